Context: an optimization exercise on an open-source flow, tuned for small area. The choices shown serve that exercise and are no tape-out recipe. The RTL was checked by simulation tests, not by an equivalence proof against the original design. The runs stand in the order in which they began. Some may have run side by side, so a run need not build on the results above it, and the first need not be the original design. The series may have gaps, and a smaller design here may also do less where the tests do not look. Power and IR drop assume default switching activity.

`flow/design.v`:
```
package fp32_matmul_pkg;
  localparam int unsigned FP32_W  = 32;
  localparam int unsigned VEC_LEN = 16;
  localparam logic [FP32_W-1:0] FP32_ZERO = 32'h0000_0000;
  localparam logic [FP32_W-1:0] FP32_ONE  = 32'h3F80_0000;
  typedef enum logic [1:0] {IDLE, ISSUE, DRAIN} seq_state_e;
endpackage
module fp32_tag_pipe #(
  parameter int unsigned Depth = 6,
  parameter int unsigned Width = 4
) (
  input  logic             clk,
  input  logic             rst,
  input  logic             in_valid,
  input  logic [Width-1:0] in_tag,
  output logic             out_valid,
  output logic [Width-1:0] out_tag
);
  logic [Depth-1:0] valid_q;
  logic [Width-1:0] tag_q [Depth];
  always_ff @(posedge clk or posedge rst) begin
    if (rst) begin
      valid_q <= '0;
      for (int s = 0; s < Depth; s++) tag_q[s] <= '0;
    end else begin
      valid_q  <= {valid_q[Depth-2:0], in_valid};
      tag_q[0] <= in_tag;
      for (int s = 1; s < Depth; s++) tag_q[s] <= tag_q[s-1];
    end
  end
  assign out_valid = valid_q[Depth-1];
  assign out_tag   = tag_q[Depth-1];
endmodule
module fp32_matmul_sequencer #(
  parameter int unsigned N       = 4,
  parameter int unsigned LATENCY = 5,
  parameter int unsigned IW      = $clog2(N)
) (
  input  logic                      clk,
  input  logic                      rst,
  input  logic                      a_wr_en,
  input  logic [IW-1:0]             a_wr_row,
  input  logic [3:0]                a_wr_col,
  input  logic [fp32_matmul_pkg::FP32_W-1:0]         a_wr_data,
  input  logic                      b_wr_en,
  input  logic [3:0]                b_wr_row,
  input  logic [IW-1:0]             b_wr_col,
  input  logic [fp32_matmul_pkg::FP32_W-1:0]         b_wr_data,
  input  logic                      start,
  output logic                      busy,
  output logic                      done,
  output logic [fp32_matmul_pkg::VEC_LEN*fp32_matmul_pkg::FP32_W-1:0] vec_a,
  output logic [fp32_matmul_pkg::VEC_LEN*fp32_matmul_pkg::FP32_W-1:0] vec_b,
  input  logic [fp32_matmul_pkg::FP32_W-1:0]         mul_result,
  output logic                      c_valid,
  output logic [IW-1:0]             c_row,
  output logic [IW-1:0]             c_col,
  output logic [fp32_matmul_pkg::FP32_W-1:0]         c_data
);
  localparam int unsigned PW = 2 * IW;
  logic [fp32_matmul_pkg::FP32_W-1:0] a_buf_q [N][fp32_matmul_pkg::VEC_LEN];
  logic [fp32_matmul_pkg::FP32_W-1:0] b_buf_q [fp32_matmul_pkg::VEC_LEN][N];
  fp32_matmul_pkg::seq_state_e        state_q;
  logic [PW-1:0]     pair_q;
  logic                      a_wr_ok, b_wr_ok;
  logic                      issue_fire, issue_last;
  logic [PW-1:0]             issue_p;
  logic [IW-1:0]             issue_i, issue_j;
  logic [fp32_matmul_pkg::VEC_LEN*fp32_matmul_pkg::FP32_W-1:0] row_a, col_b;
  logic                      tag_valid, done_d;
  logic [PW-1:0]             tag_p;
  assign a_wr_ok    = a_wr_en && (state_q == fp32_matmul_pkg::IDLE);
  assign b_wr_ok    = b_wr_en && (state_q == fp32_matmul_pkg::IDLE);
  assign issue_fire = ((state_q == fp32_matmul_pkg::IDLE) && start) || (state_q == fp32_matmul_pkg::ISSUE);
  assign issue_p    = (state_q == fp32_matmul_pkg::IDLE) ? '0 : pair_q;
  assign issue_i    = issue_p[PW-1:IW];
  assign issue_j    = issue_p[IW-1:0];
  assign issue_last = &issue_p;
  assign done_d     = tag_valid && (&tag_p);
  always_comb begin
    for (int k = 0; k < fp32_matmul_pkg::VEC_LEN; k++) begin
      row_a[k*fp32_matmul_pkg::FP32_W +: fp32_matmul_pkg::FP32_W] = a_buf_q[issue_i][k];
      col_b[k*fp32_matmul_pkg::FP32_W +: fp32_matmul_pkg::FP32_W] = b_buf_q[k][issue_j];
    end
    if (a_wr_ok && (a_wr_row == issue_i)) row_a[a_wr_col*fp32_matmul_pkg::FP32_W +: fp32_matmul_pkg::FP32_W] = a_wr_data;
    if (b_wr_ok && (b_wr_col == issue_j)) col_b[b_wr_row*fp32_matmul_pkg::FP32_W +: fp32_matmul_pkg::FP32_W] = b_wr_data;
  end
  always_ff @(posedge clk or posedge rst) begin
    if (rst) begin
      for (int r = 0; r < N; r++) begin
        for (int k = 0; k < fp32_matmul_pkg::VEC_LEN; k++) a_buf_q[r][k] <= fp32_matmul_pkg::FP32_ZERO;
      end
      for (int k = 0; k < fp32_matmul_pkg::VEC_LEN; k++) begin
        for (int c = 0; c < N; c++) b_buf_q[k][c] <= fp32_matmul_pkg::FP32_ZERO;
      end
    end else begin
      if (a_wr_ok) a_buf_q[a_wr_row][a_wr_col] <= a_wr_data;
      if (b_wr_ok) b_buf_q[b_wr_row][b_wr_col] <= b_wr_data;
    end
  end
  fp32_tag_pipe #(
    .Depth(LATENCY + 1),
    .Width(PW)
  ) u_tag_pipe (
    .clk      (clk),
    .rst      (rst),
    .in_valid (issue_fire),
    .in_tag   (issue_p),
    .out_valid(tag_valid),
    .out_tag  (tag_p)
  );
  always_ff @(posedge clk or posedge rst) begin
    if (rst) begin
      state_q <= fp32_matmul_pkg::IDLE;
      pair_q  <= '0;
      busy    <= 1'b0;
      done    <= 1'b0;
      vec_a   <= '0;
      vec_b   <= '0;
      c_valid <= 1'b0;
      c_row   <= '0;
      c_col   <= '0;
      c_data  <= fp32_matmul_pkg::FP32_ZERO;
    end else begin
      done    <= done_d;
      c_valid <= tag_valid;
      if (tag_valid) begin
        c_row  <= tag_p[PW-1:IW];
        c_col  <= tag_p[IW-1:0];
        c_data <= mul_result;
      end
      if (issue_fire) begin
        vec_a  <= row_a;
        vec_b  <= col_b;
        pair_q <= issue_p + 1'b1;
      end
      case (state_q)
        fp32_matmul_pkg::IDLE: begin
          if (start) begin
            state_q <= fp32_matmul_pkg::ISSUE;
            busy    <= 1'b1;
          end else if (done) begin
            busy <= 1'b0;
          end
        end
        fp32_matmul_pkg::ISSUE:   if (issue_last) state_q <= fp32_matmul_pkg::DRAIN;
        fp32_matmul_pkg::DRAIN:   if (done_d) state_q <= fp32_matmul_pkg::IDLE;
        default: state_q <= fp32_matmul_pkg::IDLE;
      endcase
    end
  end
endmodule
```
`flow/run.sh`:
```
#!/bin/bash
# synth_recipe.tcl (not shown) runs the flow's synth.tcl, then flattens the netlist and writes it again
# the make line also repeats each setting of config.mk as NAME=value (left out here)
make -C /OpenROAD-flow-scripts/flow DESIGN_CONFIG=/design/flow/config.mk WORK_HOME=/design/flow/orfs CLKGATE_MAP_FILE= SYNTH_SCRIPT=/design/flow/synth_recipe.tcl finish
```
`flow/config.mk`:
```
export PLATFORM = sky130hd
export DESIGN_NAME = fp32_matmul_sequencer
export DESIGN_NICKNAME = fp32_matmul_sequencer
export VERILOG_FILES = /design/flow/design.v
export SDC_FILE = /design/flow/constraint.sdc
export NUM_CORES = 4
export LEC_CHECK = 0
export CAP_MARGIN = 20
export CORE_MARGIN = 2
export CORE_UTILIZATION = 40
export PLACE_DENSITY = 0.6
export SLEW_MARGIN = 20
```
`flow/constraint.sdc`:
```
create_clock -name core_clock -period 5.0 [get_ports {clk}]
set_input_delay 1.0000 -clock core_clock [delete_from_list [all_inputs] [get_ports {clk}]]
set_output_delay 1.0000 -clock core_clock [all_outputs]
set_load 0.01 [all_outputs]
```
==> parameters.txt, run 1 <==
Parameter                              Value

Routing
  Routed wire length ... approximately 750000 um
  Number of vias per cell after detailed routing ... roughly 6.2
  Vias ... approximately 150k
  Remaining design rule violation count ... 0
  Iter 0 DRT Violations ... about 14000
  Routed length per placed instance ... 31.11 um
  Remaining antenna violation count ... 0
  Number of optimization iterations in the first detailed-route pass ... 6

Final layout
  Net count reported at finish ... between 15000 and 20000
  Fraction of final layout cells with drive strength greater than 1 ... between 30% and 40%
  Layout-stage area growth over the synthesis result ... 17.81%

CTS
  Count of cells resized by post-cts repair ... 0
  Clock latency on the worst-skew pair ... between 1 and 1.5 ns
  Clock-pin slew reported for the worst setup and hold paths after clock tree synthesis ... 0.06 ns
  Setup Buffers After CTS ... 0
  CTS tree ... built
  Number of clock sinks ... ~5200
  H-Tree Level Count ... 6
  Root Buffer Master ... clkbuf_16
  Number of buffers created by CTS ... 570
  Bufs on Longest Clock Path ... 4
  Total of hold buffers inserted after clock tree synthesis ... 0

Die
  Initial Util ... around two fifths
  Die width ... between 700 and 800 um
  Number of placed I/O pins ... 1176
  FP Rows ... ~270
  Floorplan core area ... roughly 0.54 mm2
  Die outline height ... around 740 um
  Area of the die ... 0.5532 mm2

Min path
  HP Class ... primary input to register
  Hold Crit Endpoint ... a_buf_q[15][0]
  Hold Path Origin ... a_wr_data[0]
  Hold Path Stages ... 2

STA
  RSZ-0062 raised after global routing ... no
  Final Max Slew Viols ... 0
  Sum Neg Setup Slack ... 0 ns
  Slew at the pin with the worst max-slew slack ... 1.350 ns
  Portion of the clock cycle consumed by the worst path in the final layout ... between 70% and 80%
  Final Hold Viols ... 0
  Max-slew headroom ... about a tenth
  F_max ... between 200 and 300 MHz
  Clock skew after layout ... between 0.06 and 0.07 ns
  Finish-stage setup viols ... 0
  Fin crit period ... around 3.8 ns

Synthesis
  Syn avg cell area ... between 10 and 15 um2
  Cell variety after synth ... 58
  Cell with the most instances after synthesis ... dfrtp_1
  Sequential area share after synthesis ... 59.38%
  Number of flops mapped to enable cells by yosys ... 0
  Post-synthesis sequential element count ... about 5200
  Synth warn ... 5
  Synth Net Count ... 16190
  Top flip-flop cell by instance count after synthesis ... dfrtp_1
  Netlist area before placement ... 0.2189 mm2
  Most frequent cells after synthesis ... dfrtp_1 (5195), mux2_2 (3697), clkbuf_1 (1448)
  Fraction of synthesized cell area taken by the top area cell type ... roughly 60%
  Number of cells produced by synthesis ... about 16000
  Top post-synthesis cells by area ... dfrtp_1 (59%), mux2_2 (19%), a221oi_1 (3.5%)
  Ys async rst share ... 100.0%
  Dominant cell type by area after synthesis ... dfrtp_1

Global routing
  Largest net degree at the start of global routing ... between 150 and 200
  Global-route met1 utilization ... a little under two fifths
  GRT Util Overall ... 26.54%
  GRT Max-Usage Layer ... met2
  Met2 layer usage reported by global route ... 41.09%
  Met3 Usage GRT ... ~5.4%
  Total grt overflow ... 0
  Number of global-route vias before repair ... ~150k
  Antenna violations before repair ... 46
  Global-route wire length before repair ... about 1100000 um

Placement
  HPWL after DPL ... ~460000 um
  Port bufs ... around 1200
  Placer congestion estimate ... 0.8111

Setup path
  Cell depth of the worst flop-to-flop path ... 9
  Critical path class ... register to register
  Critical-path cell with the highest stage delay ... a221oi_1
  Stages on the worst setup path ... 9
  Startpoint type of the worst setup path ... register
  Worst reg2reg path startpoint ... state_q[0]
  WP data required ... about 6.0 ns
  Cell family contributing the most delay on the critical path ... compound AO/OA/AOI/OAI gates
  Endpoint type of the worst setup path ... register
  Worst-case register-to-register setup slack ... approximately 1.2 ns
  Buffering stage count on the worst path with inverters included ... 2
  Worst path max stage delay ... 1.03 ns
  Maximum fanout encountered on the critical timing path ... 56
  Cell Chain, Critical Path ... or2_4 -> nand2_1 -> inv_1 -> ha_4 -> buf_4 -> a22o_1 -> a221oi_1 -> nor3_1 -> a221o_1
  R2r endpoint ... vec_b[234]
  WP data arrival ... 4.76 ns

Pwr
  Post-layout power ... 0.1203 W
  Leakage power of the design ... approximately 120 nW
  Worst IR Drop VDD ... between 400 and 500 uV
  PwrDens ... approximately 470 mW/mm2

Flow run
  Max-capacitance violation count ... 0

Run status
  Result of the run ... timing/DRC/antenna clean
## worst max path at each step
stage	start	to
2_1_floorplan	rst	a_buf_q[0][0]
3_3_place_gp	a_wr_col[3]	a_buf_q[48][14]
3_5_place_dp	a_wr_col[3]	a_buf_q[48][13]
4_1_cts	state_q[1]	vec_a[192]
5_1_grt	state_q[0]	vec_b[234]
6_report	state_q[0]	vec_b[234]
## cell families (layout without fill, tap and decap cells)
family,Yosys count,after routing,share of synthesized area [%]
muxes,4068,4068,20.93
DFF,5195,5195,59.38
buffers and inverters,1868,2758,3.377
adders and majority gates,5,5,0.02858
AOI/OAI and AO/OA,3085,3085,12.53
and+or+nand+nor,1855,1855,3.755
other,0,9,0
## final cells by class
class                   instances  area [um2]
well taps                    7234        9051
clock buffers                 843       16810
diodes                          9       22.52
multi-input cells            9013       82120
clock inverters               162        2327
flip-flops and latches       5195      130000
fillers                     48060      287000
inverters                       7       37.54
repair buffers               1746       17530
## per-stage QoR
| step | std cells | utilization [%] | setup WS, ns | hold slack (ns) | cell area [um2] |
|---|---|---|---|---|---|
| 3_5_place_dp | 23200 | 43.81 | 0.6836 | 0.3347 | 238700 |
| 2_1_floorplan | 16080 | - | -68.45 | 0.3312 | 218900 |
| 5_1_grt | 24200 | 47.33 | 1.099 | 0.2016 | 257900 |
| 3_3_place_gp | 23190 | 43.81 | 0.7473 | 0.3313 | 238700 |
| 6_report | 24210 | 47.33 | 1.200 | 0.2574 | 257900 |
| 4_1_cts | 24200 | 47.33 | 1.273 | 0.1759 | 257900 |
## worst register-to-register path: cells and delay by family, from the launching register on
family	cells	cell delay (ns)
compound gates	3	1.65
fa+ha+maj	1	0.31
buf+inv	2	0.59
flops	1	0.37
simple gates	3	0.81
## flip-flops by register name, indices dropped and copies added, names as in the netlist
signal	cells
b_buf_q	2048
c_valid	1
done	1
c_col	2
state_q	2
pair_q	4
c_data	32
u_tag_pipe.tag_q	24
vec_a	512
u_tag_pipe.valid_q	6
vec_b	512
c_row	2
a_buf_q	2048
busy	1
## per-layer routing
metal  wire, um  share of wire (%)  up-vias
li1           -                  -    61820
met1     322300                 43    81350
met2     342600                 45     5770
met3      59340                7.9     1127
met4      28620                3.8       36
met5        211              0.028        -
## placed cells by master, fill, tap and decap left out, types with 38 or more instances in the layout
cell type and instances:
a221o_1 352, nand2_1 991, nor2_1 174, dfrtp_1 5194, a22o_1 353, mux2_1 370, buf_12 137, clkbuf_8 141
o31ai_1 128, nor2_4 40, and3_1 128, a22oi_1 256, mux2_2 3697, clkinv_2 68, clkdlybuf4s50_1 1111, o221ai_1 512
a221oi_1 864, nand2_2 38, clkbuf_1 127, nor3_1 356, a32o_1 512, clkbuf_16 575, buf_4 464
## report_power, final
group | switching [W] | total, W | internal (W)
combinational | 0.0201 | 0.0281 | 0.00805
clock | 0.0181 | 0.0429 | 0.0247
sequential | 0.00330 | 0.0493 | 0.0460
total | 0.0415 | 0.120 | 0.0788
==> run 2: changes to the inputs <==
==> flow/design.v (replaced) <==
package fp32_matmul_pkg;
  localparam int unsigned FP32_W  = 32;
  localparam int unsigned VEC_LEN = 16;
  localparam logic [FP32_W-1:0] FP32_ZERO = 32'h0000_0000;
  localparam logic [FP32_W-1:0] FP32_ONE  = 32'h3F80_0000;
  typedef enum logic [1:0] {IDLE, ISSUE, DRAIN} seq_state_e;
endpackage
module fp32_matmul_sequencer #(
  parameter int unsigned N       = 4,
  parameter int unsigned LATENCY = 5,
  parameter int unsigned IW      = $clog2(N)
) (
  input  logic                      clk,
  input  logic                      rst,
  input  logic                      a_wr_en,
  input  logic [IW-1:0]             a_wr_row,
  input  logic [3:0]                a_wr_col,
  input  logic [fp32_matmul_pkg::FP32_W-1:0]         a_wr_data,
  input  logic                      b_wr_en,
  input  logic [3:0]                b_wr_row,
  input  logic [IW-1:0]             b_wr_col,
  input  logic [fp32_matmul_pkg::FP32_W-1:0]         b_wr_data,
  input  logic                      start,
  output logic                      busy,
  output logic                      done,
  output logic [fp32_matmul_pkg::VEC_LEN*fp32_matmul_pkg::FP32_W-1:0] vec_a,
  output logic [fp32_matmul_pkg::VEC_LEN*fp32_matmul_pkg::FP32_W-1:0] vec_b,
  input  logic [fp32_matmul_pkg::FP32_W-1:0]         mul_result,
  output logic                      c_valid,
  output logic [IW-1:0]             c_row,
  output logic [IW-1:0]             c_col,
  output logic [fp32_matmul_pkg::FP32_W-1:0]         c_data
);
  localparam int unsigned W  = fp32_matmul_pkg::FP32_W;
  localparam int unsigned K  = fp32_matmul_pkg::VEC_LEN;
  localparam int unsigned PW = 2 * IW;
  localparam int unsigned LAST = N * N + LATENCY;
  localparam int unsigned IDLE_CNT = LAST + 1;
  localparam int unsigned CW = $clog2(IDLE_CNT + 1);
  logic [CW-1:0] cnt_q;
  logic          idle, last, accept, wr_ok;
  assign idle   = (cnt_q == CW'(IDLE_CNT));
  assign last   = (cnt_q == CW'(LAST));
  assign wr_ok  = idle || last;
  assign accept = wr_ok && start;
  always_ff @(posedge clk or posedge rst) begin
    if (rst)         cnt_q <= CW'(IDLE_CNT);
    else if (accept) cnt_q <= '0;
    else if (!idle)  cnt_q <= cnt_q + 1'b1;
  end
  assign busy    = !idle;
  assign done    = last;
  assign c_valid = !idle && (cnt_q >= CW'(LATENCY + 1));
  logic [CW-1:0] tag;
  assign tag   = cnt_q - CW'(LATENCY + 1);
  assign c_row = tag[PW-1:IW];
  assign c_col = tag[IW-1:0];
  always_ff @(posedge clk) c_data <= mul_result;
  logic [W-1:0] a_buf_q [N][K];
  logic [W-1:0] b_buf_q [K][N];
  logic [K-1:0] a_vld_q [N];
  logic [K-1:0] b_vld_q [N];    
  logic a_we [N][K];
  logic b_we [N][K];            
  always_comb begin
    for (int r = 0; r < N; r++)
      for (int k = 0; k < K; k++) begin
        a_we[r][k] = a_wr_en && wr_ok && (a_wr_row == IW'(r)) && (a_wr_col == 4'(k));
        b_we[r][k] = b_wr_en && wr_ok && (b_wr_col == IW'(r)) && (b_wr_row == 4'(k));
      end
  end
  always_ff @(posedge clk) begin
    for (int r = 0; r < N; r++)
      for (int k = 0; k < K; k++) begin
        if (a_we[r][k]) a_buf_q[r][k] <= a_wr_data;
        if (b_we[r][k]) b_buf_q[k][r] <= b_wr_data;
      end
  end
  always_ff @(posedge clk or posedge rst) begin
    if (rst) begin
      for (int r = 0; r < N; r++) begin
        a_vld_q[r] <= '0;
        b_vld_q[r] <= '0;
      end
    end else begin
      for (int r = 0; r < N; r++)
        for (int k = 0; k < K; k++) begin
          if (a_we[r][k]) a_vld_q[r][k] <= 1'b1;
          if (b_we[r][k]) b_vld_q[r][k] <= 1'b1;
        end
    end
  end
  logic [IW-1:0] issue_i, issue_j;
  assign issue_i = cnt_q[PW-1:IW];
  assign issue_j = cnt_q[IW-1:0];
  always_comb begin
    for (int k = 0; k < K; k++) begin
      logic [W-1:0] acc_a, acc_b;
      acc_a = '0;
      acc_b = '0;
      for (int r = 0; r < N; r++) begin
        acc_a = acc_a | (a_buf_q[r][k] & {W{(issue_i == IW'(r)) && a_vld_q[r][k]}});
        acc_b = acc_b | (b_buf_q[k][r] & {W{(issue_j == IW'(r)) && b_vld_q[r][k]}});
      end
      vec_a[k*W +: W] = acc_a;
      vec_b[k*W +: W] = acc_b;
    end
  end
endmodule
==> flow/flow/run.sh (new file) <==
#!/bin/bash
# The standard layout (standard.sh) with two changes: port buffers use the smallest
# buffer cell, and CTS builds its tree from the given buffer without dummy loads.
export BUFFER_PORTS_ARGS="-buffer_cell sky130_fd_sc_hd__buf_1"
export CTS_ARGS="-sink_clustering_enable -repair_clock_nets -dont_use_dummy_load -buf_list sky130_fd_sc_hd__clkbuf_8 -sink_clustering_size 18 -sink_clustering_max_diameter 50"
bash standard.sh > standard.log 2>&1
==> flow/standard.sh (new file) <==
#!/bin/bash
# synth_recipe.tcl (not shown) runs the flow's synth.tcl, then flattens the netlist and writes it again
# the make line also repeats each setting of config.mk as NAME=value (left out here)
make -C /OpenROAD-flow-scripts/flow DESIGN_CONFIG=/design/flow/config.mk WORK_HOME=/design/flow/orfs CLKGATE_MAP_FILE= SYNTH_SCRIPT=/design/flow/synth_recipe.tcl "${@:-finish}"
==> flow/config.mk (replaced) <==
export PLATFORM = sky130hd
export DESIGN_NAME = fp32_matmul_sequencer
export DESIGN_NICKNAME = fp32_matmul_sequencer
export VERILOG_FILES = /design/flow/design.v
export SDC_FILE = /design/flow/constraint.sdc
export NUM_CORES = 4
export LEC_CHECK = 0
export CAP_MARGIN = 0
export CORE_MARGIN = 2
export CORE_UTILIZATION = 60
export PLACE_DENSITY = 0.7
export SLEW_MARGIN = 0
removed: flow/run.sh
==> run 2 against run 1 <==
Against the previous run: sequential cell count fell by 934; total power down 49%; core utilization rose by 19 points; hold slack improved by 0.047 ns; non-clock buffer count fell by 187; via count down 42%; sequential power decreased by about 20%; setup slack got worse by 1.1 ns; synthesized cell count is 48% lower; maximum frequency shrank 22%.
==> parameters.txt, run 2 <==
Parameter                              Value

Global routing
  Total grt overflow ... 0
  Number of global-route vias before repair ... about 84000
  GRT Util Overall ... between 30 and 40%
  Global-route wire length before repair ... 604900 um
  Largest net degree at the start of global routing ... 90
  Antenna violations before repair ... 22

Routing
  Remaining design rule violation count ... 0
  Number of optimization iterations in the first detailed-route pass ... 6
  Remaining antenna violation count ... 0
  Number of vias per cell after detailed routing ... approximately 6.6
  Vias ... 87120
  Routed wire length ... 433700 um
  Routed length per placed instance ... 33.03 um
  Iter 0 DRT Violations ... ~11000

STA
  Portion of the clock cycle consumed by the worst path in the final layout ... a little over nine tenths
  Fin crit period ... around 5 ns
  F_max ... 204.9 MHz
  Sum Neg Setup Slack ... 0 ns
  Max-slew headroom ... under 10%
  Final Max Slew Viols ... 0
  Slew at the pin with the worst max-slew slack ... 1.390 ns
  Final Hold Viols ... 0
  Finish-stage setup viols ... 0
  Clock skew after layout ... ~0.16 ns

Setup path
  Worst path max stage delay ... between 0.8 and 0.9 ns
  Critical-path cell with the highest stage delay ... and2_1
  Startpoint type of the worst setup path ... register
  Stages on the worst setup path ... 7
  Cell family contributing the most delay on the critical path ... simple AND/OR/NAND/NOR gates
  Cell depth of the worst flop-to-flop path ... 7
  Critical path class ... register to output port
  Dominant cell type by count on the critical path ... buf_4
  Cell Chain, Critical Path ... ha_1 -> buf_4 -> and2_1 -> buf_4 -> a22oi_1 -> nand2_1 -> buf_1
  WP data arrival ... roughly 3.9 ns
  Endpoint type of the worst setup path ... output port
  Maximum fanout encountered on the critical timing path ... 18
  Buffering stage count on the worst path with inverters included ... 3
  WP data required ... roughly 4.0 ns

Final layout
  Largest registers ranked by flip-flop count ... a_buf_q (2048), b_buf_q (2048)
  Net count reported at finish ... 9877
  Commonest cells after routing, fill and taps aside ... edfxtp_1 (4096), a22oi_1 (1828), buf_1 (1111)
  Fraction of final layout cells with drive strength greater than 1 ... under 10%
  Util after Layout ... between 60% and 70%
  Most common library cell in the layout ignoring fill and taps ... edfxtp_1
  Layout-stage area growth over the synthesis result ... 9.831%
  Non-filler cells in the finished layout ... 13130

Synthesis
  Synth Net Count ... between 8000 and 9000
  Syn avg cell area ... around 18 um2
  Fraction of synthesized cell area taken by the top area cell type ... between 80% and 90%
  Number of flops mapped to enable cells by yosys ... approximately 4100
  Dominant cell type by area after synthesis ... edfxtp_1
  Netlist area before placement ... 0.1529 mm2
  Post-synthesis sequential element count ... 4261
  Ys async rst share ... ~3.1%
  Synth warn ... 7
  Cell with the most instances after synthesis ... edfxtp_1
  Sequential area share after synthesis ... about 83%
  Number of cells produced by synthesis ... 8432
  Most frequent cells after synthesis ... edfxtp_1 (4096), a22oi_1 (1828), nand2_1 (623)
  Top post-synthesis cells by area ... edfxtp_1 (80%), a22oi_1 (9.0%), dfrtp_1 (2.1%)
  Top flip-flop cell by instance count after synthesis ... edfxtp_1
  Cell variety after synth ... 46

Die
  Floorplan core area ... roughly 0.25 mm2
  Area of the die ... roughly 0.26 mm2
  Number of placed I/O pins ... between 1000 and 1500
  FP Rows ... between 150 and 200
  Initial Util ... 60.25%
  Die width ... 508.7 um
  Die outline height ... roughly 500 um

Min path
  Hold Path Stages ... 3
  HP Class ... primary input to register

CTS
  Number of buffers created by CTS ... 363
  Setup Buffers After CTS ... 0
  Number of clock sinks ... 4261
  CTS tree ... built
  H-Tree Level Count ... 5
  Clock-pin slew reported for the worst setup and hold paths after clock tree synthesis ... 0.10 ns
  Clock latency on the worst-skew pair ... ~1.2 ns
  Root Buffer Master ... clkbuf_8
  Bufs on Longest Clock Path ... 4

Pwr
  PwrDens ... ~370 mW/mm2
  Leakage power of the design ... ~53 nW
  Worst IR Drop VDD ... 278.8 uV

Placement
  Placer congestion estimate ... 0.8448
  HPWL after DPL ... 265300 um
  Port bufs ... 1175
  Placed Instances ... 12730

Flow run
  Max-capacitance violation count ... 0

Run status
  Result of the run ... timing/DRC/antenna clean
run 2: changes by cell type in the layout (fill, tap and decap cells not counted), sizes merged, moves of 864 or more:
cell	change
a221oi	-864
clkdlybuf4s50	-1111
edfxtp	+4096
buf	+870
mux2	-4067
dfrtp	-5065
a22oi	+1572
run 2: through the flow:
step	power, W	cell area, um2	hold WS [ns]	setup WS, ns
final	0.06185	167900	0.3045	0.1184
after global routing	0.06336	167900	0.2676	-0.0007931
after CTS	0.06187	167900	0.1940	0.02852
after detailed placement	0.04565	162500	0.4536	1.092
after global placement	0.04556	162500	0.4498	1.065
after floorplan	0.04265	152900	0.4323	0.4506
run 2: cell type report:
type | count | area, um2
antenna | 8 | 20.02
clock buffer | 363 | 4996
fill | 17090 | 85810
inverter | 4 | 22.52
multi-input combinational | 3570 | 24040
sequential | 4261 | 127000
tap | 3366 | 4212
timing repair buffer | 1559 | 7619
run 2: kinds of logic (layout without fill, tap and decap cells):
logic type | Yosys count | in the layout | share of synthesized area (%)
compound gates | 2594 | 2594 | 12.26
xor+xnor | 3 | 3 | 0.01719
fa+ha+maj | 5 | 5 | 0.04093
buf+inv | 601 | 1926 | 1.790
flops | 4261 | 4261 | 83.06
mux | 1 | 1 | 0.006549
other cells | 0 | 8 | 0
simple gates | 967 | 967 | 2.821
run 2: what timing repair did:
item,CTS,global route
endpoints found under the hold margin,38,0
endpoints found under the setup margin,17,54
hold buffers,33,0
resized for setup,1,14
run 2: final timing paths:
| path | slack [ns] | start | end |
|---|---|---|---|
| max in group asynchronous | 3.11 | rst | a_vld_q[3][8] |
| setup reg to reg | 0.95 | cnt_q[0] | b_buf_q[52][15] |
| setup / recovery | 0.12 | cnt_q[0] | vec_b[224] |
| hold / removal | 0.30 | start | cnt_q[0] |
| hold reg to reg | 0.46 | b_vld_q[0][13] | b_vld_q[0][13] |
| min in group asynchronous | 0.67 | rst | b_vld_q[2][3] |
run 2: where the power goes:
part	switching [W]	internal, W
combinational	0.00430	0.00116
sequential	0.000258	0.0393
clock	0.0104	0.00648
run 2: worst reg2reg max path, stage by stage (launching register included):
cell and delay, ns:
dfrtp_1 0.48, ha_1 0.26, buf_4 0.42, or2_2 0.50
nand3_4 0.45, buf_4 0.47, nor2_4 0.87, buf_12 0.26
run 2: routing by layer:
metal,track usage (%),part of all wire [%],vias to the layer above
met3,11.64,14,760
li1,-,-,36520
met2,50.08,46,5262
met5,0,0.018,-
met1,42.97,35,44560
met4,14.54,4.9,14
==> run 3: changes to the inputs <==
==> flow/flow/run.sh (replaced) <==
#!/bin/bash
# The standard layout (standard.sh) with two changes: port buffers use the smallest
# buffer cell, and CTS builds its tree from the given buffer without dummy loads.
export BUFFER_PORTS_ARGS="-buffer_cell sky130_fd_sc_hd__buf_1"
export CTS_ARGS="-sink_clustering_enable -repair_clock_nets -dont_use_dummy_load -buf_list sky130_fd_sc_hd__clkbuf_16 -sink_clustering_size 30 -sink_clustering_max_diameter 70"
bash standard.sh > standard.log 2>&1
==> run 3 against run 2 <==
Against the previous run: largest cell class unchanged; still clean on timing, DRC and antenna; clock skew is 0.039 ns lower; design area is 0.46% lower; clock power is 2% lower; non-clock buffer count is 33 lower; core utilization is 0.30 points lower.
==> parameters.txt, run 3 <==
Parameter                              Value

Run status
  Result of the run ... timing/DRC/antenna clean

Final layout
  Filler Cell Count ... approximately 17000
  Net count reported at finish ... between 9000 and 10000
  Commonest cells after routing, fill and taps aside ... edfxtp_1 (4096), a22oi_1 (1828), buf_1 (1111)
  Largest registers ranked by flip-flop count ... a_buf_q (2048), b_buf_q (2048)
  Fraction of final layout cells with drive strength greater than 1 ... 7.911%
  Most common library cell in the layout ignoring fill and taps ... edfxtp_1
  Layout-stage area growth over the synthesis result ... 9.326%

Pwr
  Part of the power in the clock network ... about 27%
  Leakage power of the design ... approximately 52 nW
  Internal power ... 0.04694 W
  PwrDens ... 367.5 mW/mm2
  Register share of total power ... between 60 and 70%
  Worst IR Drop VDD ... 426.7 uV
  Power dissipated by switching net loads ... 0.01447 W
  Fraction of power spent switching nets ... 23.56%
  Combinational cell fraction of total power ... 8.9%

Setup path
  WP data arrival ... 3.79 ns
  Worst-case register-to-register setup slack ... about 1 ns
  Critical path class ... register to output port
  Startpoint type of the worst setup path ... register
  CP startpoint ... cnt_q[1]
  Worst reg2reg path startpoint ... cnt_q[0]
  Critical Path End ... vec_b[133]
  Cell depth of the worst flop-to-flop path ... 7
  R2r endpoint ... b_buf_q[52][5]
  Maximum fanout encountered on the critical timing path ... 17
  Endpoint type of the worst setup path ... output port
  WP data required ... approximately 4.0 ns

Die
  Floorplan core area ... 0.2537 mm2
  FP Rows ... around 190
  Die width ... just over 500 um
  Area of the die ... roughly 0.26 mm2
  Number of placed I/O pins ... approximately 1200
  Die outline height ... 508.7 um
  Initial Util ... 60.25%

CTS
  Setup Buffers After CTS ... 0
  Clock-pin slew reported for the worst setup and hold paths after clock tree synthesis ... 0.11 ns
  Total of hold buffers inserted after clock tree synthesis ... 0
  Number of clock sinks ... 4261
  Root Buffer Master ... clkbuf_16
  Bufs on Longest Clock Path ... 3
  CTS tree ... built
  H-Tree Level Count ... 4
  Clock latency on the worst-skew pair ... 0.87 ns
  Number of buffers created by CTS ... roughly 180
  Count of cells resized by post-cts repair ... 0

Flow run
  Max-capacitance violation count ... 0

Global routing
  Antenna violations before repair ... 23
  Total grt overflow ... 0
  Number of global-route vias before repair ... 82220
  Global-route wire length before repair ... ~600000 um
  GRT Util Overall ... about a third
  Largest net degree at the start of global routing ... 90

Synthesis
  Netlist area before placement ... around 0.15 mm2
  Number of cells produced by synthesis ... between 8000 and 9000
  Most frequent cells after synthesis ... edfxtp_1 (4096), a22oi_1 (1828), nand2_1 (623)
  Synth Net Count ... 8550
  Post-synthesis sequential element count ... about 4300
  Syn avg cell area ... 18.13 um2
  Sequential area share after synthesis ... a little over 80%
  Cell variety after synth ... 46
  Number of flops mapped to enable cells by yosys ... 4096
  Top post-synthesis cells by area ... edfxtp_1 (80%), a22oi_1 (9.0%), dfrtp_1 (2.1%)
  Ys async rst share ... roughly 3.1%
  Top flip-flop cell by instance count after synthesis ... edfxtp_1
  Dominant cell type by area after synthesis ... edfxtp_1
  Synth warn ... 7
  Fraction of synthesized cell area taken by the top area cell type ... approximately 80%
  Cell with the most instances after synthesis ... edfxtp_1

Min path
  HP Class ... primary input to register

Placement
  HPWL after DPL ... 265300 um
  Placer congestion estimate ... about 0.84
  Port bufs ... about 1200

Routing
  Number of optimization iterations in the first detailed-route pass ... 6
  Routed length per placed instance ... roughly 33 um
  Remaining design rule violation count ... 0
  Iter 0 DRT Violations ... 12080
  Remaining antenna violation count ... 0
  Vias ... about 86000
  Routed wire length ... between 400000 and 500000 um
  Number of vias per cell after detailed routing ... ~6.7

STA
  Portion of the clock cycle consumed by the worst path in the final layout ... 95.87%
  Finish-stage setup viols ... 0
  Slew at the pin with the worst max-slew slack ... about 1.4 ns
  Worst-case hold slack ... between 0.15 and 0.2 ns
  Clock skew after layout ... 0.1243 ns
  Max-slew headroom ... between 6 and 7%
  Sum Neg Setup Slack ... 0 ns
  F_max ... around 210 MHz
  Final Max Slew Viols ... 0
  Fin crit period ... 4.794 ns
  RSZ-0062 raised after global routing ... no
  Final Hold Viols ... 0
-- run 3: power by group through the flow --
stage,registers [W],clock network (W),logic (W)
final,0.0395,0.0165,0.00544
after global routing,0.0395,0.0176,0.00565
after CTS,0.0395,0.0165,0.00535
after detailed placement,0.0403,0,0.00534
after global placement,0.0403,0,0.00527
after floorplan,0.0401,0,0.00252
-- run 3: area by class of cell --
type / instances / area, um2 / share of cell area [%]
flip-flops and latches: 4261 / 127000 / 75.98
inverters: 4 / 22.52 / 0.01348
well taps: 3366 / 4212 / 2.520
repair buffers: 1526 / 7288 / 4.361
multi-input cells: 3570 / 24020 / 14.37
diodes: 5 / 12.51 / 0.007487
clock buffers: 183 / 4579 / 2.740
-- run 3: worst min path at each step --
stage | endpoint | cells after the start | slack [ns] | from
6_report | c_data[19] | 1 | 0.19 | mul_result[19]
5_1_grt | c_data[21] | 1 | 0.14 | mul_result[21]
4_1_cts | c_data[19] | 1 | 0.12 | mul_result[19]
3_5_place_dp | b_vld_q[0][15] | 1 | 0.45 | b_vld_q[0][15]
3_3_place_gp | a_vld_q[3][3] | 1 | 0.45 | a_vld_q[3][3]
2_1_floorplan | a_vld_q[0][13] | 1 | 0.43 | a_vld_q[0][13]
-- run 3: layer usage --
metal  vias up  track usage, %  routed length [um]
met4        16           13.65               21170
met2      5027           49.98              199600
met1     44340           43.01              150500
met5         -               0                 102
li1      36150               -                   -
met3       676           10.83               58430
-- run 3: critical path: stages, from the launching register on --
cell	delay (ns)
dfstp_2	0.57
ha_1	0.71
buf_4	0.26
and2_1	0.68
buf_4	0.34
a22oi_1	0.10
nand2_1	0.09
buf_1	0.18
-- run 3: logic make-up after synthesis --
group	Yosys count	share of synthesized area, %
compound gates	2594	12.26
xor+xnor	3	0.01719
fa+ha+maj	5	0.04093
buf+inv	601	1.790
flops	4261	83.06
mux	1	0.006549
simple gates	967	2.821
-- run 3: per-stage QoR --
stage | setup slack [ns] | total power, W | util, % | area (um2) | std cells
floorplan | 0.4506 | 0.04265 | - | 152900 | 8432
global placement | 1.065 | 0.04556 | 64.06 | 162500 | 12730
detailed placement | 1.092 | 0.04565 | 64.06 | 162500 | 12730
CTS | 0.1900 | 0.06135 | 65.87 | 167100 | 12910
global route | 0.03238 | 0.06280 | 65.87 | 167100 | 12910
finish | 0.2063 | 0.06141 | 65.87 | 167100 | 12920
==> run 4: changes to the inputs <==
--- a/flow/design.v
+++ b/flow/design.v
@@ -44,9 +44,8 @@
   assign wr_ok  = idle || last;
   assign accept = wr_ok && start;
   always_ff @(posedge clk or posedge rst) begin
-    if (rst)         cnt_q <= CW'(IDLE_CNT);
-    else if (accept) cnt_q <= '0;
-    else if (!idle)  cnt_q <= cnt_q + 1'b1;
+    if (rst) cnt_q <= CW'(IDLE_CNT);
+    else     cnt_q <= cnt_d;
   end
   assign busy    = !idle;
   assign done    = last;
@@ -90,17 +89,23 @@
         end
     end
   end
-  logic [IW-1:0] issue_i, issue_j;
-  assign issue_i = cnt_q[PW-1:IW];
-  assign issue_j = cnt_q[IW-1:0];
+  logic [CW-1:0] cnt_d;
+  logic [N-1:0]  i_hot_q, j_hot_q;
+  assign cnt_d = accept ? '0 : (idle ? cnt_q : cnt_q + 1'b1);
+  always_ff @(posedge clk) begin
+    for (int r = 0; r < N; r++) begin
+      i_hot_q[r] <= (cnt_d[PW-1:IW] == IW'(r));
+      j_hot_q[r] <= (cnt_d[IW-1:0] == IW'(r));
+    end
+  end
   always_comb begin
     for (int k = 0; k < K; k++) begin
       logic [W-1:0] acc_a, acc_b;
       acc_a = '0;
       acc_b = '0;
       for (int r = 0; r < N; r++) begin
-        acc_a = acc_a | (a_buf_q[r][k] & {W{(issue_i == IW'(r)) && a_vld_q[r][k]}});
-        acc_b = acc_b | (b_buf_q[k][r] & {W{(issue_j == IW'(r)) && b_vld_q[r][k]}});
+        acc_a = acc_a | (a_buf_q[r][k] & {W{i_hot_q[r] && a_vld_q[r][k]}});
+        acc_b = acc_b | (b_buf_q[k][r] & {W{j_hot_q[r] && b_vld_q[r][k]}});
       end
       vec_a[k*W +: W] = acc_a;
       vec_b[k*W +: W] = acc_b;
--- a/flow/config.mk
+++ b/flow/config.mk
@@ -8,5 +8,6 @@
 export CAP_MARGIN = 0
 export CORE_MARGIN = 2
 export CORE_UTILIZATION = 60
+export GPL_TIMING_DRIVEN = 0
 export PLACE_DENSITY = 0.7
 export SLEW_MARGIN = 0
==> run 4 against run 3 <==
Against the previous run: global-route usage grew 0.35 points; via count shrank 0.70%; core utilization grew 2.0 points; critical path type unchanged; sequential share of layout area shrank 1.5 points; sequential power is essentially flat; first-iteration DRC count shrank 8.5%; still clean on timing, DRC and antenna; wire length grew 0.11%; area after synthesis shrank 0.61%; largest power group unchanged.
==> parameters.txt, run 4 <==
Parameter                              Value

Final layout
  Area of the multi-input gates ... 0.02310 mm2
  Fraction of final layout cells with drive strength greater than 1 ... between 9 and 10%
  Sequential cell area in the final layout ... between 0.1 and 0.15 mm2
  Most common library cell in the layout ignoring fill and taps ... edfxtp_1
  Filler Cell Count ... between 15000 and 20000
  Net count reported at finish ... 10050
  Largest registers ranked by flip-flop count ... a_buf_q (2048), b_buf_q (2048)
  Commonest cells after routing, fill and taps aside ... edfxtp_1 (4096), a22oi_1 (2048), buf_1 (1111)
  Non-filler cells in the finished layout ... around 13000
  Layout-stage area growth over the synthesis result ... 12.36%

Synthesis
  Top flip-flop cell by instance count after synthesis ... edfxtp_1
  Cell with the most instances after synthesis ... edfxtp_1
  Number of cells produced by synthesis ... approximately 8400
  Post-synthesis sequential element count ... 4269
  Syn avg cell area ... 18.15 um2
  Most frequent cells after synthesis ... edfxtp_1 (4096), a22oi_1 (2048), nand2_1 (1042)
  Post-synthesis compound-gate area fraction ... between 10% and 20%
  Parity-gate share of the synthesized area counting xor and xnor cells ... 0.02306%
  Dominant cell type by area after synthesis ... edfxtp_1
  Synth Net Count ... around 8500
  Ys async rst share ... about 3.1%
  Synth warn ... 7
  Number of flops mapped to enable cells by yosys ... 4096
  Synthesized-area fraction occupied by and/or/nand/nor cells ... 3.707%
  Synthesized-area fraction occupied by adder cells ... less than 1%
  Main combinational cell family by area after synthesis ... compound AO/OA/AOI/OAI gates
  Top post-synthesis cells by area ... edfxtp_1 (81%), a22oi_1 (10%), nand2_1 (2.6%)
  Cell variety after synth ... just over 40
  Fraction of synthesized cell area taken by the top area cell type ... roughly four fifths
  Sequential area share after synthesis ... a little over four fifths
  Proportion of synthesized area in mux cells ... 0%
  Netlist area before placement ... between 0.15 and 0.2 mm2

Setup path
  Maximum fanout encountered on the critical timing path ... 10
  Critical path class ... register to output port
  WP data arrival ... 3.88 ns
  Buffering stage count on the worst path with inverters included ... 4
  Cell family contributing the most delay on the critical path ... buffers and inverters
  Endpoint type of the worst setup path ... output port
  Startpoint type of the worst setup path ... register
  Worst path max stage delay ... around 0.76 ns
  Cell Chain, Critical Path ... clkbuf_2 -> and2_1 -> clkbuf_1 -> buf_2 -> a22oi_1 -> nand2_1 -> buf_1
  WP data required ... about 4 ns
  Critical-path cell with the highest stage delay ... dfxtp_1

Pwr
  Leakage power of the design ... around 56 nW
  PwrDens ... roughly 350 mW/mm2
  Worst IR Drop VDD ... 383.8 uV

STA
  Final Hold Viols ... 0
  Portion of the clock cycle consumed by the worst path in the final layout ... between 90% and 100%
  F_max ... between 200 and 250 MHz
  Slew at the pin with the worst max-slew slack ... ~1.1 ns
  Fin crit period ... 4.881 ns
  Clock skew after layout ... 0.08954 ns
  Finish-stage setup viols ... 0
  Sum Neg Setup Slack ... 0 ns
  RSZ-0062 raised after global routing ... no
  Max-slew headroom ... between 20% and 30%
  Final Max Slew Viols ... 0

Routing
  Vias ... 85610
  Routed length per placed instance ... between 30 and 40 um
  Number of vias per cell after detailed routing ... 6.443
  Number of optimization iterations in the first detailed-route pass ... 8
  Routed wire length ... about 430000 um
  Remaining design rule violation count ... 0
  Iter 0 DRT Violations ... roughly 11000
  Remaining antenna violation count ... 0

CTS
  Bufs on Longest Clock Path ... 3
  Total of hold buffers inserted after clock tree synthesis ... 0
  Setup Buffers After CTS ... 0
  Count of cells resized by post-cts repair ... 0
  Number of buffers created by CTS ... 189
  CTS tree ... built
  Clock-pin slew reported for the worst setup and hold paths after clock tree synthesis ... between 0.1 and 0.15 ns
  Root Buffer Master ... clkbuf_16
  H-Tree Level Count ... 4
  Number of clock sinks ... between 4000 and 5000
  Clock latency on the worst-skew pair ... around 0.92 ns

Global routing
  GRT Util Overall ... ~33%
  Largest net degree at the start of global routing ... 70
  Total grt overflow ... 0
  Antenna violations before repair ... 30
  Number of global-route vias before repair ... between 80000 and 90000
  Global-route wire length before repair ... approximately 600000 um

Min path
  HP Class ... primary input to register

Die
  Floorplan core area ... between 0.2 and 0.3 mm2
  Number of placed I/O pins ... roughly 1200
  Area of the die ... ~0.26 mm2
  Die outline height ... just over 500 um
  Initial Util ... 60.37%
  FP Rows ... roughly 180
  Die width ... between 500 and 600 um

Run status
  Result of the run ... timing/DRC/antenna clean

Flow run
  Max-capacitance violation count ... 0

Placement
  Placed Instances ... about 13000
  Port bufs ... around 1200
  Placer congestion estimate ... 0.8309
  HPWL after DPL ... just under 300000 um
run 4: cell types whose count changed after synthesis, moves of 13 or more:
cell	previous run	this run
buf_4	23	40
a32oi_1	195	0
and3b_1	23	2
and2_1	84	123
nand2_1	623	1042
o21ai_0	282	1
a22oi_1	1828	2048
and3_1	17	0
a221o_1	13	0
buf_2	230	250
clkbuf_1	323	234
a22o_1	14	0
nor2b_1	37	11
o21ai_1	128	0
run 4: through the flow:
stage               cell area, um2  util, %  total power [W]  setup WS, ns  hold WS [ns]
CTS                         170700    67.83          0.05974       0.07839       0.09952
global route                170700    67.83          0.06104        0.1210        0.1331
detailed placement          165900    65.95          0.04374         1.017        0.4512
floorplan                   151900        -          0.04139        0.4506        0.4327
global placement            160500    63.79          0.04356        -2.664        0.4482
finish                      170700    67.84          0.05978        0.1186        0.1697
run 4: kinds of logic after synthesis:
kind of cell,count (synthesis)
compound gates,2185
xor+xnor,4
fa+ha+maj,5
buf+inv,551
flops,4269
simple gates,1355
run 4: where the power goes:
| part | internal, W | switching [W] | total [W] |
|---|---|---|---|
| Sequential | 0.0393 | 0.000201 | 0.0395 |
| Clock | 0.00675 | 0.0100 | 0.0168 |
| Combinational | 0.000794 | 0.00271 | 0.00350 |
| Total | 0.0468 | 0.0129 | 0.0598 |
run 4: cell type report:
| type | instances | area share, % |
|---|---|---|
| multi-input combinational | 3549 | 13.54 |
| tap | 3348 | 2.454 |
| clock buffer | 189 | 2.771 |
| antenna | 9 | 0.01319 |
| sequential | 4269 | 74.48 |
| inverter | 3 | 0.01099 |
| timing repair buffer | 1373 | 5.195 |
| buffer | 548 | 1.544 |
run 4: metal layers:
metal / up-vias / track usage (%) / share of wire [%]
met2: 4688 / 51.15 / 47
met1: 43900 / 43.14 / 35
met5: - / 0 / 0.028
met3: 697 / 9.271 / 13
met4: 18 / 16.16 / 5.8
li1: 36310 / - / -
run 4: worst paths after layout:
| kind | from | to | slack (ns) | depth (start not counted) |
|---|---|---|---|---|
| hold reg to reg | a_vld_q[1][15] | a_vld_q[1][15] | 0.46 | 1 |
| setup / recovery | i_hot_q[2] | vec_a[507] | 0.12 | 7 |
| min in group asynchronous | rst | a_vld_q[3][6] | 0.27 | 2 |
| setup reg to reg | cnt_q[0] | b_buf_q[8][2] | 1.66 | 6 |
| hold / removal | mul_result[23] | c_data[23] | 0.17 | 1 |
| max in group asynchronous | rst | b_vld_q[3][10] | 3.74 | 3 |
==> run 5: changes to the inputs <==
--- a/flow/flow/run.sh
+++ b/flow/flow/run.sh
@@ -3,4 +3,5 @@
 # buffer cell, and CTS builds its tree from the given buffer without dummy loads.
 export BUFFER_PORTS_ARGS="-buffer_cell sky130_fd_sc_hd__buf_1"
 export CTS_ARGS="-sink_clustering_enable -repair_clock_nets -dont_use_dummy_load -buf_list sky130_fd_sc_hd__clkbuf_16 -sink_clustering_size 30 -sink_clustering_max_diameter 70"
+export RECOVER_POWER=100
 bash standard.sh > standard.log 2>&1
--- a/flow/config.mk
+++ b/flow/config.mk
@@ -8,6 +8,5 @@
 export CAP_MARGIN = 0
 export CORE_MARGIN = 2
 export CORE_UTILIZATION = 60
-export GPL_TIMING_DRIVEN = 0
 export PLACE_DENSITY = 0.7
 export SLEW_MARGIN = 0
==> run 5 against run 4 <==
Against the previous run: now fails the layout checks on capacitance limit, slew limit; setup slack better by 0.089 ns; highest routed layer unchanged; sequential cell count unchanged; first-iteration DRC count grew 6.6%; clock skew up 0.030 ns; clock-buffer cell count decreased by 1.
==> parameters.txt, run 5 <==
Parameter                              Value

Run status
  Result of the run ... finished with violations
  Violated layout checks ..... capacitance limit, slew limit

Routing
  Vias ... about 84000
  Remaining design rule violation count ... 0
  Iter 0 DRT Violations ... 11780
  Number of vias per cell after detailed routing ... between 6 and 7
  Number of optimization iterations in the first detailed-route pass ... 6
  Routed length per placed instance ... between 30 and 40 um
  Routed wire length ... 417000 um
  Remaining antenna violation count ... 0

Global routing
  Antenna violations before repair ... 23
  Global-route wire length before repair ... between 500000 and 600000 um
  Total grt overflow ... 0
  Largest net degree at the start of global routing ... 70
  Number of global-route vias before repair ... approximately 80000
  GRT Util Overall ... a little under a third

Synthesis
  Top post-synthesis cells by area ... edfxtp_1 (81%), a22oi_1 (10%), nand2_1 (2.6%)
  Sequential area share after synthesis ... roughly 84%
  Cell variety after synth ... 41
  Post-synthesis sequential element count ... 4269
  Syn avg cell area ... about 18 um2
  Dominant cell type by area after synthesis ... edfxtp_1
  Synth warn ... 7
  Fraction of synthesized cell area taken by the top area cell type ... between 80% and 90%
  Number of flops mapped to enable cells by yosys ... between 4000 and 5000
  Number of cells produced by synthesis ... ~8400
  Cell with the most instances after synthesis ... edfxtp_1
  Ys async rst share ... under 10%
  Synth Net Count ... between 8000 and 9000
  Most frequent cells after synthesis ... edfxtp_1 (4096), a22oi_1 (2048), nand2_1 (1042)
  Netlist area before placement ... ~0.15 mm2
  Top flip-flop cell by instance count after synthesis ... edfxtp_1

CTS
  Total of hold buffers inserted after clock tree synthesis ... 0
  Root Buffer Master ... clkbuf_16
  Bufs on Longest Clock Path ... 3
  Clock-pin slew reported for the worst setup and hold paths after clock tree synthesis ... 0.09 ns
  CTS tree ... built
  Clock latency on the worst-skew pair ... between 0.8 and 0.9 ns
  Number of clock sinks ... ~4300
  Count of cells resized by post-cts repair ... 0
  Setup Buffers After CTS ... 0
  H-Tree Level Count ... 4
  Number of buffers created by CTS ... around 190

Setup path
  Critical Path End ... vec_b[253]
  Stages on the worst setup path ... 5
  Endpoint type of the worst setup path ... output port
  WP data required ... approximately 4 ns
  Critical-path cell with the highest stage delay ... and2_0
  WP data arrival ... about 3.8 ns
  Worst path max stage delay ... 0.99 ns
  Worst reg2reg path startpoint ... cnt_q[1]
  Cell Chain, Critical Path ... and2_0 -> buf_4 -> a22oi_1 -> nand2_1 -> buf_1
  Maximum fanout encountered on the critical timing path ... 17
  Startpoint type of the worst setup path ... register
  Cell depth of the worst flop-to-flop path ... 7
  R2r endpoint ... a_buf_q[51][18]
  Buffering stage count on the worst path with inverters included ... 2
  Cell family contributing the most delay on the critical path ... simple AND/OR/NAND/NOR gates
  Critical path class ... register to output port
  Worst-case register-to-register setup slack ... ~0.26 ns
  CP startpoint ... j_hot_q[0]

Final layout
  Most common library cell in the layout ignoring fill and taps ... edfxtp_1
  Fraction of final layout cells with drive strength greater than 1 ... under 10%
  Sequential cell area in the final layout ... ~0.13 mm2
  Net count reported at finish ... slightly below 10000
  Layout-stage area growth over the synthesis result ... 8.366%
  Area of the multi-input gates ... 0.02239 mm2
  Largest registers ranked by flip-flop count ... a_buf_q (2048), b_buf_q (2048)
  Filler Cell Count ... approximately 17000
  Commonest cells after routing, fill and taps aside ... edfxtp_1 (4096), a22oi_1 (2048), nand2_1 (1042)

Pwr
  Worst IR Drop VDD ... between 300 and 400 uV
  Power dissipated by switching net loads ... about 0.013 W
  Logic power comb ... between 0.003 and 0.004 W
  Clock net power ... between 0.015 and 0.02 W
  Power group with the largest share ... registers
  Combinational cell fraction of total power ... around 5.3%
  Leakage power of the design ... 53.41 nW
  Part of the power in the clock network ... between 20 and 30%
  Register share of total power ... 66.6%
  Post-layout power ... 0.05938 W
  Seq pwr ... 0.0395 W
  PwrDens ... roughly 360 mW/mm2
  Internal power ... 0.04670 W
  Fraction of power spent switching nets ... between 20% and 30%

STA
  Final Max Slew Viols ... ~7100
  Final Hold Viols ... 0
  Portion of the clock cycle consumed by the worst path in the final layout ... between 90% and 100%
  Clock skew after layout ... 0.1194 ns
  F_max ... 208.7 MHz
  Sum Neg Setup Slack ... 0 ns
  Fin crit period ... ~4.8 ns
  Worst-case hold slack ... about 0.19 ns
  Max-slew headroom ... -198.2%
  RSZ-0062 raised after global routing ... no
  Finish-stage setup viols ... 0
  Slew at the pin with the worst max-slew slack ... roughly 4.5 ns

Die
  Area of the die ... between 0.2 and 0.3 mm2
  Number of placed I/O pins ... 1176
  Die outline height ... just over 500 um
  FP Rows ... around 180
  Die width ... between 500 and 600 um
  Floorplan core area ... ~0.25 mm2
  Initial Util ... approximately three fifths

Min path
  HP Class ... primary input to register
  Hold Path Stages ... 1
  Hold Crit Endpoint ... c_data[21]
  Hold Path Origin ... mul_result[21]

Placement
  HPWL after DPL ... around 250000 um
  Port bufs ... around 1200
  Placer congestion estimate ... 0.8414

Flow run
  Max-capacitance violation count ... between 200 and 250
==> run 5: cell count changes in the layout (fill, tap and decap cells not counted), sizes merged <==
cell	previous run	this run
buf	1676	1004
inv	3	2
clkbuf	434	667
clkinvlp	0	1
==> run 5: kinds of logic (layout without fill, tap and decap cells) <==
kind of cell | count (synthesis) | after routing | share of synthesized area, %
buffers and inverters | 551 | 1674 | 1.742
DFF | 4269 | 4269 | 83.68
xor gates and xnor gates | 4 | 4 | 0.02306
and+or+nand+nor | 1355 | 1355 | 3.707
other | 0 | 9 | 0
AOI/OAI and AO/OA | 2185 | 2185 | 10.80
adders and majority gates | 5 | 5 | 0.04118
==> run 5: final cells by class <==
type	instances	share of cell area [%]
flip-flops and latches	4269	77.22
multi-input cells	3549	13.60
repair buffers	1483	3.757
clock buffers	188	2.858
well taps	3348	2.545
diodes	9	0.01368
inverters	3	0.007600
==> run 5: how the worst max path moves through the flow <==
stage                           from             to
after floorplan                  rst  a_vld_q[0][0]
after global placement    j_hot_q[1]     vec_b[326]
after detailed placement  j_hot_q[1]     vec_b[324]
after CTS                 j_hot_q[1]     vec_b[324]
==> run 5: per-stage QoR <==
step	worst slack (ns)	instance area (um2)	util, %	cells
detailed placement	1.290	161100	64.02	12650
floorplan	0.4506	151900	-	8369
global route	0.1285	164600	65.42	12840
finish	0.2076	164600	65.43	12850
CTS	0.3077	165800	65.89	12840
global placement	1.313	161100	64.02	12650
==> run 5: metal layers <==
metal  track usage (%)  vias to the layer above  share of wire (%)
li1                  -                    35360                  -
met1             43.23                    43530                 36
met4             12.78                       12                4.5
met2             49.22                     4603                 47
met3             8.787                      571                 13
met5                 0                        -              0.018
==> run 5: power groups by stage <==
| stage | Clock (W) | Combinational, W | Sequential (W) |
|---|---|---|---|
| after floorplan | 0 | 0.00121 | 0.0402 |
| after detailed placement | 0 | 0.00322 | 0.0403 |
| after global placement | 0 | 0.00316 | 0.0403 |
| after CTS | 0.0168 | 0.00322 | 0.0395 |
==> run 6: changes to the inputs <==
--- a/flow/flow/run.sh
+++ b/flow/flow/run.sh
@@ -3,5 +3,4 @@
 # buffer cell, and CTS builds its tree from the given buffer without dummy loads.
 export BUFFER_PORTS_ARGS="-buffer_cell sky130_fd_sc_hd__buf_1"
 export CTS_ARGS="-sink_clustering_enable -repair_clock_nets -dont_use_dummy_load -buf_list sky130_fd_sc_hd__clkbuf_16 -sink_clustering_size 30 -sink_clustering_max_diameter 70"
-export RECOVER_POWER=100
 bash standard.sh > standard.log 2>&1
==> run 6 against run 5 <==
Against the previous run: now clean on timing, DRC and antenna; critical path depth stayed put; critical path type unchanged; wire length hardly changed; sequential power hardly changed; synthesized cell count did not move; design area increased by 0.73%; setup slack gained 0.14 ns; total power is essentially flat.
==> parameters.txt, run 6 <==
Parameter                              Value

Run status
  Result of the run ... timing/DRC/antenna clean

Pwr
  PwrDens ... between 300 and 400 mW/mm2
  Internal power ... roughly 0.047 W
  Fraction of power spent switching nets ... between 20% and 30%
  Part of the power in the clock network ... between 20% and 30%
  Power dissipated by switching net loads ... 0.01273 W
  Leakage power of the design ... ~54 nW
  Worst IR Drop VDD ... about 340 uV
  Combinational cell fraction of total power ... 5.5%
  Register share of total power ... about two thirds

Routing
  Routed wire length ... 416700 um
  Vias ... between 80000 and 90000
  Total met2 wirelength after detailed routing ... just under 200000 um
  Remaining design rule violation count ... 0
  Iter 0 DRT Violations ... around 12000
  Number of vias per cell after detailed routing ... around 6.5
  Max Used Layer ... met5
  Routed met3 length ... between 50000 and 60000 um
  Number of optimization iterations in the first detailed-route pass ... 6
  Remaining antenna violation count ... 0
  DRT met1 WL ... around 150000 um
  Routed length per placed instance ... around 32 um

Synthesis
  Cell with the most instances after synthesis ... edfxtp_1
  Dominant cell type by area after synthesis ... edfxtp_1
  Fraction of synthesized cell area taken by the top area cell type ... 80.96%
  Post-synthesis sequential element count ... 4269
  Number of cells produced by synthesis ... 8369
  Number of flops mapped to enable cells by yosys ... 4096
  Netlist area before placement ... between 0.15 and 0.2 mm2
  Sequential area share after synthesis ... 83.68%
  Top flip-flop cell by instance count after synthesis ... edfxtp_1
  Top post-synthesis cells by area ... edfxtp_1 (81%), a22oi_1 (10%), nand2_1 (2.6%)
  Most frequent cells after synthesis ... edfxtp_1 (4096), a22oi_1 (2048), nand2_1 (1042)
  Synth Net Count ... approximately 8500
  Syn avg cell area ... between 15 and 20 um2
  Cell variety after synth ... 41
  Ys async rst share ... about 3.1%
  Synth warn ... 7

Setup path
  WP data required ... 4.00 ns
  WP data arrival ... 3.65 ns
  Maximum fanout encountered on the critical timing path ... 26
  Endpoint type of the worst setup path ... output port
  Critical-path cell with the highest stage delay ... dfxtp_1
  Worst reg2reg path startpoint ... cnt_q[0]
  Cell Chain, Critical Path ... and2_1 -> buf_4 -> a22oi_1 -> nand2_1 -> buf_1
  Startpoint type of the worst setup path ... register
  Worst path max stage delay ... approximately 1.1 ns
  R2r endpoint ... a_buf_q[13][4]
  Buffering stage count on the worst path with inverters included ... 2
  Cell depth of the worst flop-to-flop path ... 6
  Critical path class ... register to output port
  Cell family contributing the most delay on the critical path ... simple AND/OR/NAND/NOR gates
  Worst-case register-to-register setup slack ... approximately 1.7 ns

STA
  Final Max Slew Viols ... 0
  Clock skew after layout ... around 0.12 ns
  RSZ-0062 raised after global routing ... no
  Worst-case hold slack ... 0.1913 ns
  Final Hold Viols ... 0
  Portion of the clock cycle consumed by the worst path in the final layout ... approximately 93%
  F_max ... 215.2 MHz
  Max-slew headroom ... around a tenth
  Slew at the pin with the worst max-slew slack ... ~1.3 ns
  Sum Neg Setup Slack ... 0 ns
  Fin crit period ... around 4.6 ns
  Finish-stage setup viols ... 0

Global routing
  Antenna violations before repair ... 23
  Global-route wire length before repair ... 581000 um
  Number of global-route vias before repair ... roughly 80000
  Largest net degree at the start of global routing ... 70
  Total grt overflow ... 0
  GRT Util Overall ... roughly a third

Die
  Floorplan core area ... 0.2516 mm2
  FP Rows ... approximately 180
  Initial Util ... around 60%
  Die width ... slightly above 500 um
  Die outline height ... about 500 um
  Area of the die ... between 0.2 and 0.3 mm2
  Number of placed I/O pins ... ~1200

Final layout
  Net count reported at finish ... about 9600
  Commonest cells after routing, fill and taps aside ... edfxtp_1 (4096), a22oi_1 (2048), buf_1 (1111)
  Layout-stage area growth over the synthesis result ... 9.159%
  Most common library cell in the layout ignoring fill and taps ... edfxtp_1
  Final std cell area, no fill ... around 0.17 mm2
  Util after Layout ... 65.90%
  Largest registers ranked by flip-flop count ... a_buf_q (2048), b_buf_q (2048)
  Fraction of final layout cells with drive strength greater than 1 ... around 7.4%

Min path
  Hold Path Origin ... mul_result[21]
  Hold Path Stages ... 1
  Hold Crit Endpoint ... c_data[21]
  HP Class ... primary input to register

Flow run
  Max-capacitance violation count ... 0

CTS
  Setup Buffers After CTS ... 0
  H-Tree Level Count ... 4
  Number of clock sinks ... about 4300
  CTS tree ... built
  Total of hold buffers inserted after clock tree synthesis ... 0
  Clock-pin slew reported for the worst setup and hold paths after clock tree synthesis ... 0.10 ns
  Number of buffers created by CTS ... 188
  Bufs on Longest Clock Path ... 3
  Root Buffer Master ... clkbuf_16
  Count of cells resized by post-cts repair ... 0
  Clock latency on the worst-skew pair ... 0.88 ns

Placement
  Cell Area, Placed ... between 0.15 and 0.2 mm2
  Port bufs ... between 1000 and 1500
  HPWL after DPL ... roughly 250000 um
  Placer congestion estimate ... around 0.84
run 6: cell counts after synthesis:
No cell type changed its count.
run 6: cells by family after synthesis:
group	Yosys count	share of synthesized area, %
DFF	4269	83.68
AOI/OAI and AO/OA	2185	10.80
and+or+nand+nor	1355	3.707
buffers and inverters	551	1.742
adders and majority gates	5	0.04118
xor gates and xnor gates	4	0.02306
run 6: cell type report:
cell class | count | area, um2
inverter | 3 | 16.27
tap | 3348 | 4189
timing repair buffer | 1483 | 6858
sequential | 4269 | 127100
antenna | 11 | 27.53
clock buffer | 188 | 4705
fill | 16840 | 85800
multi-input combinational | 3549 | 22910
run 6: worst reg2reg max path: cells and delay by family, from the launching register on:
kind | cells | cell delay [ns]
adder cells (fa/ha/maj) | 1 | 0.27
AND/OR/NAND/NOR | 2 | 1.16
buffers and inverters | 2 | 0.52
AO/OA/AOI/OAI | 1 | 0.40
flip-flops | 1 | 0.46
run 6: worst max path at each step:
stage,from,end,slack [ns],cells after the start
floorplan,rst,a_vld_q[0][0],0.45,1
global placement,j_hot_q[1],vec_b[326],1.31,5
detailed placement,j_hot_q[1],vec_b[324],1.29,5
CTS,j_hot_q[1],vec_b[324],0.31,5
global route,j_hot_q[1],vec_b[34],0.25,5
finish,j_hot_q[1],vec_b[34],0.35,5
run 6: stage by stage:
stage	total power (W)	instances	setup slack (ns)
after global routing	0.06073	12840	0.2466
after CTS	0.05944	12840	0.3077
after floorplan	0.04139	8369	0.4506
final	0.05942	12850	0.3521
after global placement	0.04342	12650	1.313
after detailed placement	0.04349	12650	1.290
run 6: per-layer routing:
layer	vias up	track usage (%)
met5	-	0
met4	14	12.78
met3	584	8.787
met2	4666	49.22
met1	43350	43.23
li1	35370	-
run 6: power by group through the flow:
stage | Sequential, W | Combinational [W] | Clock (W)
finish | 0.0395 | 0.00327 | 0.0167
global route | 0.0395 | 0.00338 | 0.0179
CTS | 0.0395 | 0.00322 | 0.0168
detailed placement | 0.0403 | 0.00322 | 0
global placement | 0.0403 | 0.00316 | 0
floorplan | 0.0402 | 0.00121 | 0
==> run 7: changes to the inputs <==
==> flow/flow/run.sh (replaced) <==
#!/bin/bash
# The standard layout (standard.sh) with three changes:
# - after the standard synthesis, remap.py rewrites each 4-input AND-OR read tree of the
#   netlist into smaller cells (same function, same registers and names);
# - port buffers use the smallest buffer cell;
# - CTS builds its tree from clkbuf_16 without dummy loads.
# Each tool's output goes to a log of its own in this folder (and ORFS's logs under orfs/).
set -e
export BUFFER_PORTS_ARGS="-buffer_cell sky130_fd_sc_hd__buf_1"
export CTS_ARGS="-sink_clustering_enable -repair_clock_nets -dont_use_dummy_load -buf_list sky130_fd_sc_hd__clkbuf_16 -sink_clustering_size 30 -sink_clustering_max_diameter 70"
bash standard.sh synth > standard_synth.log 2>&1
NET=orfs/results/$FLOW_PLATFORM/fp32_matmul_sequencer/base/1_2_yosys.v
cp $NET orfs/1_2_yosys.standard.v
python3 flow/remap.py $NET > remap.log 2>&1
bash standard.sh > standard.log 2>&1
==> flow/flow/remap.py (new file) <==
#!/usr/bin/env python3
"""Re-map 4-input AND-OR read trees in the synthesized netlist to smaller cells.

Yosys/ABC maps each vec bit, (s0&d0)|(s1&d1)|(s2&d2)|(s3&d3), to
nand2(a22oi(p0,p1), a22oi(p2,p3)): 7.51+7.51+3.75 um2. The same function is
nand2(a222oi(p0,p1,p2), nand2(p3)): 10.01+3.75+3.75 um2. Only cells whose internal
nets have a single load are rewritten; instance and net names are kept, so register
names and everything else in the netlist stay as synthesis wrote them.

usage: remap.py NETLIST.v   (rewrites the file in place)
"""
import re
import sys
from collections import Counter

path = sys.argv[1]
src = open(path).read()

cell_re = re.compile(r'(\n  )(sky130_fd_sc_hd__\w+) (\S+) \((.*?)\n  \);', re.S)
pin_re = re.compile(r'\.(\w+)\((.*?)\)')

cells = []
for m in cell_re.finditer(src):
    pins = {p: n.strip() + (' ' if n.strip().startswith('\\') else '') for p, n in pin_re.findall(m.group(4))}
    cells.append(dict(start=m.start(), end=m.end(), type=m.group(2), name=m.group(3), pins=pins))

out_pins = {'X', 'Y', 'Q', 'Q_N', 'HI', 'LO', 'COUT', 'SUM'}
loads = Counter()
driver = {}
for c in cells:
    for p, n in c['pins'].items():
        n = n.strip()
        if p in out_pins:
            driver[n] = c
        else:
            loads[n] += 1
# Nets that also appear outside cell instances (assigns, ports) are left alone.
ports = set()
for line in cell_re.sub('', src).split(';'):
    line = line.strip()
    if line.startswith(('input', 'output', 'inout')):
        ports.update(t.strip() for t in re.findall(r'\\\S+ |[A-Za-z_][\w$]*', line.split(']')[-1]))
    elif line.startswith('assign'):
        for tok in re.findall(r'\\\S+ |[A-Za-z_][\w$]*(?:\[\d+\])?', line[len('assign'):]):
            loads[tok.strip()] += 1000
for n in list(driver):
    if n in ports or n.split('[')[0] in ports:
        loads[n] += 1000

edits = {}
count = 0
for c in cells:
    if c['type'] != 'sky130_fd_sc_hd__nand2_1':
        continue
    a, b = c['pins'].get('A', '').strip(), c['pins'].get('B', '').strip()
    da, db = driver.get(a), driver.get(b)
    if not da or not db or da is db:
        continue
    if da['type'] != 'sky130_fd_sc_hd__a22oi_1' or db['type'] != 'sky130_fd_sc_hd__a22oi_1':
        continue
    if loads[a] != 1 or loads[b] != 1 or id(da) in edits or id(db) in edits:
        continue
    pa, pb = da['pins'], db['pins']
    edits[id(da)] = (da, (
        f"\n  sky130_fd_sc_hd__a222oi_1 {da['name']} (\n"
        f"    .A1({pa['A1']}),\n    .A2({pa['A2']}),\n"
        f"    .B1({pa['B1']}),\n    .B2({pa['B2']}),\n"
        f"    .C1({pb['A1']}),\n    .C2({pb['A2']}),\n"
        f"    .Y({pa['Y']})\n  );"))
    edits[id(db)] = (db, (
        f"\n  sky130_fd_sc_hd__nand2_1 {db['name']} (\n"
        f"    .A({pb['B1']}),\n    .B({pb['B2']}),\n"
        f"    .Y({pb['Y']})\n  );"))
    count += 1

parts = []
pos = 0
for c, text in sorted(edits.values(), key=lambda e: e[0]['start']):
    parts.append(src[pos:c['start']])
    parts.append(text)
    pos = c['end']
parts.append(src[pos:])
open(path, 'w').write(''.join(parts))
print(f"remap.py: rewrote {count} read trees in {path}")
==> run 7 against run 6 <==
Against the previous run: area after synthesis decreased by 0.84%; first-iteration DRC count increased by 31%; core utilization increased by 0.15 points; sequential share of layout area increased by 0.60 points; sequential cell count unchanged; synthesized cell count unchanged; combinational power decreased by 1%; maximum frequency decreased by 1.6%; largest power group unchanged; highest routed layer unchanged.
==> parameters.txt, run 7 <==
Parameter                              Value

Run status
  Result of the run ... timing/DRC/antenna clean

Routing
  Routed wire length ... roughly 420000 um
  Remaining antenna violation count ... 0
  Number of vias per cell after detailed routing ... 6.596
  Number of optimization iterations in the first detailed-route pass ... 12
  Remaining design rule violation count ... 0
  Vias ... ~85000
  Iter 0 DRT Violations ... ~16000
  Routed length per placed instance ... roughly 32 um

Synthesis
  Cell with the most instances after synthesis ... edfxtp_1
  Synthesized-area fraction occupied by adder cells ... less than 1%
  Cell variety after synth ... between 40 and 50
  Fraction of synthesized cell area taken by the top area cell type ... roughly four fifths
  Netlist area before placement ... ~0.15 mm2
  Synth Net Count ... ~8500
  Number of cells produced by synthesis ... around 8400
  Syn avg cell area ... about 18 um2
  Chip area in the Yosys report ... 0.1519 mm2
  Top post-synthesis cells by area ... edfxtp_1 (81%), a22oi_1 (10%), nand2_1 (2.6%)
  Ys async rst share ... under 10%
  Top flip-flop cell by instance count after synthesis ... edfxtp_1
  Number of flops mapped to enable cells by yosys ... 4096
  Proportion of synthesized area in mux cells ... 0%
  Main combinational cell family by area after synthesis ... compound AO/OA/AOI/OAI gates
  Synthesized-area fraction occupied by and/or/nand/nor cells ... around 3.7%
  Post-synthesis compound-gate area fraction ... between 10% and 20%
  Dominant cell type by area after synthesis ... edfxtp_1
  Most frequent cells after synthesis ... edfxtp_1 (4096), a22oi_1 (2048), nand2_1 (1042)
  Parity-gate share of the synthesized area counting xor and xnor cells ... less than 1%
  Sequential area share after synthesis ... between 80 and 90%
  Synth warn ... 7
  Post-synthesis sequential element count ... 4269

Setup path
  R2r endpoint ... b_buf_q[35][27]
  Critical-path cell with the highest stage delay ... dfxtp_1
  Maximum fanout encountered on the critical timing path ... 24
  Startpoint type of the worst setup path ... register
  Worst path max stage delay ... ~1.1 ns
  Worst reg2reg path startpoint ... cnt_q[0]
  Cell Chain, Critical Path ... and2_1 -> a222oi_1 -> nand2_1 -> buf_1
  WP data required ... roughly 4.0 ns
  Worst-case register-to-register setup slack ... between 1.5 and 2 ns
  Cell depth of the worst flop-to-flop path ... 5
  WP data arrival ... 3.72 ns
  Critical path class ... register to output port
  Endpoint type of the worst setup path ... output port

Final layout
  Fraction of final layout cells with drive strength greater than 1 ... 7.858%
  Most common library cell in the layout ignoring fill and taps ... edfxtp_1
  Layout-stage area growth over the synthesis result ... 9.239%
  Net count reported at finish ... 9652
  Commonest cells after routing, fill and taps aside ... edfxtp_1 (4096), nand2_1 (2066), buf_1 (1111)
  Util after Layout ... 66.06%
  Largest registers ranked by flip-flop count ... a_buf_q (2048), b_buf_q (2048)

STA
  Sum Neg Setup Slack ... 0 ns
  Final Hold Viols ... 0
  Clock skew after layout ... roughly 0.12 ns
  RSZ-0062 raised after global routing ... no
  Max-slew headroom ... between 9 and 10%
  Final Max Slew Viols ... 0
  Portion of the clock cycle consumed by the worst path in the final layout ... a little over nine tenths
  F_max ... 211.6 MHz
  Fin crit period ... 4.725 ns
  Finish-stage setup viols ... 0
  Slew at the pin with the worst max-slew slack ... approximately 1.4 ns

CTS
  Bufs on Longest Clock Path ... 3
  H-Tree Level Count ... 4
  Setup Buffers After CTS ... 0
  Number of buffers created by CTS ... between 150 and 200
  Root Buffer Master ... clkbuf_16
  Clock latency on the worst-skew pair ... around 0.9 ns
  Count of cells resized by post-cts repair ... 0
  Total of hold buffers inserted after clock tree synthesis ... 0
  CTS tree ... built
  Number of clock sinks ... between 4000 and 5000
  Clock-pin slew reported for the worst setup and hold paths after clock tree synthesis ... ~0.1 ns

Die
  Die outline height ... just over 500 um
  Floorplan core area ... approximately 0.25 mm2
  FP Rows ... between 150 and 200
  Number of placed I/O pins ... between 1000 and 1500
  Die width ... just over 500 um
  Area of the die ... 0.2551 mm2
  Initial Util ... roughly three fifths

Global routing
  Antenna violations before repair ... 32
  Total grt overflow ... 0
  Number of global-route vias before repair ... roughly 80000
  Largest net degree at the start of global routing ... 70
  Global-route wire length before repair ... ~600000 um
  GRT Util Overall ... between 30% and 40%

Min path
  Hold Crit Endpoint ... c_data[13]
  HP Class ... primary input to register
  Hold Path Stages ... 1
  Hold Path Origin ... mul_result[13]

Pwr
  Worst IR Drop VDD ... roughly 400 uV
  Register share of total power ... between 60% and 70%
  PwrDens ... about 360 mW/mm2
  Power dissipated by switching net loads ... between 0.01 and 0.015 W
  Internal power ... ~0.047 W
  Fraction of power spent switching nets ... around 21%
  Leakage power of the design ... about 55 nW
  Combinational cell fraction of total power ... approximately 5.5%
  Part of the power in the clock network ... between 20% and 30%

Placement
  Port bufs ... around 1200
  Placer congestion estimate ... between 0.8 and 0.9
  HPWL after DPL ... about 250000 um

Flow run
  Max-capacitance violation count ... 0
## run 7: worst max-delay path by stage
| stage | startpoint | endpoint | slack [ns] | cells after the start |
|---|---|---|---|---|
| after floorplan | rst | a_vld_q[0][0] | 0.45 | 1 |
| after global placement | i_hot_q[0] | vec_a[458] | 1.24 | 5 |
| after detailed placement | b_wr_col[1] | b_buf_q[35][19] | 1.21 | 3 |
| after CTS | i_hot_q[0] | vec_a[422] | 0.29 | 4 |
| after global routing | i_hot_q[0] | vec_a[422] | 0.18 | 4 |
| final | i_hot_q[0] | vec_a[422] | 0.28 | 4 |
## run 7: per-stage QoR
| step | hold WS [ns] | setup WS (ns) | cell area, um2 | power [W] | instances |
|---|---|---|---|---|---|
| global route | 0.1460 | 0.1760 | 164500 | 0.06060 | 12870 |
| detailed placement | 0.4535 | 1.208 | 159900 | 0.04347 | 12680 |
| floorplan | 0.4327 | 0.4506 | 150600 | 0.04139 | 8369 |
| finish | 0.1977 | 0.2752 | 164600 | 0.05925 | 12880 |
| global placement | 0.4481 | 1.241 | 159900 | 0.04341 | 12680 |
| CTS | 0.1284 | 0.2895 | 164500 | 0.05927 | 12860 |
## run 7: cell type report
class                   instances  area [um2]
well taps                    3330        4167
inverters                       3       16.27
repair buffers               1527        7211
multi-input cells            3549       21390
clock buffers                 184        4604
diodes                         15       37.54
flip-flops and latches       4269      127100
fillers                     16790       84560
## run 7: per-layer routing
| layer | vias to the layer above | routed length, um | global-route usage (%) | part of all wire (%) |
|---|---|---|---|---|
| met2 | 5729 | 195300 | 49.69 | 47 |
| met1 | 43180 | 146400 | 44.79 | 35 |
| met4 | 4 | 19300 | 12.89 | 4.6 |
| met3 | 578 | 57030 | 7.393 | 14 |
| met5 | - | 23 | 0 | 0.0055 |
| li1 | 35440 | - | - | - |
## run 7: cell families (layout without fill, tap and decap cells)
group / after synthesis / count (layout)
other cells: 0 / 15
buf+inv: 551 / 1714
flops: 4269 / 4269
simple gates: 1355 / 2379
compound gates: 2185 / 1161
fa+ha+maj: 5 / 5
xor+xnor: 4 / 4
## run 7: power by group through the flow
stage	Sequential, W	Combinational (W)	Clock, W
5_1_grt	0.0395	0.00334	0.0178
4_1_cts	0.0395	0.00319	0.0166
3_5_place_dp	0.0403	0.00318	0
6_report	0.0395	0.00323	0.0165
2_1_floorplan	0.0402	0.00121	0
3_3_place_gp	0.0403	0.00313	0
## run 7: critical path: cells and delay by family (launching register included)
family / cells / cell delay (ns)
AND/OR/NAND/NOR: 2 / 1.22
flip-flops: 1 / 1.11
AO/OA/AOI/OAI: 1 / 0.29
buffers and inverters: 1 / 0.24
==> run 8: changes to the inputs <==
==> flow/flow/run.sh (replaced) <==
#!/bin/bash
# The standard layout (standard.sh) with three changes:
# - after the standard synthesis, remap.py rewrites each 4-input AND-OR read tree of the
#   netlist into smaller cells (same function, same registers and names);
# - port buffers use the smallest buffer cell;
# - CTS builds its tree from clkbuf_16 (leaves, root) and clkbuf_8 (inner levels) without dummy loads.
# Each tool's output goes to a log of its own in this folder (and ORFS's logs under orfs/).
set -e
export BUFFER_PORTS_ARGS="-buffer_cell sky130_fd_sc_hd__buf_1"
export CTS_ARGS="-sink_clustering_enable -repair_clock_nets -dont_use_dummy_load -buf_list {sky130_fd_sc_hd__clkbuf_8 sky130_fd_sc_hd__clkbuf_16} -root_buf sky130_fd_sc_hd__clkbuf_16 -tree_buf sky130_fd_sc_hd__clkbuf_8 -sink_clustering_buffer sky130_fd_sc_hd__clkbuf_16 -sink_clustering_size 30 -sink_clustering_max_diameter 70"
bash standard.sh synth > standard_synth.log 2>&1
NET=orfs/results/$FLOW_PLATFORM/fp32_matmul_sequencer/base/1_2_yosys.v
cp $NET orfs/1_2_yosys.standard.v
python3 flow/remap.py $NET > remap.log 2>&1
bash standard.sh > standard.log 2>&1
==> run 8 against run 7 <==
Against the previous run: total power fell by 0.69%; sequential power barely moved; register-to-register slack about the same; sequential cell count did not move; area after synthesis did not move; core utilization down 0.073 points; still clean; clock-buffer cell count did not move; clock power shrank 2%; largest cell class unchanged; first-iteration DRC count is 0.32% lower; cell count barely moved.
==> parameters.txt, run 8 <==
Parameter                              Value

CTS
  Bufs on Longest Clock Path ... 3
  Number of buffers created by CTS ... about 180
  CTS tree ... built
  H-Tree Level Count ... 4
  Number of clock sinks ... about 4300
  Setup Buffers After CTS ... 0
  Clock latency on the worst-skew pair ... around 0.96 ns
  Total of hold buffers inserted after clock tree synthesis ... 0
  Clock-pin slew reported for the worst setup and hold paths after clock tree synthesis ... ~0.10 ns
  Count of cells resized by post-cts repair ... 0
  Root Buffer Master ... clkbuf_16

Placement
  Placer congestion estimate ... between 0.8 and 0.9
  Port bufs ... between 1000 and 1500
  Cell Area, Placed ... around 0.16 mm2
  HPWL after DPL ... 254700 um

Routing
  Routed length per placed instance ... between 30 and 40 um
  Iter 0 DRT Violations ... 15460
  Number of vias per cell after detailed routing ... 6.609
  Routed wire length ... around 420000 um
  Number of optimization iterations in the first detailed-route pass ... 14
  Remaining antenna violation count ... 0
  Remaining design rule violation count ... 0
  Vias ... 85100

STA
  Slew at the pin with the worst max-slew slack ... ~1.4 ns
  Clock skew after layout ... between 0.15 and 0.2 ns
  Fin crit period ... between 4 and 5 ns
  Final Hold Viols ... 0
  Max-slew headroom ... under 10%
  F_max ... ~210 MHz
  RSZ-0062 raised after global routing ... no
  Portion of the clock cycle consumed by the worst path in the final layout ... between 90 and 100%
  Finish-stage setup viols ... 0
  Final Max Slew Viols ... 0
  Sum Neg Setup Slack ... 0 ns

Setup path
  WP data arrival ... about 3.8 ns
  WP data required ... ~4.0 ns
  Startpoint type of the worst setup path ... register
  Critical path class ... register to output port
  Endpoint type of the worst setup path ... output port
  Maximum fanout encountered on the critical timing path ... 24

Synthesis
  Number of cells produced by synthesis ... between 8000 and 9000
  Post-synthesis sequential element count ... ~4300
  Fraction of synthesized cell area taken by the top area cell type ... roughly 80%
  Syn avg cell area ... ~18 um2
  Synth Net Count ... about 8500
  Synth warn ... 7
  Most frequent cells after synthesis ... edfxtp_1 (4096), a22oi_1 (2048), nand2_1 (1042)
  Dominant cell type by area after synthesis ... edfxtp_1
  Sequential area share after synthesis ... about 84%
  Netlist area before placement ... roughly 0.15 mm2
  Top post-synthesis cells by area ... edfxtp_1 (81%), a22oi_1 (10%), nand2_1 (2.6%)
  Cell variety after synth ... slightly above 40
  Top flip-flop cell by instance count after synthesis ... edfxtp_1
  Ys async rst share ... under 10%
  Cell with the most instances after synthesis ... edfxtp_1
  Chip area in the Yosys report ... about 0.15 mm2
  Number of flops mapped to enable cells by yosys ... 4096

Final layout
  Layout-stage area growth over the synthesis result ... 9.117%
  Fraction of final layout cells with drive strength greater than 1 ... about 8%
  Filler Cell Count ... 16810
  Commonest cells after routing, fill and taps aside ... edfxtp_1 (4096), nand2_1 (2066), buf_1 (1111)
  Largest registers ranked by flip-flop count ... a_buf_q (2048), b_buf_q (2048)
  Most common library cell in the layout ignoring fill and taps ... edfxtp_1
  Final std cell area, no fill ... around 0.16 mm2
  Net count reported at finish ... between 9000 and 10000

Die
  FP Rows ... approximately 180
  Die outline height ... around 510 um
  Die width ... just over 500 um
  Number of placed I/O pins ... 1176
  Floorplan core area ... about 0.25 mm2
  Area of the die ... 0.2551 mm2
  Initial Util ... 60.47%

Min path
  HP Class ... primary input to register

Global routing
  Met3 Usage GRT ... under 10%
  GRT Max-Usage Layer ... met2
  Global-route wire length before repair ... 585800 um
  Number of global-route vias before repair ... 80450
  GRT Util Overall ... between 30% and 40%
  Total grt overflow ... 0
  Global-route met1 utilization ... approximately 45%
  Met2 layer usage reported by global route ... between 40% and 50%
  Antenna violations before repair ... 31
  Largest net degree at the start of global routing ... 70

Flow run
  Max-capacitance violation count ... 0

Pwr
  Internal power ... about 0.046 W
  Power dissipated by switching net loads ... about 0.013 W
  Worst IR Drop VDD ... around 400 uV
  Register share of total power ... between 60% and 70%
  Combinational cell fraction of total power ... about 5.5%
  PwrDens ... roughly 360 mW/mm2
  Part of the power in the clock network ... 27.4%
  Fraction of power spent switching nets ... between 20% and 30%
  Leakage power of the design ... about 55 nW

Run status
  Result of the run ... timing/DRC/antenna clean
==> run 8: final timing paths <==
check	start	to	slack, ns	cells after the start
worst max-delay path	i_hot_q[0]	vec_a[422]	0.24	4
worst min-delay path	mul_result[18]	c_data[18]	0.15	1
worst max register to register	cnt_q[0]	b_buf_q[35][26]	1.53	5
worst min register to register	a_vld_q[3][13]	a_vld_q[3][13]	0.47	1
max in group asynchronous	rst	cnt_q[4]	3.52	3
min in group asynchronous	rst	a_vld_q[2][0]	0.25	2
==> run 8: layout make-up <==
class | count | area [um2] | share of cell area (%)
timing repair buffer | 1527 | 7211 | 4.387
inverter | 3 | 16.27 | 0.009895
multi-input combinational | 3549 | 21390 | 13.01
sequential | 4269 | 127100 | 77.34
clock buffer | 184 | 4424 | 2.692
tap | 3330 | 4167 | 2.535
antenna | 14 | 35.03 | 0.02131
==> run 8: power groups by stage <==
stage          registers (W)  clock network [W]  logic, W
4_1_cts               0.0395             0.0162   0.00319
3_3_place_gp          0.0403                  0   0.00313
2_1_floorplan         0.0402                  0   0.00121
5_1_grt               0.0395             0.0174   0.00334
3_5_place_dp          0.0403                  0   0.00318
6_report              0.0395             0.0161   0.00323
==> run 8: stage by stage <==
step,cells,hold slack [ns],util [%],power (W),setup WS (ns)
floorplan,8369,0.4327,-,0.04139,0.4506
global placement,12680,0.4481,64.19,0.04341,1.241
detailed placement,12680,0.4535,64.19,0.04347,1.208
CTS,12860,0.06277,65.97,0.05887,0.2602
global route,12870,0.08961,65.97,0.06020,0.1718
finish,12880,0.1489,65.98,0.05885,0.2375
==> run 8: kinds of logic (layout without fill, tap and decap cells) <==
logic type                 after synthesis  count (layout)  share of synthesized area, %
and+or+nand+nor                       1355            2379                         3.707
buffers and inverters                  551            1714                         1.742
xor gates and xnor gates                 4               4                       0.02306
AOI/OAI and AO/OA                     2185            1161                         10.80
adders and majority gates                5               5                       0.04118
DFF                                   4269            4269                         83.68
other                                    0              14                             0
==> run 8: layer usage <==
layer	part of all wire [%]	vias to the layer above	wire length [um]
met4	4.5	10	18820
met1	35	43320	147200
met5	0.011	-	46
li1	-	35440	-
met3	13	606	55900
met2	47	5728	196100
==> run 8: worst max-delay path, stage by stage, from the launching register on <==
cell and delay (ns):
dfxtp_1 1.11, and2_1 1.07, a222oi_1 0.29, nand2_1 0.15, buf_1 0.24
==> run 9: changes to the inputs <==
==> flow/config.mk (replaced) <==
export PLATFORM = sky130hd
export DESIGN_NAME = fp32_matmul_sequencer
export DESIGN_NICKNAME = fp32_matmul_sequencer
export VERILOG_FILES = /design/flow/design.v
export SDC_FILE = /design/flow/constraint.sdc
export NUM_CORES = 4
export LEC_CHECK = 0
export CAP_MARGIN = 10
export CORE_MARGIN = 2
export CORE_UTILIZATION = 70
export PLACE_DENSITY = 0.8
export SLEW_MARGIN = 10
==> run 9 against run 8 <==
Against the previous run: still clean; combinational power is 4% lower; via count increased by 1.8%; critical path depth did not move; global-route usage grew 4.8 points; maximum frequency up 3.3%.
==> parameters.txt, run 9 <==
Parameter                              Value

Run status
  Result of the run ... timing/DRC/antenna clean

Global routing
  Number of global-route vias before repair ... a little over 80000
  Global-route wire length before repair ... 572500 um
  Antenna violations before repair ... 25
  Total grt overflow ... 0
  Largest net degree at the start of global routing ... just under 70
  GRT Util Overall ... a little under two fifths

Routing
  Number of optimization iterations in the first detailed-route pass ... 14
  Number of vias per cell after detailed routing ... approximately 7.0
  Remaining antenna violation count ... 0
  Iter 0 DRT Violations ... 17800
  Routed length per placed instance ... about 33 um
  Remaining design rule violation count ... 0
  Routed wire length ... around 400000 um
  Vias ... just under 90000

CTS
  Bufs on Longest Clock Path ... 3
  Clock-pin slew reported for the worst setup and hold paths after clock tree synthesis ... 0.11 ns
  CTS tree ... built
  Root Buffer Master ... clkbuf_16
  Number of clock sinks ... 4269
  Setup Buffers After CTS ... 0
  H-Tree Level Count ... 4
  Number of buffers created by CTS ... between 150 and 200
  Count of cells resized by post-cts repair ... 0
  Clock latency on the worst-skew pair ... around 0.94 ns
  Total of hold buffers inserted after clock tree synthesis ... 0

Synthesis
  Sequential area share after synthesis ... between 80% and 90%
  Cell variety after synth ... between 40 and 50
  Top flip-flop cell by instance count after synthesis ... edfxtp_1
  Synth warn ... 7
  Post-synthesis sequential element count ... 4269
  Top post-synthesis cells by area ... edfxtp_1 (81%), a22oi_1 (10%), nand2_1 (2.6%)
  Cell with the most instances after synthesis ... edfxtp_1
  Chip area in the Yosys report ... between 0.15 and 0.2 mm2
  Number of flops mapped to enable cells by yosys ... 4096
  Fraction of synthesized cell area taken by the top area cell type ... about 81%
  Synth Net Count ... between 8000 and 9000
  Netlist area before placement ... around 0.15 mm2
  Number of cells produced by synthesis ... 8369
  Dominant cell type by area after synthesis ... edfxtp_1
  Most frequent cells after synthesis ... edfxtp_1 (4096), a22oi_1 (2048), nand2_1 (1042)
  Syn avg cell area ... between 15 and 20 um2
  Ys async rst share ... between 3 and 4%

Flow run
  Max-capacitance violation count ... 0

Final layout
  Layout-stage area growth over the synthesis result ... 8.466%
  Fraction of final layout cells with drive strength greater than 1 ... between 7 and 8%
  Non-filler cells in the finished layout ... 12370
  Net count reported at finish ... roughly 9600
  Most common library cell in the layout ignoring fill and taps ... edfxtp_1
  Largest registers ranked by flip-flop count ... a_buf_q (2048), b_buf_q (2048)
  Commonest cells after routing, fill and taps aside ... edfxtp_1 (4096), nand2_1 (2066), buf_1 (1111)
  Filler Cell Count ... approximately 11000

STA
  Clock skew after layout ... 0.08730 ns
  Final Hold Viols ... 0
  Sum Neg Setup Slack ... 0 ns
  Final Max Slew Viols ... 0
  Fin crit period ... 4.608 ns
  RSZ-0062 raised after global routing ... no
  Portion of the clock cycle consumed by the worst path in the final layout ... around 90%
  Finish-stage setup viols ... 0
  Slew at the pin with the worst max-slew slack ... ~1.3 ns
  Max-slew headroom ... 10.36%
  F_max ... 217.0 MHz

Die
  FP Rows ... 170
  Floorplan core area ... between 0.2 and 0.25 mm2
  Initial Util ... 70.33%
  Number of placed I/O pins ... 1176
  Area of the die ... 0.2189 mm2
  Die outline height ... about 470 um
  Die width ... 467.9 um

Pwr
  PwrDens ... 357.6 mW/mm2
  Leakage power of the design ... between 50 and 60 nW
  Worst IR Drop VDD ... ~380 uV

Setup path
  Startpoint type of the worst setup path ... register
  WP data required ... roughly 4.0 ns
  R2r endpoint ... a_buf_q[17][26]
  Maximum fanout encountered on the critical timing path ... 25
  Critical path class ... register to output port
  Worst-case register-to-register setup slack ... between 1.5 and 2 ns
  Cell depth of the worst flop-to-flop path ... 6
  Worst reg2reg path startpoint ... cnt_q[0]
  WP data arrival ... roughly 3.6 ns
  Endpoint type of the worst setup path ... output port

Min path
  Hold Path Origin ... mul_result[7]
  Hold Path Stages ... 1
  HP Class ... primary input to register
  Hold Crit Endpoint ... c_data[7]

Placement
  Placer congestion estimate ... 0.8543
  Port bufs ... between 1000 and 1500
  HPWL after DPL ... between 200000 and 300000 um
  Placed Instances ... 12180
==> run 9: final cells by class <==
cell class / count / area, um2 / share of cell area [%]
Sequential cell: 4269 / 127100 / 77.81
Tap cell: 2838 / 3551 / 2.173
Timing Repair Buffer: 1521 / 7113 / 4.353
Inverter: 3 / 16.27 / 0.009955
Antenna cell: 12 / 30.03 / 0.01838
Multi-Input combinational cell: 3549 / 21280 / 13.02
Clock buffer: 178 / 4274 / 2.616
==> run 9: through the flow <==
step / hold slack (ns) / utilization (%) / instance area (um2) / total power [W] / worst slack (ns)
2_1_floorplan: 0.4327 / - / 150600 / 0.04139 / 0.4506
3_3_place_gp: 0.4496 / 74.27 / 159100 / 0.04326 / 1.403
3_5_place_dp: 0.4495 / 74.27 / 159100 / 0.04335 / 1.330
4_1_cts: 0.1015 / 76.27 / 163400 / 0.05828 / 0.3791
5_1_grt: 0.1208 / 76.27 / 163400 / 0.05950 / 0.2745
6_report: 0.1659 / 76.28 / 163400 / 0.05842 / 0.3917
==> run 9: kinds of logic after synthesis <==
| group | Yosys count | synth area share, % |
|---|---|---|
| flip-flops | 4269 | 83.68 |
| AND/OR/NAND/NOR | 1355 | 3.707 |
| adder cells (fa/ha/maj) | 5 | 0.04118 |
| XOR/XNOR | 4 | 0.02306 |
| AO/OA/AOI/OAI | 2185 | 10.80 |
| buffers and inverters | 551 | 1.742 |
==> run 9: layer usage <==
layer	routed length, um	part of all wire, %	GRT usage [%]	up-vias
met5	120	0.029	0	-
met4	24490	6.0	18.78	18
met3	64980	16	10.21	944
met2	192800	47	57.16	7237
met1	128800	31	48.88	43020
li1	-	-	-	35390
==> run 9: critical path, stage by stage (launching register included) <==
cell and delay (ns):
dfxtp_1 0.91, and2_1 1.02, a222oi_1 0.30, nand2_1 0.11, buf_1 0.38
==> run 9: worst max path at each step <==
stage                    start               to  cells after the start
floorplan                  rst    a_vld_q[0][0]                      1
global placement       a_wr_en  a_buf_q[11][30]                      4
detailed placement     a_wr_en  a_buf_q[17][18]                      5
CTS                 j_hot_q[2]       vec_b[381]                      5
global route        j_hot_q[2]       vec_b[354]                      4
finish              j_hot_q[2]       vec_b[354]                      4
==> run 9: power by group <==
group / switching (W) / leakage, nW / internal [W] / total [W]
clock network: 0.00974 / 2.11 / 0.00603 / 0.0158
registers: 0.000242 / 39.0 / 0.0393 / 0.0395
logic: 0.00244 / 13.8 / 0.000669 / 0.00311

re-timing with driven ports:
In the flow no input, the clock included, has a driving cell. The finished layouts below were timed again as built, in two steps.
Step 1, drivers: a clkbuf_16 drives clk and a buf_2 each remaining input, both assumed.
Step 2 also shifts input and output timing later by t, the mid clock arrival at the registers, as if the neighbouring blocks saw the same clock.
Three values: ideal, step 1, step 2; two values: the first two.
run | shift t [ns] | slack for setup (ns) | slew at the worst register clock pin (ns)
run 1 | 1.177 | 1.200 / 1.200 / 0.607 | 0.07 / 0.07
run 2 | 1.159 | 0.118 / 0.019 / 0.881 | 0.11 / 0.11
run 3 | 0.930 | 0.206 / 0.103 / 0.977 | 0.11 / 0.11
run 4 | 0.944 | 0.119 / 0.012 / 0.956 | 0.11 / 0.11
run 5 | 0.944 | 0.208 / 0.101 / -0.382 | 0.11 / 0.11
run 6 | 0.948 | 0.352 / 0.245 / 1.192 | 0.11 / 0.11
run 7 | 0.935 | 0.275 / 0.167 / 1.103 | 0.11 / 0.11
run 8 | 0.964 | 0.237 / 0.131 / 1.072 | 0.11 / 0.11
run 9 | 0.966 | 0.392 / 0.292 / 1.202 | 0.12 / 0.12
For run 1, which loses most, drivers alone change the setup slack by 0.000 ns; drivers and shift together by -0.593 ns.
